Source: an optimization exercise on an open RTL-to-GDS flow (aim: small area, a short achievable clock period and few clock cycles). Production flows keep margins and buffers that such runs may drop. The RTL was checked by simulation tests, not by an equivalence proof against the original design. The runs stand in the order in which they began. Some may have run side by side, so a run need not build on the results above it, and the first need not be the original design. Not every run is shown, and edits may drop behaviour that the tests do not exercise. Power figures rest on the tool's default switching activity, not on a simulated workload.

==> flow/design.v <==
package isaPkg;
    typedef enum logic [5-1:0] {
        opLdi  = 5'd0,
        opAdd  = 5'd3,
        opSub  = 5'd4,
        opAnd  = 5'd5,
        opOr   = 5'd6,
        opMul  = 5'd15,   
        opMfhi = 5'd16,
        opMflo = 5'd17
    } opcodeT;
    parameter int opcodeHi = 31;
    parameter int opcodeLo = opcodeHi - 5 + 1;
    parameter int raHi = 26;
    parameter int raLo = raHi - 4 + 1;
    parameter int rbHi = 22;
    parameter int rbLo = rbHi - 4 + 1;
    parameter int rcHi = 18;
    parameter int rcLo = rcHi - 4 + 1;
    parameter int immHi = 19 - 1;   
    parameter int immLo = 0;
endpackage
package ctrlPkg;
    typedef enum logic [2:0] {
        stIdle    = 3'd0,
        stDecode  = 3'd1,
        stReadA   = 3'd2,
        stCompute = 3'd3,
        stWriteLo = 3'd4,
        stWriteHi = 3'd5,
        stMove    = 3'd6
    } stepT;
    typedef enum logic [2:0] {
        srcNone  = 3'd0,
        srcMdr   = 3'd1,
        srcReg   = 3'd2,
        srcZLow  = 3'd3,
        srcZHigh = 3'd4,
        srcHi    = 3'd5,
        srcLo    = 3'd6,
        srcImm   = 3'd7
    } busSrcT;
endpackage
`timescale 1ns/1ps
module registerFile (
    input  logic                       Clock,
    input  logic                       rst,
    input  logic [32-1:0]     busData,
    input  logic [4-1:0] regReadAddr,
    input  logic [4-1:0] regWriteAddr,
    input  logic                       regWriteEn,
    input  logic                       hiWriteEn,
    input  logic                       loWriteEn,
    output logic [32-1:0]     regReadData,
    output logic [32-1:0]     hiData,
    output logic [32-1:0]     loData
);
    logic [32-1:0] regs [16];
    logic [32-1:0] hiReg;
    logic [32-1:0] loReg;
    always_ff @(posedge Clock) begin
        if (rst) begin
            for (int i = 0; i < 16; i++) begin
                regs[i] <= '0;
            end
        end else if (regWriteEn) begin
            regs[regWriteAddr] <= busData;
        end
    end
    always_ff @(posedge Clock) begin
        if (rst) begin
            hiReg <= '0;
            loReg <= '0;
        end else begin
            if (hiWriteEn) begin
                hiReg <= busData;
            end
            if (loWriteEn) begin
                loReg <= busData;
            end
        end
    end
    assign regReadData = regs[regReadAddr];   
    assign hiData      = hiReg;
    assign loData      = loReg;
endmodule
`timescale 1ns/1ps
module aluUnit (
    input  logic                   Clock,
    input  logic                   rst,
    input  logic [32-1:0] busData,
    input  logic                   yEnable,
    input  logic                   zEnable,
    input  isaPkg::opcodeT         aluOp,
    output logic [32-1:0] zLow,
    output logic [32-1:0] zHigh
);
    logic [32-1:0] yReg;
    logic [(2 * 32)-1:0] zReg;
    logic [(2 * 32)-1:0] result;
    logic signed [(2 * 32)-1:0] product;
    always_ff @(posedge Clock) begin
        if (rst) begin
            yReg <= '0;
        end else if (yEnable) begin
            yReg <= busData;
        end
    end
    assign product = $signed(yReg) * $signed(busData);   
    always_comb begin
        result = '0;
        case (aluOp)
            isaPkg::opAdd: result[32-1:0] = yReg + busData;
            isaPkg::opSub: result[32-1:0] = yReg - busData;
            isaPkg::opAnd: result[32-1:0] = yReg & busData;
            isaPkg::opOr:  result[32-1:0] = yReg | busData;
            isaPkg::opMul: result = product;
            default:       result = '0;
        endcase
    end
    always_ff @(posedge Clock) begin
        if (rst) begin
            zReg <= '0;
        end else if (zEnable) begin
            zReg <= result;
        end
    end
    assign zLow  = zReg[32-1:0];
    assign zHigh = zReg[(2 * 32)-1:32];
endmodule
`timescale 1ns/1ps
module controlSequencer (
    input  logic                       Clock,
    input  logic                       rst,
    input  logic                       instrValid,
    input  logic [32-1:0]     instrWord,
    output logic                       instrReady,
    input  logic [32-1:0]     regReadData,
    input  logic [32-1:0]     hiData,
    input  logic [32-1:0]     loData,
    input  logic [32-1:0]     zLow,
    input  logic [32-1:0]     zHigh,
    output logic [32-1:0]     busData,
    output logic [4-1:0] regReadAddr,
    output logic [4-1:0] regWriteAddr,
    output logic                       regWriteEn,
    output logic                       hiWriteEn,
    output logic                       loWriteEn,
    output logic                       yEnable,
    output logic                       zEnable,
    output isaPkg::opcodeT             aluOp,
    output logic                       retireValid,
    output logic [4-1:0] retireDest,
    output logic [32-1:0]     retireData
);
    logic [32-1:0]     mdr;
    logic [32-1:0]     ir;
    ctrlPkg::stepT              step;
    ctrlPkg::stepT              nextStep;
    ctrlPkg::busSrcT            busSrc;
    isaPkg::opcodeT             mdrOp;
    isaPkg::opcodeT             irOp;
    logic [4-1:0] raField;
    logic [4-1:0] rbField;
    logic [4-1:0] rcField;
    logic [32-1:0]     immExt;
    logic                       accept;
    logic                       lastStep;
    assign mdrOp   = isaPkg::opcodeT'(mdr[isaPkg::opcodeHi:isaPkg::opcodeLo]);
    assign irOp    = isaPkg::opcodeT'(ir[isaPkg::opcodeHi:isaPkg::opcodeLo]);
    assign raField = ir[isaPkg::raHi:isaPkg::raLo];
    assign rbField = ir[isaPkg::rbHi:isaPkg::rbLo];
    assign rcField = ir[isaPkg::rcHi:isaPkg::rcLo];
    assign immExt  = {{(32-19){ir[isaPkg::immHi]}},
                      ir[isaPkg::immHi:isaPkg::immLo]};   
    assign instrReady = (step == ctrlPkg::stIdle);
    assign accept     = instrValid && instrReady;
    always_ff @(posedge Clock) begin
        if (accept) begin
            mdr <= instrWord;
        end
        if (step == ctrlPkg::stDecode) begin
            ir <= busData;
        end
    end
    always_comb begin
        nextStep = step;
        case (step)
            ctrlPkg::stIdle: begin
                if (instrValid) begin
                    nextStep = ctrlPkg::stDecode;
                end
            end
            ctrlPkg::stDecode: begin
                case (mdrOp)   
                    isaPkg::opLdi, isaPkg::opMfhi, isaPkg::opMflo:
                        nextStep = ctrlPkg::stMove;
                    isaPkg::opAdd, isaPkg::opSub, isaPkg::opAnd, isaPkg::opOr,
                    isaPkg::opMul:
                        nextStep = ctrlPkg::stReadA;
                    default:
                        nextStep = ctrlPkg::stIdle;
                endcase
            end
            ctrlPkg::stReadA:   nextStep = ctrlPkg::stCompute;
            ctrlPkg::stCompute: nextStep = ctrlPkg::stWriteLo;
            ctrlPkg::stWriteLo: begin
                nextStep = (irOp == isaPkg::opMul) ? ctrlPkg::stWriteHi : ctrlPkg::stIdle;
            end
            ctrlPkg::stWriteHi: nextStep = ctrlPkg::stIdle;
            ctrlPkg::stMove:    nextStep = ctrlPkg::stIdle;
            default:            nextStep = ctrlPkg::stIdle;
        endcase
    end
    always_ff @(posedge Clock) begin
        if (rst) begin
            step <= ctrlPkg::stIdle;
        end else begin
            step <= nextStep;
        end
    end
    always_comb begin
        busSrc = ctrlPkg::srcNone;
        case (step)
            ctrlPkg::stDecode:  busSrc = ctrlPkg::srcMdr;
            ctrlPkg::stReadA:   busSrc = ctrlPkg::srcReg;
            ctrlPkg::stCompute: busSrc = ctrlPkg::srcReg;
            ctrlPkg::stWriteLo: busSrc = ctrlPkg::srcZLow;
            ctrlPkg::stWriteHi: busSrc = ctrlPkg::srcZHigh;
            ctrlPkg::stMove: begin
                case (irOp)
                    isaPkg::opMfhi: busSrc = ctrlPkg::srcHi;
                    isaPkg::opMflo: busSrc = ctrlPkg::srcLo;
                    default:        busSrc = ctrlPkg::srcImm;
                endcase
            end
            default: busSrc = ctrlPkg::srcNone;
        endcase
    end
    always_comb begin
        case (busSrc)
            ctrlPkg::srcMdr:   busData = mdr;
            ctrlPkg::srcReg:   busData = regReadData;
            ctrlPkg::srcZLow:  busData = zLow;
            ctrlPkg::srcZHigh: busData = zHigh;
            ctrlPkg::srcHi:    busData = hiData;
            ctrlPkg::srcLo:    busData = loData;
            ctrlPkg::srcImm:   busData = immExt;
            default:           busData = '0;
        endcase
    end
    assign regReadAddr  = (step == ctrlPkg::stCompute) ? rbField : raField;   
    assign regWriteAddr = rcField;
    assign yEnable      = (step == ctrlPkg::stReadA);
    assign zEnable      = (step == ctrlPkg::stCompute);
    assign aluOp        = irOp;
    assign regWriteEn = (step == ctrlPkg::stMove) ||
                        (step == ctrlPkg::stWriteLo && irOp != isaPkg::opMul);
    assign loWriteEn  = (step == ctrlPkg::stWriteLo) && (irOp == isaPkg::opMul);
    assign hiWriteEn  = (step == ctrlPkg::stWriteHi);
    assign lastStep = regWriteEn || hiWriteEn;
    always_ff @(posedge Clock) begin
        if (rst) begin
            retireValid <= 1'b0;
        end else begin
            retireValid <= lastStep;
        end
    end
    always_ff @(posedge Clock) begin
        if (lastStep) begin
            retireDest <= rcField;
            retireData <= hiWriteEn ? zLow : busData;   
        end
    end
endmodule
`timescale 1ns/1ps
module busCpu (
    input  logic                       Clock,
    input  logic                       rst,
    input  logic                       instrValid,
    input  logic [32-1:0]     instrWord,
    output logic                       instrReady,
    output logic                       retireValid,
    output logic [4-1:0] retireDest,
    output logic [32-1:0]     retireData
);
    logic [32-1:0]     busData;
    logic [4-1:0] regReadAddr;
    logic [4-1:0] regWriteAddr;
    logic                       regWriteEn;
    logic                       hiWriteEn;
    logic                       loWriteEn;
    logic                       yEnable;
    logic                       zEnable;
    isaPkg::opcodeT             aluOp;
    logic [32-1:0]     regReadData;
    logic [32-1:0]     hiData;
    logic [32-1:0]     loData;
    logic [32-1:0]     zLow;
    logic [32-1:0]     zHigh;
    controlSequencer controlSequencer_i (
        .Clock        (Clock),
        .rst          (rst),
        .instrValid   (instrValid),
        .instrWord    (instrWord),
        .instrReady   (instrReady),
        .regReadData  (regReadData),
        .hiData       (hiData),
        .loData       (loData),
        .zLow         (zLow),
        .zHigh        (zHigh),
        .busData      (busData),
        .regReadAddr  (regReadAddr),
        .regWriteAddr (regWriteAddr),
        .regWriteEn   (regWriteEn),
        .hiWriteEn    (hiWriteEn),
        .loWriteEn    (loWriteEn),
        .yEnable      (yEnable),
        .zEnable      (zEnable),
        .aluOp        (aluOp),
        .retireValid  (retireValid),
        .retireDest   (retireDest),
        .retireData   (retireData)
    );
    registerFile registerFile_i (
        .Clock        (Clock),
        .rst          (rst),
        .busData      (busData),
        .regReadAddr  (regReadAddr),
        .regWriteAddr (regWriteAddr),
        .regWriteEn   (regWriteEn),
        .hiWriteEn    (hiWriteEn),
        .loWriteEn    (loWriteEn),
        .regReadData  (regReadData),
        .hiData       (hiData),
        .loData       (loData)
    );
    aluUnit aluUnit_i (
        .Clock   (Clock),
        .rst     (rst),
        .busData (busData),
        .yEnable (yEnable),
        .zEnable (zEnable),
        .aluOp   (aluOp),
        .zLow    (zLow),
        .zHigh   (zHigh)
    );
endmodule
==> flow/run.sh <==
#!/bin/bash
# synth_recipe.tcl (not shown) runs the flow's synth.tcl, then flattens the netlist and writes it again
# the make line also repeats each setting of config.mk as NAME=value (left out here)
make -C /OpenROAD-flow-scripts/flow DESIGN_CONFIG=/design/flow/config.mk WORK_HOME=/design/flow/orfs CLKGATE_MAP_FILE= SYNTH_SCRIPT=/design/flow/synth_recipe.tcl finish
==> flow/config.mk <==
export PLATFORM = sky130hd
export DESIGN_NAME = busCpu
export DESIGN_NICKNAME = busCpu
export VERILOG_FILES = /design/flow/design.v
export SDC_FILE = /design/flow/constraint.sdc
export NUM_CORES = 4
export LEC_CHECK = 0
export CAP_MARGIN = 20
export CORE_MARGIN = 2
export CORE_UTILIZATION = 40
export SLEW_MARGIN = 20
==> flow/constraint.sdc <==
create_clock -name core_clock -period 11.0 [get_ports {Clock}]
set_input_delay 2.2000 -clock core_clock [delete_from_list [all_inputs] [get_ports {Clock}]]
set_output_delay 2.2000 -clock core_clock [all_outputs]
set_load 0.01 [all_outputs]
==> results of run 1 <==
synth_stat cells (13+ instances only):
cell          n  share of area (%)
buf_1        46               0.24
nand4_1      21               0.18
nor3_1       36               0.25
ha_1        221                3.8
nor2b_1     248                2.1
and2_1      264                2.3
edfxtp_1    612                 25
o21ai_0     122               0.83
buf_2        34               0.23
a21o_1       57               0.59
a31oi_1      28               0.24
clkbuf_1    454                2.3
nand2b_1     32               0.27
a2111oi_0    14               0.17
dfxtp_1     166                4.5
mux2_2       32               0.49
a311oi_1     22               0.26
xor2_1       36               0.43
a21oi_1     204                1.4
mux4_2       35                1.1
fa_1       1083                 30
a22oi_1      51               0.52
nand2_1     817                4.2
a222oi_1     18               0.25
mux2i_1     118                1.6
o211ai_1     15               0.15
xnor2_1      92                1.1
o21bai_1     23               0.24
a221oi_1     13               0.16
o22ai_1      27               0.23
nand3_1      65               0.44
and3_1       68               0.58
a211oi_1    177                1.8
inv_1      1108                5.7
nor2_1      773                4.0
worst register-to-register path, delay by kind of cell, from the launching register on:
family                   cells  cell delay [ns]
adder cells (fa/ha/maj)      9             4.37
AO/OA/AOI/OAI                9             2.51
AND/OR/NAND/NOR              8             2.11
buffers and inverters        7             1.08
flip-flops                   1             0.59
routing by layer:
metal | track usage [%] | share of wire [%] | vias to the layer above
li1 | - | - | 23390
met1 | 35.45 | 40 | 28100
met2 | 43.75 | 46 | 2637
met3 | 4.077 | 8.6 | 507
met4 | 12.45 | 5.4 | 2
met5 | 0 | 0.0052 | -
layout make-up:
cell class              count  area [sq um]  area share (%)
well taps                2370          2965           3.680
diodes                      1         2.502        0.003105
multi-input cells        4915         45440           56.39
repair buffers            396          3637           4.513
inverters                1121          4219           5.235
flip-flops and latches    778         21710           26.94
clock buffers             100          2171           2.694
clock inverters            45         440.4          0.5465
cell families after synthesis:
kind of cell             Yosys count  share of synthesized area [%]
AO/OA/AOI/OAI                    896                          8.353
XOR/XNOR                         129                          1.563
adder cells (fa/ha/maj)         1304                          33.42
buffers and inverters           1665                          8.664
flip-flops                       778                          29.67
multiplexers                     185                          3.185
AND/OR/NAND/NOR                 2401                          15.15
registers in the layout (all words and copies together), names as in the netlist, named ones only:
| name | cells |
|---|---|
| aluUnit_i.yReg | 32 |
| aluUnit_i.zReg | 64 |
| controlSequencer_i.ir | 32 |
| controlSequencer_i.mdr | 32 |
| controlSequencer_i.retireData | 32 |
| controlSequencer_i.retireDest | 4 |
| controlSequencer_i.retireValid | 1 |
| controlSequencer_i.step | 3 |
| registerFile_i.hiReg | 32 |
| registerFile_i.loReg | 32 |
| registerFile_i.regs | 512 |
per-stage QoR:
step	setup slack, ns	hold WS (ns)	cell area (sq um)
after global routing	-0.009913	0.4817	80590
after global placement	0.1154	0.4380	77690
after CTS	0.009236	0.4609	80360
after detailed placement	0.04675	0.4505	77750
after floorplan	0.7090	0.4196	73150
final	0.1992	0.4638	80590
final timing paths:
path / slack, ns / endpoint / start / cells after the start
setup reg to reg: 0.20 / aluUnit_i.zReg[58]$_SDFFE_PP0P_ / controlSequencer_i.ir[19]$_DFFE_PP_ / 33
setup / recovery: 0.20 / aluUnit_i.zReg[58]$_SDFFE_PP0P_ / controlSequencer_i.ir[19]$_DFFE_PP_ / 33
hold reg to reg: 0.46 / aluUnit_i.zReg[57]$_SDFFE_PP0P_ / aluUnit_i.zReg[57]$_SDFFE_PP0P_ / 2
hold / removal: 0.46 / aluUnit_i.zReg[57]$_SDFFE_PP0P_ / aluUnit_i.zReg[57]$_SDFFE_PP0P_ / 2
what timing repair did:
action | CTS | global route
resized for setup | 0 | 18
setup endpoints to repair | 0 | 15
setup buffers | 0 | 9
report_power, final:
group,internal [mW],switching (mW),total (mW),leakage (nW)
clock network,1.55,1.25,2.80,1.27
registers,3.26,0.0746,3.34,7.58
logic,0.630,1.26,1.89,26.0
==> flow_summary.ini, run 1 <==
[flow_run]
maxCapViolations = 0

[cts]
cts.path.max_buffers = 3
root_buffer = clkbuf_16
cts.sink_count = 778
h-tree-depth = 3
cts_tree = built
cts_buffers = 80
clk_pin_slew_ns = 0.07
insertion_delay_ns = 0.71
cts_hold_buf = 0

[cells_and_area]
fin_cells = 9726
final_common_cell = inv_1
area_delta_synth_final_pct = 10.17
final_util_pct = 44.49
nets = 8631
layout_common_cells = 1106 x inv_1, 1081 x fa_1, 817 x nand2_1
fillCellCount = 17050
drive_gt1_share_pct = 8.266

[detailed_routing]
drc = 0
ant_nets = 0
dr.pass1.iters = 9
wl_per_cell_um = 25.73
vias_per_cell = 5.617
wl_mm = 250.2
drt-initial-drc-count = 5954
vias = 54640

[logic_synthesis]
avgSynthCellArea_sq_um = 9.941
synth_edf_count = 612
synth_area_sq_um = 73150
synthFlopType = edfxtp_1
ys_seq_area_share_pct = 29.67
synthCells = 7358
syn-num-nets = 8697
yosysWarnings = 3
async_reset_ff_share_pct = 0
ys_types = 93
ys_ff_latch = 778

[setup_path]
required_ns = 11.57
crit_family = adder cells
path_buf_inv = 7
startpoint_type = flip-flop
crit_top_cell = fa_1
slowest_stage = edfxtp_1
path_class = reg2reg
crit_path_max_fanout = 25
endpoint_kind = flip-flop
arrival_ns = 11.37
cpPeakStageDelay_ns = 0.59

[timing]
timing.fmax_mhz = 92.59
finalHoldViolCount = 0
skew_ns = 0.06859
timing.final.crit_period_ns = 10.80
fin_crit_sh_pct = 98.19
setup_violations = 0
drv_slew = 0
fin_setup_tns_ns = 0
worstMarginPinSlew_ns = 1.183
relSlewSlack_pct = 21.15

[floorplan]
die-area_sq_um = 186300
io_pins = 73
fp.coreArea_sq_um = 181100
start_util_pct = 40.38
die_y_um = 431.6
rows = 156
die_x_um = 431.6

[worst_hold_path]
hold_class = reg2reg

[global_routing]
first_global_vias = 56780
grt_overflow = 0
grt_max_degree = 66
grt.total_usage_pct = 26.90
grt_first_pass_wirelength_mm = 373.1
antenna_found_initial = 7

[place]
place.port_buffers = 72
place.gp.congestion = 0.9585
placedCellCount = 9568
dp_hpwl_mm = 184.2

[power]
irDropWorstVdd_mv = 0.1178
leakagePower_nw = 34.86
p_total_mw = 8.031
p_per_area_nw_per_um2 = 99.65

[run_status]
status = finished clean
Testbench counts, summed over its fixed seeds: cycles 69,832.
==> run 2: too many edits to list; what changed since run 1 <==
flow/design.v: 348 -> 1919 lines; modules unchanged: 0
  registerFile: edited, 42 -> 12 lines
  aluUnit: edited, 43 -> 18 lines
  mulTree: new, 1673 lines, shown in part
  controlSequencer: edited, 144 -> 23 lines
  busCpu: edited, 72 -> 155 lines
  code outside the modules changed too, not shown
==> module registerFile as of run 2 <==
module registerFile (
    input  logic [16-1:0]                  sel,
    input  logic [16-1:0][32-1:0] regs,
    output logic [32-1:0]                 rdata
);
    always_comb begin
        rdata = '0;
        for (int i = 0; i < 16; i++) begin
            rdata = rdata | (regs[i] & {32{sel[i]}});
        end
    end
endmodule
==> module aluUnit as of run 2 <==
module aluUnit (
    input  ctrlPkg::opClassT       cls,
    input  logic [32-1:0] a,
    input  logic [32-1:0] b,
    input  logic [32-1:0] hi,
    input  logic [32-1:0] lo,
    output logic [32-1:0] result
);
    logic [32-1:0] sum;
    logic                   unusedLsb;
    assign {sum, unusedLsb} = {a, 1'b1} + {b ^ {32{cls.sub}}, cls.sub};
    assign result = ({32{cls.ldi}}   & a)
                  | ({32{cls.arith}} & sum)
                  | ({32{cls.land}}  & (a & b))
                  | ({32{cls.lor}}   & (a | b))
                  | ({32{cls.mfhi}}  & hi)
                  | ({32{cls.mflo}}  & lo);
endmodule
==> module mulTree as of run 2, first 37 of 1673 lines <==
module mulTree (
    input  logic [31:0] a,
    input  logic [31:0] b,
    input  logic [15:0] one,
    input  logic [15:0] two,
    output logic [63:0] x,
    output logic [63:0] y
);
    wire neg0 = b[1];
    wire one0 = one[0];
    wire two0 = two[0];
    wire pp0_0 = (one0 & a[0]) ^ neg0;
    wire pp0_1 = ((one0 & a[1]) | (two0 & a[0])) ^ neg0;
    wire pp0_2 = ((one0 & a[2]) | (two0 & a[1])) ^ neg0;
    wire pp0_3 = ((one0 & a[3]) | (two0 & a[2])) ^ neg0;
    wire pp0_4 = ((one0 & a[4]) | (two0 & a[3])) ^ neg0;
    wire pp0_5 = ((one0 & a[5]) | (two0 & a[4])) ^ neg0;
    wire pp0_6 = ((one0 & a[6]) | (two0 & a[5])) ^ neg0;
    wire pp0_7 = ((one0 & a[7]) | (two0 & a[6])) ^ neg0;
    wire pp0_8 = ((one0 & a[8]) | (two0 & a[7])) ^ neg0;
    wire pp0_9 = ((one0 & a[9]) | (two0 & a[8])) ^ neg0;
    wire pp0_10 = ((one0 & a[10]) | (two0 & a[9])) ^ neg0;
    wire pp0_11 = ((one0 & a[11]) | (two0 & a[10])) ^ neg0;
    wire pp0_12 = ((one0 & a[12]) | (two0 & a[11])) ^ neg0;
    wire pp0_13 = ((one0 & a[13]) | (two0 & a[12])) ^ neg0;
    wire pp0_14 = ((one0 & a[14]) | (two0 & a[13])) ^ neg0;
    wire pp0_15 = ((one0 & a[15]) | (two0 & a[14])) ^ neg0;
    wire pp0_16 = ((one0 & a[16]) | (two0 & a[15])) ^ neg0;
    wire pp0_17 = ((one0 & a[17]) | (two0 & a[16])) ^ neg0;
    wire pp0_18 = ((one0 & a[18]) | (two0 & a[17])) ^ neg0;
    wire pp0_19 = ((one0 & a[19]) | (two0 & a[18])) ^ neg0;
    wire pp0_20 = ((one0 & a[20]) | (two0 & a[19])) ^ neg0;
    wire pp0_21 = ((one0 & a[21]) | (two0 & a[20])) ^ neg0;
    wire pp0_22 = ((one0 & a[22]) | (two0 & a[21])) ^ neg0;
    wire pp0_23 = ((one0 & a[23]) | (two0 & a[22])) ^ neg0;
    wire pp0_24 = ((one0 & a[24]) | (two0 & a[23])) ^ neg0;
    wire pp0_25 = ((one0 & a[25]) | (two0 & a[24])) ^ neg0;
==> module controlSequencer as of run 2 <==
module controlSequencer (
    input  logic [5-1:0] op,
    output logic                     legal,
    output logic                     writesReg,
    output ctrlPkg::opClassT         cls
);
    always_comb begin
        cls = '0;
        case (op)
            isaPkg::opLdi:  cls.ldi = 1'b1;
            isaPkg::opAdd:  cls.arith = 1'b1;
            isaPkg::opSub:  begin cls.arith = 1'b1; cls.sub = 1'b1; end
            isaPkg::opAnd:  cls.land = 1'b1;
            isaPkg::opOr:   cls.lor = 1'b1;
            isaPkg::opMul:  cls.mul = 1'b1;
            isaPkg::opMfhi: cls.mfhi = 1'b1;
            isaPkg::opMflo: cls.mflo = 1'b1;
            default:        cls = '0;
        endcase
    end
    assign legal     = |cls;
    assign writesReg = legal && !cls.mul;
endmodule
==> module busCpu as of run 2 <==
module busCpu (
    input  logic                       Clock,
    input  logic                       rst,
    input  logic                       instrValid,
    input  logic [32-1:0]     instrWord,
    output logic                       instrReady,
    output logic                       retireValid,
    output logic [4-1:0] retireDest,
    output logic [32-1:0]     retireData
);
    localparam int DW = 32;
    localparam int RN = 16;
    localparam int AW = 4;
    logic [RN-1:0][DW-1:0] regs;
    logic [RN-1:0]         regValid;
    logic [DW-1:0]         hiReg;
    logic [DW-1:0]         loReg;
    logic                  hiloValid;
    logic          irV;
    logic [DW-1:0] ir;
    logic          stallD;      
    logic [AW-1:0] wRa, wRb;
    assign instrReady = !stallD;
    assign wRa = instrWord[isaPkg::raHi:isaPkg::raLo];
    assign wRb = instrWord[isaPkg::rbHi:isaPkg::rbLo];
    always_ff @(posedge Clock) begin
        if (!stallD) begin
            ir <= instrWord;
        end
        if (rst) begin
            irV    <= 1'b0;
            stallD <= 1'b0;
        end else begin
            if (!stallD) begin
                irV <= instrValid;
            end
            stallD <= !stallD && instrValid &&
                      instrWord[isaPkg::opcodeHi:isaPkg::opcodeLo] == isaPkg::opMul &&
                      irV && dWr && (dRc == wRa || dRc == wRb);
        end
    end
    logic              dLegal;
    logic              dWr;
    ctrlPkg::opClassT  dCls;
    logic [AW-1:0]     dRa, dRb, dRc;
    logic [RN-1:0]     selA, selB;
    logic [DW-1:0]     rdA, rdB;
    logic [DW-1:0]     immExt;
    controlSequencer decode_i (
        .op        (ir[isaPkg::opcodeHi:isaPkg::opcodeLo]),
        .legal     (dLegal),
        .writesReg (dWr),
        .cls       (dCls)
    );
    assign dRa    = ir[isaPkg::raHi:isaPkg::raLo];
    assign dRb    = ir[isaPkg::rbHi:isaPkg::rbLo];
    assign dRc    = ir[isaPkg::rcHi:isaPkg::rcLo];
    assign immExt = {{(DW-19){ir[isaPkg::immHi]}}, ir[isaPkg::immHi:isaPkg::immLo]};
    always_comb begin
        for (int i = 0; i < RN; i++) begin
            selA[i] = (dRa == AW'(i)) && regValid[i];
            selB[i] = (dRb == AW'(i)) && regValid[i];
        end
    end
    registerFile readA_i (.sel(selA), .regs(regs), .rdata(rdA));
    registerFile readB_i (.sel(selB), .regs(regs), .rdata(rdB));
    logic [RN-1:0] dOne, dTwo;
    always_comb begin
        for (int i = 0; i < DW/2; i++) begin
            logic bm1;
            bm1 = (i == 0) ? 1'b0 : rdB[2*i-1];
            dOne[i] = rdB[2*i] ^ bm1;
            dTwo[i] = (rdB[2*i+1] & ~rdB[2*i] & ~bm1) | (~rdB[2*i+1] & rdB[2*i] & bm1);
        end
    end
    logic              xV;
    logic              xWr;
    ctrlPkg::opClassT  xCls;
    logic [AW-1:0]     xRc;
    logic [DW-1:0]     xA, xB;
    logic              xFwdA, xFwdB;
    logic [RN-1:0]     xOne, xTwo;
    always_ff @(posedge Clock) begin
        xV    <= irV && dLegal && !stallD && !rst;
        xOne  <= dOne;
        xTwo  <= dTwo;
        xWr   <= dWr;
        xCls  <= dCls;
        xRc   <= dRc;
        xA    <= dCls.ldi ? immExt : rdA;
        xB    <= rdB;
        xFwdA <= !dCls.ldi && xV && xWr && (xRc == dRa);
        xFwdB <= xV && xWr && (xRc == dRb);
    end
    logic          mV;
    logic          mMul;
    logic [AW-1:0] mRc;
    logic [DW-1:0] mRes;
    logic [2*DW-1:0] mX, mY;
    logic [2*DW-1:0] prod;
    logic [DW-1:0] opA, opB;
    logic [DW-1:0] hiSrc, loSrc;
    logic [DW-1:0] xRes;
    logic [2*DW-1:0] csX, csY;
    assign opA = xFwdA ? mRes : xA;
    assign opB = xFwdB ? mRes : xB;
    assign prod  = mX + mY;
    assign hiSrc = (mV && mMul) ? prod[2*DW-1:DW] : (hiReg & {DW{hiloValid}});
    assign loSrc = (mV && mMul) ? prod[DW-1:0]    : (loReg & {DW{hiloValid}});
    aluUnit alu_i (
        .cls   (xCls),
        .a     (opA),
        .b     (opB),
        .hi    (hiSrc),
        .lo    (loSrc),
        .result(xRes)
    );
    mulTree mul_i (.a(xA), .b(xB), .one(xOne), .two(xTwo), .x(csX), .y(csY));
    always_ff @(posedge Clock) begin
        for (int i = 0; i < RN; i++) begin
            if (xV && xWr && xRc == AW'(i)) begin
                regs[i] <= xRes;
            end
        end
        if (rst) begin
            regValid <= '0;
        end else if (xV && xWr) begin
            regValid[xRc] <= 1'b1;
        end
    end
    always_ff @(posedge Clock) begin
        mV   <= xV && !rst;
        mMul <= xCls.mul;
        mRc  <= xRc;
        mRes <= xRes;
        mX   <= csX;
        mY   <= csY;
    end
    always_ff @(posedge Clock) begin
        if (mV && mMul) begin
            hiReg <= prod[2*DW-1:DW];
            loReg <= prod[DW-1:0];
        end
        if (rst) begin
            hiloValid <= 1'b0;
        end else if (mV && mMul) begin
            hiloValid <= 1'b1;
        end
    end
    always_ff @(posedge Clock) begin
        retireValid <= mV && !rst;
        retireDest  <= mRc;
        retireData  <= mMul ? prod[DW-1:0] : mRes;
    end
endmodule
removed: flow/run.sh
==> flow/flow/run.sh (new file) <==
#!/bin/bash
set -euo pipefail
bash standard.sh SETUP_SLACK_MARGIN=7 finish > flow_make.log 2>&1
==> flow/standard.sh (new file) <==
#!/bin/bash
# synth_recipe.tcl (not shown) runs the flow's synth.tcl, then flattens the netlist and writes it again
# the make line also repeats each setting of config.mk as NAME=value (left out here)
make -C /OpenROAD-flow-scripts/flow DESIGN_CONFIG=/design/flow/config.mk WORK_HOME=/design/flow/orfs CLKGATE_MAP_FILE= SYNTH_SCRIPT=/design/flow/synth_recipe.tcl "${@:-finish}"
==> run 2 against run 1 <==
Flip-flop and latch count is 168 higher. Cell count is 20% lower. Critical path type unchanged. Highest routed layer unchanged. Hold slack worse by 0.14 ns.
==> flow_summary.ini, run 2 <==
[run_status]
status = finished clean

[setup_path]
endpoint_kind = flip-flop
startpoint_type = flip-flop
reg2reg_from = xTwo[2]$_DFF_P_
crit_path_max_fanout = 11
crit_start = xTwo[2]$_DFF_P_
path_class = reg2reg
arrival_ns = 4.91
required_ns = 11.70

[timing]
fin_crit_sh_pct = 38.23
setup_violations = 0
skew_ns = 0.08832
timing.final.crit_period_ns = 4.205
fin_setup_tns_ns = 0
drv_slew = 0
worstMarginPinSlew_ns = 1.214
finalHoldViolCount = 0
grt_setup_unrepaired = yes
relSlewSlack_pct = 18.46
setup_ws_ns = 6.795
timing.fmax_mhz = 237.8

[power]
p_per_area_nw_per_um2 = 105.4
p_total_mw = 7.817
leakagePower_nw = 27.85
irDropWorstVdd_mv = 0.1407

[cells_and_area]
area_delta_synth_final_pct = 20.58
layout_common_cells = 621 x a22oi_1, 608 x edfxtp_1, 461 x inv_1
nets = 6274
largest_reg_flops = 512
final_common_cell = a22oi_1
reg_top3 = regs (512), mX (63), mY (62)
regMostFlops = regs
drive_gt1_share_pct = 20.22

[detailed_routing]
wl_per_cell_um = 35.08
vias_per_cell = 6.651
drc = 0
wl_mm = 273.7
vias = 51900
dr.pass1.iters = 8
ant_nets = 0
drt-initial-drc-count = 9056

[place]
place_ws_ns = 5.936
place.gp.congestion = 0.9838
place.port_buffers = 72
dp_hpwl_mm = 148.5

[floorplan]
rows = 143
io_pins = 73
fp.coreArea_sq_um = 152300
die-area_sq_um = 156900
die_x_um = 396.1
start_util_pct = 40.38
die_y_um = 396.1

[cts]
cts.path.max_buffers = 3
clk_pin_slew_ns = 0.06
root_buffer = clkbuf_16
cts_buffers = 106
cts_tree = built
cts.sink_count = 946
h-tree-depth = 3
insertion_delay_ns = 0.79

[logic_synthesis]
avgSynthCellArea_sq_um = 10.98
yosysTopAreaCell = edfxtp_1
synth_area_sq_um = 61480
ys_seq_area_share_pct = 40.70
ys_ff_latch = 946
yosys.area.top_type_share_pct = 29.70
synth_edf_count = 608
yosysWarnings = 3
syn-num-nets = 6204
yosysMostFrequentCell = a22oi_1
async_reset_ff_share_pct = 0
synthCells = 5600
synth_area_leaders = edfxtp_1 30%, fa_1 14%, dfxtp_1 11%, a22oi_1 8.8%, xnor2_1 4.9%
ys_types = 80
synth_commonest_cells = 721 x a22oi_1, 608 x edfxtp_1, 503 x inv_1
synthFlopType = edfxtp_1

[global_routing]
grt.total_usage_pct = 33.57
first_global_vias = 50610
grt_max_degree = 42
grt_overflow = 0
antenna_found_initial = 19
grt_first_pass_wirelength_mm = 377.0

[worst_hold_path]
hold_class = reg2reg
holdCritStartpoint = mRc[2]$_DFF_P_

[flow_run]
maxCapViolations = 0
[run 2: changes by cell type in the layout (fill, tap and decap cells not counted), sizes merged, moves of 72 or more]
cell    delta
a22oi    +670
fa       -668
nand2    -645
inv      -608
nor2     -606
xor2     +297
and2     -254
xnor2    +250
nor2b    -225
dfxtp    +172
a211oi   -169
a221oi   +142
a22o     +132
mux2i     -72
[run 2: cell type report]
cell class | instances | area (sq um)
Antenna cell | 12 | 30.03
Clock buffer | 143 | 2923
Clock inverter | 56 | 757.0
Fill cell | 13350 | 78130
Inverter | 505 | 1909
Multi-Input combinational cell | 3618 | 34340
Sequential cell | 946 | 25240
Tap cell | 2030 | 2540
Timing Repair Buffer | 493 | 6391
[run 2: kinds of logic after synthesis]
kind of cell    count (synthesis)  share of synthesized area (%)
fa+ha+maj                     569                          16.65
compound gates               1538                          18.78
xor+xnor                      675                          9.616
buf+inv                      1038                          6.345
flops                         946                          40.70
simple gates                  690                          5.360
mux                           144                          2.550
[run 2: metal layers]
metal	vias to the layer above	routed length (um)	GRT usage (%)
met5	-	104	0
met4	16	22230	21.65
met3	1207	42150	12.10
met2	4622	112200	48.11
met1	25640	97050	42.66
li1	20420	-	-
[run 2: critical path: stages (launching register included)]
cell and delay, ns:
dfxtp_4 0.36, buf_12 0.15, buf_6 0.16, a22oi_2 0.21
xnor2_2 0.11, fa_1 0.52, inv_2 0.05, fa_1 0.54
inv_2 0.05, fa_2 0.53, inv_2 0.04, fa_2 0.33
fa_1 0.50, inv_2 0.04, fa_2 0.53
[run 2: report_power, final]
group	internal, mW	switching, mW
Sequential	3.75	0.0185
Clock	2.17	1.60
Combinational	0.103	0.182
[run 2: timing repair]
item                       4_1_cts  5_1_grt
hold buffers                     0        0
setup buffers                  116       79
pin swaps                      101      156
setup endpoints to repair      552      407
gates resized for setup        420      294
gates cloned                    47       14
[run 2: path summary, 6_finish.rpt]
kind	to	slack (ns)	depth (start not counted)
worst min-delay path	retireDest[2]$_DFF_P_	0.33	0
worst max-delay path	mY[34]$_DFF_P_	6.80	14
worst min register to register	retireDest[2]$_DFF_P_	0.33	0
worst max register to register	mY[34]$_DFF_P_	6.80	14
[run 2: through the flow]
step / area, sq um / util, % / hold slack, ns / std cells
after floorplan: 61990 / - / 0.3096 / 5600
after global placement: 64260 / 42.20 / 0.3115 / 7336
after CTS: 71930 / 47.24 / 0.3277 / 7698
after global routing: 74110 / 48.67 / 0.3348 / 7793
final: 74130 / 48.69 / 0.3266 / 7803
after detailed placement: 64260 / 42.21 / 0.3138 / 7336
Testbench counts for the RTL of run 2, summed over its fixed seeds: cycles 16,245.
==> inputs of run 3 (changes only) <==
--- a/flow/design.v
+++ b/flow/design.v
@@ -70,7 +70,8 @@
     input  logic [15:0] one,
     input  logic [15:0] two,
     output logic [63:0] x,
-    output logic [63:0] y
+    output logic [63:0] y,
+    output logic [63:0] z
 );
     wire neg0 = b[1];
     wire one0 = one[0];
@@ -1488,254 +1489,198 @@
     wire t838 = (t728 & pp13_32) | (t728 & pp14_30) | (pp13_32 & pp14_30);
     wire t839 = pp14_31 ^ pp15_29;
     wire t840 = pp14_31 & pp15_29;
-    wire t841 = pp0_2 ^ pp1_0;
-    wire t842 = pp0_2 & pp1_0;
-    wire t843 = pp0_3 ^ pp1_1;
-    wire t844 = pp0_3 & pp1_1;
-    wire t845 = t729 ^ pp2_0 ^ neg2;
-    wire t846 = (t729 & pp2_0) | (t729 & neg2) | (pp2_0 & neg2);
-    wire t847 = t730 ^ t731 ^ pp2_1;
-    wire t848 = (t730 & t731) | (t730 & pp2_1) | (t731 & pp2_1);
-    wire t849 = t732 ^ t733 ^ neg3;
-    wire t850 = (t732 & t733) | (t732 & neg3) | (t733 & neg3);
-    wire t851 = t734 ^ t735 ^ pp3_1;
-    wire t852 = (t734 & t735) | (t734 & pp3_1) | (t735 & pp3_1);
-    wire t853 = t736 ^ t737 ^ neg4;
-    wire t854 = (t736 & t737) | (t736 & neg4) | (t737 & neg4);
-    wire t855 = t738 ^ t739 ^ t539;
-    wire t856 = (t738 & t739) | (t738 & t539) | (t739 & t539);
-    wire t857 = t740 ^ t741 ^ t543;
-    wire t858 = (t740 & t741) | (t740 & t543) | (t741 & t543);
-    wire t859 = t742 ^ t743 ^ t547;
-    wire t860 = (t742 & t743) | (t742 & t547) | (t743 & t547);
-    wire t861 = t744 ^ t745 ^ t551;
-    wire t862 = (t744 & t745) | (t744 & t551) | (t745 & t551);
-    wire t863 = t746 ^ t747 ^ t555;
-    wire t864 = (t746 & t747) | (t746 & t555) | (t747 & t555);
-    wire t865 = t748 ^ t749 ^ t559;
-    wire t866 = (t748 & t749) | (t748 & t559) | (t749 & t559);
-    wire t867 = t750 ^ t751 ^ t563;
-    wire t868 = (t750 & t751) | (t750 & t563) | (t751 & t563);
-    wire t869 = t752 ^ t753 ^ t567;
-    wire t870 = (t752 & t753) | (t752 & t567) | (t753 & t567);
-    wire t871 = t754 ^ t755 ^ t571;
-    wire t872 = (t754 & t755) | (t754 & t571) | (t755 & t571);
-    wire t873 = t756 ^ t757 ^ t575;
-    wire t874 = (t756 & t757) | (t756 & t575) | (t757 & t575);
-    wire t875 = t758 ^ t759 ^ t579;
-    wire t876 = (t758 & t759) | (t758 & t579) | (t759 & t579);
-    wire t877 = t760 ^ t761 ^ t583;
-    wire t878 = (t760 & t761) | (t760 & t583) | (t761 & t583);
-    wire t879 = t762 ^ t763 ^ t587;
-    wire t880 = (t762 & t763) | (t762 & t587) | (t763 & t587);
-    wire t881 = t764 ^ t765 ^ t591;
-    wire t882 = (t764 & t765) | (t764 & t591) | (t765 & t591);
-    wire t883 = t766 ^ t767 ^ t595;
-    wire t884 = (t766 & t767) | (t766 & t595) | (t767 & t595);
-    wire t885 = t768 ^ t769 ^ t599;
-    wire t886 = (t768 & t769) | (t768 & t599) | (t769 & t599);
-    wire t887 = t770 ^ t771 ^ t603;
-    wire t888 = (t770 & t771) | (t770 & t603) | (t771 & t603);
-    wire t889 = t772 ^ t773 ^ t607;
-    wire t890 = (t772 & t773) | (t772 & t607) | (t773 & t607);
-    wire t891 = t774 ^ t775 ^ t611;
-    wire t892 = (t774 & t775) | (t774 & t611) | (t775 & t611);
-    wire t893 = t776 ^ t777 ^ t615;
-    wire t894 = (t776 & t777) | (t776 & t615) | (t777 & t615);
-    wire t895 = t778 ^ t779 ^ t619;
-    wire t896 = (t778 & t779) | (t778 & t619) | (t779 & t619);
-    wire t897 = t780 ^ t781 ^ t623;
-    wire t898 = (t780 & t781) | (t780 & t623) | (t781 & t623);
-    wire t899 = t782 ^ t783 ^ t627;
-    wire t900 = (t782 & t783) | (t782 & t627) | (t783 & t627);
-    wire t901 = t784 ^ t785 ^ t631;
-    wire t902 = (t784 & t785) | (t784 & t631) | (t785 & t631);
-    wire t903 = t786 ^ t787 ^ t635;
-    wire t904 = (t786 & t787) | (t786 & t635) | (t787 & t635);
-    wire t905 = t788 ^ t789 ^ t639;
-    wire t906 = (t788 & t789) | (t788 & t639) | (t789 & t639);
-    wire t907 = t790 ^ t791 ^ t643;
-    wire t908 = (t790 & t791) | (t790 & t643) | (t791 & t643);
-    wire t909 = t792 ^ t793 ^ t647;
-    wire t910 = (t792 & t793) | (t792 & t647) | (t793 & t647);
-    wire t911 = t794 ^ t795 ^ t651;
-    wire t912 = (t794 & t795) | (t794 & t651) | (t795 & t651);
-    wire t913 = t796 ^ t797 ^ t655;
-    wire t914 = (t796 & t797) | (t796 & t655) | (t797 & t655);
-    wire t915 = t798 ^ t799 ^ t659;
-    wire t916 = (t798 & t799) | (t798 & t659) | (t799 & t659);
-    wire t917 = t800 ^ t801 ^ t663;
-    wire t918 = (t800 & t801) | (t800 & t663) | (t801 & t663);
-    wire t919 = t802 ^ t803 ^ t667;
-    wire t920 = (t802 & t803) | (t802 & t667) | (t803 & t667);
-    wire t921 = t804 ^ t805 ^ t671;
-    wire t922 = (t804 & t805) | (t804 & t671) | (t805 & t671);
-    wire t923 = t806 ^ t807 ^ t675;
-    wire t924 = (t806 & t807) | (t806 & t675) | (t807 & t675);
-    wire t925 = t808 ^ t809 ^ t679;
-    wire t926 = (t808 & t809) | (t808 & t679) | (t809 & t679);
-    wire t927 = t810 ^ t811 ^ t683;
-    wire t928 = (t810 & t811) | (t810 & t683) | (t811 & t683);
-    wire t929 = t812 ^ t813 ^ t687;
-    wire t930 = (t812 & t813) | (t812 & t687) | (t813 & t687);
-    wire t931 = t814 ^ t815 ^ t691;
-    wire t932 = (t814 & t815) | (t814 & t691) | (t815 & t691);
-    wire t933 = t816 ^ t817 ^ t695;
-    wire t934 = (t816 & t817) | (t816 & t695) | (t817 & t695);
-    wire t935 = t818 ^ t819 ^ t699;
-    wire t936 = (t818 & t819) | (t818 & t699) | (t819 & t699);
-    wire t937 = t820 ^ t821 ^ t703;
-    wire t938 = (t820 & t821) | (t820 & t703) | (t821 & t703);
-    wire t939 = t822 ^ t823 ^ t707;
-    wire t940 = (t822 & t823) | (t822 & t707) | (t823 & t707);
-    wire t941 = t824 ^ t825 ^ t711;
-    wire t942 = (t824 & t825) | (t824 & t711) | (t825 & t711);
-    wire t943 = t826 ^ t827 ^ t715;
-    wire t944 = (t826 & t827) | (t826 & t715) | (t827 & t715);
-    wire t945 = t828 ^ t829 ^ t719;
-    wire t946 = (t828 & t829) | (t828 & t719) | (t829 & t719);
-    wire t947 = t830 ^ t831 ^ t723;
-    wire t948 = (t830 & t831) | (t830 & t723) | (t831 & t723);
-    wire t949 = t832 ^ t833 ^ pp15_26;
-    wire t950 = (t832 & t833) | (t832 & pp15_26) | (t833 & pp15_26);
-    wire t951 = t834 ^ t835 ^ 1'b1;
-    wire t952 = (t834 & t835) | (t834 & 1'b1) | (t835 & 1'b1);
-    wire t953 = t836 ^ t837 ^ pp15_28;
-    wire t954 = (t836 & t837) | (t836 & pp15_28) | (t837 & pp15_28);
-    wire t955 = t838 ^ t839 ^ 1'b1;
-    wire t956 = (t838 & t839) | (t838 & 1'b1) | (t839 & 1'b1);
-    wire t957 = t840 ^ pp14_32 ^ pp15_30;
-    wire t958 = (t840 & pp14_32) | (t840 & pp15_30) | (pp14_32 & pp15_30);
-    wire t959 = pp15_31 ^ 1'b1;
-    wire t960 = pp15_31 & 1'b1;
     assign x[0] = pp0_0;
     assign y[0] = neg0;
+    assign z[0] = 1'b0;
     assign x[1] = pp0_1;
     assign y[1] = 1'b0;
-    assign x[2] = t841;
-    assign y[2] = neg1;
-    assign x[3] = t842;
-    assign y[3] = t843;
-    assign x[4] = t844;
-    assign y[4] = t845;
-    assign x[5] = t846;
-    assign y[5] = t847;
-    assign x[6] = t848;
-    assign y[6] = t849;
-    assign x[7] = t850;
-    assign y[7] = t851;
-    assign x[8] = t852;
-    assign y[8] = t853;
-    assign x[9] = t854;
-    assign y[9] = t855;
-    assign x[10] = t856;
-    assign y[10] = t857;
-    assign x[11] = t858;
-    assign y[11] = t859;
-    assign x[12] = t860;
-    assign y[12] = t861;
-    assign x[13] = t862;
-    assign y[13] = t863;
-    assign x[14] = t864;
-    assign y[14] = t865;
-    assign x[15] = t866;
-    assign y[15] = t867;
-    assign x[16] = t868;
-    assign y[16] = t869;
-    assign x[17] = t870;
-    assign y[17] = t871;
-    assign x[18] = t872;
-    assign y[18] = t873;
-    assign x[19] = t874;
-    assign y[19] = t875;
-    assign x[20] = t876;
-    assign y[20] = t877;
-    assign x[21] = t878;
-    assign y[21] = t879;
-    assign x[22] = t880;
-    assign y[22] = t881;
-    assign x[23] = t882;
-    assign y[23] = t883;
-    assign x[24] = t884;
-    assign y[24] = t885;
-    assign x[25] = t886;
-    assign y[25] = t887;
-    assign x[26] = t888;
-    assign y[26] = t889;
-    assign x[27] = t890;
-    assign y[27] = t891;
-    assign x[28] = t892;
-    assign y[28] = t893;
-    assign x[29] = t894;
-    assign y[29] = t895;
-    assign x[30] = t896;
-    assign y[30] = t897;
-    assign x[31] = t898;
-    assign y[31] = t899;
-    assign x[32] = t900;
-    assign y[32] = t901;
-    assign x[33] = t902;
-    assign y[33] = t903;
-    assign x[34] = t904;
-    assign y[34] = t905;
-    assign x[35] = t906;
-    assign y[35] = t907;
-    assign x[36] = t908;
-    assign y[36] = t909;
-    assign x[37] = t910;
-    assign y[37] = t911;
-    assign x[38] = t912;
-    assign y[38] = t913;
-    assign x[39] = t914;
-    assign y[39] = t915;
-    assign x[40] = t916;
-    assign y[40] = t917;
-    assign x[41] = t918;
-    assign y[41] = t919;
-    assign x[42] = t920;
-    assign y[42] = t921;
-    assign x[43] = t922;
-    assign y[43] = t923;
-    assign x[44] = t924;
-    assign y[44] = t925;
-    assign x[45] = t926;
-    assign y[45] = t927;
-    assign x[46] = t928;
-    assign y[46] = t929;
-    assign x[47] = t930;
-    assign y[47] = t931;
-    assign x[48] = t932;
-    assign y[48] = t933;
-    assign x[49] = t934;
-    assign y[49] = t935;
-    assign x[50] = t936;
-    assign y[50] = t937;
-    assign x[51] = t938;
-    assign y[51] = t939;
-    assign x[52] = t940;
-    assign y[52] = t941;
-    assign x[53] = t942;
-    assign y[53] = t943;
-    assign x[54] = t944;
-    assign y[54] = t945;
-    assign x[55] = t946;
-    assign y[55] = t947;
-    assign x[56] = t948;
-    assign y[56] = t949;
-    assign x[57] = t950;
-    assign y[57] = t951;
-    assign x[58] = t952;
-    assign y[58] = t953;
-    assign x[59] = t954;
-    assign y[59] = t955;
-    assign x[60] = t956;
-    assign y[60] = t957;
-    assign x[61] = t958;
-    assign y[61] = t959;
-    assign x[62] = t960;
-    assign y[62] = pp15_32;
+    assign z[1] = 1'b0;
+    assign x[2] = pp0_2;
+    assign y[2] = pp1_0;
+    assign z[2] = neg1;
+    assign x[3] = pp0_3;
+    assign y[3] = pp1_1;
+    assign z[3] = 1'b0;
+    assign x[4] = t729;
+    assign y[4] = pp2_0;
+    assign z[4] = neg2;
+    assign x[5] = t730;
+    assign y[5] = t731;
+    assign z[5] = pp2_1;
+    assign x[6] = t732;
+    assign y[6] = t733;
+    assign z[6] = neg3;
+    assign x[7] = t734;
+    assign y[7] = t735;
+    assign z[7] = pp3_1;
+    assign x[8] = t736;
+    assign y[8] = t737;
+    assign z[8] = neg4;
+    assign x[9] = t738;
+    assign y[9] = t739;
+    assign z[9] = t539;
+    assign x[10] = t740;
+    assign y[10] = t741;
+    assign z[10] = t543;
+    assign x[11] = t742;
+    assign y[11] = t743;
+    assign z[11] = t547;
+    assign x[12] = t744;
+    assign y[12] = t745;
+    assign z[12] = t551;
+    assign x[13] = t746;
+    assign y[13] = t747;
+    assign z[13] = t555;
+    assign x[14] = t748;
+    assign y[14] = t749;
+    assign z[14] = t559;
+    assign x[15] = t750;
+    assign y[15] = t751;
+    assign z[15] = t563;
+    assign x[16] = t752;
+    assign y[16] = t753;
+    assign z[16] = t567;
+    assign x[17] = t754;
+    assign y[17] = t755;
+    assign z[17] = t571;
+    assign x[18] = t756;
+    assign y[18] = t757;
+    assign z[18] = t575;
+    assign x[19] = t758;
+    assign y[19] = t759;
+    assign z[19] = t579;
+    assign x[20] = t760;
+    assign y[20] = t761;
+    assign z[20] = t583;
+    assign x[21] = t762;
+    assign y[21] = t763;
+    assign z[21] = t587;
+    assign x[22] = t764;
+    assign y[22] = t765;
+    assign z[22] = t591;
+    assign x[23] = t766;
+    assign y[23] = t767;
+    assign z[23] = t595;
+    assign x[24] = t768;
+    assign y[24] = t769;
+    assign z[24] = t599;
+    assign x[25] = t770;
+    assign y[25] = t771;
+    assign z[25] = t603;
+    assign x[26] = t772;
+    assign y[26] = t773;
+    assign z[26] = t607;
+    assign x[27] = t774;
+    assign y[27] = t775;
+    assign z[27] = t611;
+    assign x[28] = t776;
+    assign y[28] = t777;
+    assign z[28] = t615;
+    assign x[29] = t778;
+    assign y[29] = t779;
+    assign z[29] = t619;
+    assign x[30] = t780;
+    assign y[30] = t781;
+    assign z[30] = t623;
+    assign x[31] = t782;
+    assign y[31] = t783;
+    assign z[31] = t627;
+    assign x[32] = t784;
+    assign y[32] = t785;
+    assign z[32] = t631;
+    assign x[33] = t786;
+    assign y[33] = t787;
+    assign z[33] = t635;
+    assign x[34] = t788;
+    assign y[34] = t789;
+    assign z[34] = t639;
+    assign x[35] = t790;
+    assign y[35] = t791;
+    assign z[35] = t643;
+    assign x[36] = t792;
+    assign y[36] = t793;
+    assign z[36] = t647;
+    assign x[37] = t794;
+    assign y[37] = t795;
+    assign z[37] = t651;
+    assign x[38] = t796;
+    assign y[38] = t797;
+    assign z[38] = t655;
+    assign x[39] = t798;
+    assign y[39] = t799;
+    assign z[39] = t659;
+    assign x[40] = t800;
+    assign y[40] = t801;
+    assign z[40] = t663;
+    assign x[41] = t802;
+    assign y[41] = t803;
+    assign z[41] = t667;
+    assign x[42] = t804;
+    assign y[42] = t805;
+    assign z[42] = t671;
+    assign x[43] = t806;
+    assign y[43] = t807;
+    assign z[43] = t675;
+    assign x[44] = t808;
+    assign y[44] = t809;
+    assign z[44] = t679;
+    assign x[45] = t810;
+    assign y[45] = t811;
+    assign z[45] = t683;
+    assign x[46] = t812;
+    assign y[46] = t813;
+    assign z[46] = t687;
+    assign x[47] = t814;
+    assign y[47] = t815;
+    assign z[47] = t691;
+    assign x[48] = t816;
+    assign y[48] = t817;
+    assign z[48] = t695;
+    assign x[49] = t818;
+    assign y[49] = t819;
+    assign z[49] = t699;
+    assign x[50] = t820;
+    assign y[50] = t821;
+    assign z[50] = t703;
+    assign x[51] = t822;
+    assign y[51] = t823;
+    assign z[51] = t707;
+    assign x[52] = t824;
+    assign y[52] = t825;
+    assign z[52] = t711;
+    assign x[53] = t826;
+    assign y[53] = t827;
+    assign z[53] = t715;
+    assign x[54] = t828;
+    assign y[54] = t829;
+    assign z[54] = t719;
+    assign x[55] = t830;
+    assign y[55] = t831;
+    assign z[55] = t723;
+    assign x[56] = t832;
+    assign y[56] = t833;
+    assign z[56] = pp15_26;
+    assign x[57] = t834;
+    assign y[57] = t835;
+    assign z[57] = 1'b1;
+    assign x[58] = t836;
+    assign y[58] = t837;
+    assign z[58] = pp15_28;
+    assign x[59] = t838;
+    assign y[59] = t839;
+    assign z[59] = 1'b1;
+    assign x[60] = t840;
+    assign y[60] = pp14_32;
+    assign z[60] = pp15_30;
+    assign x[61] = pp15_31;
+    assign y[61] = 1'b1;
+    assign z[61] = 1'b0;
+    assign x[62] = pp15_32;
+    assign y[62] = 1'b0;
+    assign z[62] = 1'b0;
     assign x[63] = 1'b1;
     assign y[63] = 1'b0;
+    assign z[63] = 1'b0;
 endmodule
 `timescale 1ns/1ps
 module controlSequencer (
@@ -1780,13 +1725,23 @@
     logic [DW-1:0]         hiReg;
     logic [DW-1:0]         loReg;
     logic                  hiloValid;
-    logic          irV;
-    logic [DW-1:0] ir;
-    logic          stallD;      
-    logic [AW-1:0] wRa, wRb;
+    logic              irV;
+    logic [DW-1:0]     ir;
+    logic              xV, xWr;
+    ctrlPkg::opClassT  xCls;
+    logic [AW-1:0]     xRc;
+    logic [DW-1:0]     xA, xB;
+    logic [RN-1:0]     xOne, xTwo;
+    logic              mV, mWr, mMul;
+    logic [AW-1:0]     mRc;
+    logic [DW-1:0]     mRes;
+    logic [2*DW-1:0]   mX, mY, mZ;
+    logic             stallD;   
+    logic             wHilo;
+    ctrlPkg::opClassT dCls;
     assign instrReady = !stallD;
-    assign wRa = instrWord[isaPkg::raHi:isaPkg::raLo];
-    assign wRb = instrWord[isaPkg::rbHi:isaPkg::rbLo];
+    assign wHilo = instrWord[isaPkg::opcodeHi:isaPkg::opcodeLo] == isaPkg::opMfhi ||
+                   instrWord[isaPkg::opcodeHi:isaPkg::opcodeLo] == isaPkg::opMflo;
     always_ff @(posedge Clock) begin
         if (!stallD) begin
             ir <= instrWord;
@@ -1798,18 +1753,19 @@
             if (!stallD) begin
                 irV <= instrValid;
             end
-            stallD <= !stallD && instrValid &&
-                      instrWord[isaPkg::opcodeHi:isaPkg::opcodeLo] == isaPkg::opMul &&
-                      irV && dWr && (dRc == wRa || dRc == wRb);
+            stallD <= !stallD && instrValid && wHilo && irV && dCls.mul;
         end
     end
-    logic              dLegal;
-    logic              dWr;
-    ctrlPkg::opClassT  dCls;
+    logic              dLegal, dWr;
     logic [AW-1:0]     dRa, dRb, dRc;
-    logic [RN-1:0]     selA, selB;
-    logic [DW-1:0]     rdA, rdB;
     logic [DW-1:0]     immExt;
+    logic              fwdXA, fwdXB, fwdMA, fwdMB;
+    logic [RN-1:0]     selA, selB;
+    logic [DW-1:0]     rfA, rfB;
+    logic [DW-1:0]     earlyA, earlyB;
+    logic [DW-1:0]     dA, dB;
+    logic [RN-1:0]     dOne, dTwo;
+    logic [DW-1:0]     xRes;
     controlSequencer decode_i (
         .op        (ir[isaPkg::opcodeHi:isaPkg::opcodeLo]),
         .legal     (dLegal),
@@ -1820,85 +1776,80 @@
     assign dRb    = ir[isaPkg::rbHi:isaPkg::rbLo];
     assign dRc    = ir[isaPkg::rcHi:isaPkg::rcLo];
     assign immExt = {{(DW-19){ir[isaPkg::immHi]}}, ir[isaPkg::immHi:isaPkg::immLo]};
+    assign fwdXA = !dCls.ldi && xV && xWr && (xRc == dRa);
+    assign fwdXB = xV && xWr && (xRc == dRb);
+    assign fwdMA = mV && mWr && (mRc == dRa);
+    assign fwdMB = mV && mWr && (mRc == dRb);
     always_comb begin
         for (int i = 0; i < RN; i++) begin
-            selA[i] = (dRa == AW'(i)) && regValid[i];
-            selB[i] = (dRb == AW'(i)) && regValid[i];
+            selA[i] = (dRa == AW'(i)) && regValid[i] && !fwdMA;
+            selB[i] = (dRb == AW'(i)) && regValid[i] && !fwdMB;
         end
     end
-    registerFile readA_i (.sel(selA), .regs(regs), .rdata(rdA));
-    registerFile readB_i (.sel(selB), .regs(regs), .rdata(rdB));
-    logic [RN-1:0] dOne, dTwo;
+    registerFile readA_i (.sel(selA), .regs(regs), .rdata(rfA));
+    registerFile readB_i (.sel(selB), .regs(regs), .rdata(rfB));
+    assign earlyA = dCls.ldi ? immExt : (rfA | (mRes & {DW{fwdMA}}));
+    assign earlyB = rfB | (mRes & {DW{fwdMB}});
+    assign dA     = fwdXA ? xRes : earlyA;
+    assign dB     = fwdXB ? xRes : earlyB;
     always_comb begin
         for (int i = 0; i < DW/2; i++) begin
             logic bm1;
-            bm1 = (i == 0) ? 1'b0 : rdB[2*i-1];
-            dOne[i] = rdB[2*i] ^ bm1;
-            dTwo[i] = (rdB[2*i+1] & ~rdB[2*i] & ~bm1) | (~rdB[2*i+1] & rdB[2*i] & bm1);
+            bm1 = (i == 0) ? 1'b0 : dB[2*i-1];
+            dOne[i] = dB[2*i] ^ bm1;
+            dTwo[i] = (dB[2*i+1] & ~dB[2*i] & ~bm1) | (~dB[2*i+1] & dB[2*i] & bm1);
         end
     end
-    logic              xV;
-    logic              xWr;
-    ctrlPkg::opClassT  xCls;
-    logic [AW-1:0]     xRc;
-    logic [DW-1:0]     xA, xB;
-    logic              xFwdA, xFwdB;
-    logic [RN-1:0]     xOne, xTwo;
     always_ff @(posedge Clock) begin
-        xV    <= irV && dLegal && !stallD && !rst;
-        xOne  <= dOne;
-        xTwo  <= dTwo;
-        xWr   <= dWr;
-        xCls  <= dCls;
-        xRc   <= dRc;
-        xA    <= dCls.ldi ? immExt : rdA;
-        xB    <= rdB;
-        xFwdA <= !dCls.ldi && xV && xWr && (xRc == dRa);
-        xFwdB <= xV && xWr && (xRc == dRb);
+        xV   <= irV && dLegal && !stallD && !rst;
+        xWr  <= dWr;
+        xCls <= dCls;
+        xRc  <= dRc;
+        xA   <= dA;
+        xB   <= dB;
+        xOne <= dOne;
+        xTwo <= dTwo;
     end
-    logic          mV;
-    logic          mMul;
-    logic [AW-1:0] mRc;
-    logic [DW-1:0] mRes;
-    logic [2*DW-1:0] mX, mY;
     logic [2*DW-1:0] prod;
-    logic [DW-1:0] opA, opB;
-    logic [DW-1:0] hiSrc, loSrc;
-    logic [DW-1:0] xRes;
-    logic [2*DW-1:0] csX, csY;
-    assign opA = xFwdA ? mRes : xA;
-    assign opB = xFwdB ? mRes : xB;
-    assign prod  = mX + mY;
-    assign hiSrc = (mV && mMul) ? prod[2*DW-1:DW] : (hiReg & {DW{hiloValid}});
-    assign loSrc = (mV && mMul) ? prod[DW-1:0]    : (loReg & {DW{hiloValid}});
+    logic [2*DW-1:0] pS, pC;
+    logic [DW-1:0]   hiSrc, loSrc;
+    logic [2*DW-1:0] csX, csY, csZ;
+    assign pS   = mX ^ mY ^ mZ;
+    assign pC   = {(mX[2*DW-2:0] & mY[2*DW-2:0]) | (mX[2*DW-2:0] & mZ[2*DW-2:0]) |
+                   (mY[2*DW-2:0] & mZ[2*DW-2:0]), 1'b0};
+    assign prod = pS + pC;
+    assign hiSrc = hiReg & {DW{hiloValid}};
+    assign loSrc = loReg & {DW{hiloValid}};
     aluUnit alu_i (
         .cls   (xCls),
-        .a     (opA),
-        .b     (opB),
+        .a     (xA),
+        .b     (xB),
         .hi    (hiSrc),
         .lo    (loSrc),
         .result(xRes)
     );
-    mulTree mul_i (.a(xA), .b(xB), .one(xOne), .two(xTwo), .x(csX), .y(csY));
-    always_ff @(posedge Clock) begin
-        for (int i = 0; i < RN; i++) begin
-            if (xV && xWr && xRc == AW'(i)) begin
-                regs[i] <= xRes;
-            end
-        end
-        if (rst) begin
-            regValid <= '0;
-        end else if (xV && xWr) begin
-            regValid[xRc] <= 1'b1;
-        end
-    end
+    mulTree mul_i (.a(xA), .b(xB), .one(xOne), .two(xTwo), .x(csX), .y(csY), .z(csZ));
     always_ff @(posedge Clock) begin
         mV   <= xV && !rst;
+        mWr  <= xWr;
         mMul <= xCls.mul;
         mRc  <= xRc;
         mRes <= xRes;
         mX   <= csX;
         mY   <= csY;
+        mZ   <= csZ;
+    end
+    always_ff @(posedge Clock) begin
+        for (int i = 0; i < RN; i++) begin
+            if (mV && mWr && mRc == AW'(i)) begin
+                regs[i] <= mRes;
+            end
+        end
+        if (rst) begin
+            regValid <= '0;
+        end else if (mV && mWr) begin
+            regValid[mRc] <= 1'b1;
+        end
     end
     always_ff @(posedge Clock) begin
         if (mV && mMul) begin
--- a/flow/config.mk
+++ b/flow/config.mk
@@ -8,4 +8,6 @@
 export CAP_MARGIN = 20
 export CORE_MARGIN = 2
 export CORE_UTILIZATION = 40
+export CTS_CLUSTER_DIAMETER = 110
+export CTS_CLUSTER_SIZE = 24
 export SLEW_MARGIN = 20
==> run 3 against run 2 <==
First-iteration DRC count shrank 9.0%. Combinational power up 57%. Non-clock buffer count is 237 lower. Synthesized area decreased by 0.14%. Largest cell class unchanged. Still clean.
==> flow_summary.ini, run 3 <==
[place]
place_ws_ns = 6.428
placedCellCount = 7196
dp_hpwl_mm = 144.1
place.port_buffers = 72
place.gp.congestion = 0.9248

[cts]
clk_pin_slew_ns = 0.10
cts_buffers = 50
h-tree-depth = 2
cts_hold_buf = 0
cts_tree = built
insertion_delay_ns = 0.73
cts.path.max_buffers = 3
root_buffer = clkbuf_16
cts.sink_count = 999

[floorplan]
start_util_pct = 40.32
rows = 143
die-area_sq_um = 156600
fp.coreArea_sq_um = 152300
io_pins = 73
die_x_um = 395.8
die_y_um = 395.8

[timing]
setup_ws_ns = 7.048
relSlewSlack_pct = 17.70
worstMarginPinSlew_ns = 1.226
fin_setup_tns_ns = 0
finalHoldViolCount = 0
skew_ns = 0.04872
timing.final.crit_period_ns = 3.952
timing.fmax_mhz = 253.0
fin_crit_sh_pct = 35.93
setup_violations = 0
drv_slew = 0
grt_setup_unrepaired = no

[logic_synthesis]
yosysWarnings = 3
ys_types = 104
synth_area_sq_um = 61400
yosysTopAreaCell = edfxtp_1
synth_edf_count = 608
synthCells = 5434
synth_commonest_cells = 734 x a22oi_1, 608 x edfxtp_1, 420 x clkbuf_1
yosysMostFrequentCell = a22oi_1
synth_area_leaders = edfxtp_1 30%, fa_1 14%, dfxtp_1 13%, a22oi_1 9.0%, xnor2_1 5.1%
syn-num-nets = 6039
ys_seq_area_share_pct = 42.49
yosys.area.top_type_share_pct = 29.74
synthFlopType = edfxtp_1
async_reset_ff_share_pct = 0
ys_ff_latch = 999
avgSynthCellArea_sq_um = 11.30

[setup_path]
slowest_stage = edfxtp_1
cpPeakStageDelay_ns = 0.54
endpoint_kind = flip-flop
crit_path_max_fanout = 36
required_ns = 11.53
arrival_ns = 4.48
crit_chain = xnor2_1 -> nand3_1 -> nor3_4 -> buf_12 -> and3b_1 -> and3_2 -> buf_4 -> a22o_1 -> a221oi_1 -> nand4_1 -> o22ai_2 -> mux2i_1
startpoint_type = flip-flop
path_class = reg2reg

[global_routing]
first_global_vias = 48250
grt_first_pass_wirelength_mm = 342.8
antenna_found_initial = 5
grt.total_usage_pct = 29.85
grt_max_degree = 60
grt_overflow = 0

[cells_and_area]
layout_common_cells = 732 x a22oi_1, 608 x edfxtp_1, 416 x fa_1
drive_gt1_share_pct = 8.561
reg_top3 = regs (512), mX (63), mY (60)
nets = 5843
area_delta_synth_final_pct = 8.178
final_common_cell = a22oi_1
fin_cells = 7313
largest_reg_flops = 512
regMostFlops = regs

[detailed_routing]
drc = 0
vias = 48150
dr.pass1.iters = 10
ant_nets = 0
vias_per_cell = 6.584
wl_mm = 239.9
wl_per_cell_um = 32.81
drt-initial-drc-count = 8241

[power]
irDropWorstVdd_mv = 0.1348
leakagePower_nw = 24.69
p_per_area_nw_per_um2 = 100.7

[run_status]
status = finished clean

[flow_run]
maxCapViolations = 0

[worst_hold_path]
hold_class = reg2reg
-- run 3: repair_timing --
action	CTS	global route
gates cloned	0	1
endpoints found under the setup margin	122	85
gates resized for setup	47	82
setup buffers	7	12
pin swaps	1	11
-- run 3: logic make-up after synthesis --
group / share of synthesized area, %
AOI/OAI and AO/OA: 18.66
xor gates and xnor gates: 9.654
adders and majority gates: 16.71
buffers and inverters: 5.755
DFF: 42.49
muxes: 1.245
and+or+nand+nor: 5.488
-- run 3: layer usage --
| metal | wire, um | global-route usage (%) | up-vias |
|---|---|---|---|
| met1 | 90510 | 40.31 | 23960 |
| met4 | 12740 | 12.78 | 4 |
| met2 | 102000 | 44.23 | 3959 |
| met3 | 34550 | 9.136 | 795 |
| met5 | 63 | 0 | - |
| li1 | - | - | 19430 |
-- run 3: through the flow --
| stage | utilization [%] | power [mW] | instance area [sq um] | hold WS, ns |
|---|---|---|---|---|
| floorplan | - | 4.341 | 61400 | 0.3096 |
| global placement | 42.14 | 4.496 | 64170 | 0.3120 |
| detailed placement | 42.14 | 4.499 | 64170 | 0.3143 |
| CTS | 43.33 | 6.686 | 65980 | 0.3325 |
| global route | 43.62 | 6.858 | 66410 | 0.3443 |
| finish | 43.62 | 6.689 | 66420 | 0.3257 |
-- run 3: layout make-up --
| type | instances | area, sq um |
|---|---|---|
| Fill cell | 14210 | 85840 |
| Multi-Input combinational cell | 3515 | 32290 |
| Sequential cell | 999 | 26130 |
| Tap cell | 2030 | 2540 |
| Timing Repair Buffer | 256 | 2307 |
| Inverter | 416 | 1573 |
| Clock buffer | 82 | 1393 |
| Clock inverter | 12 | 180.2 |
| Antenna cell | 3 | 7.507 |
-- run 3: power breakdown --
part           internal [mW]  leakage (nW)  switching (mW)
logic                  0.169          14.7           0.281
clock network          0.924         0.743            1.31
registers               3.97          9.20          0.0318
total                   5.06          24.7            1.63
-- run 3: worst paths after layout --
check	startpoint	to	slack [ns]	cells after the start
worst max-delay path	ir[25]$_DFFE_PN_	xA[17]$_DFF_P_	7.05	12
worst min-delay path	xWr$_DFF_P_	mWr$_DFF_P_	0.33	0
worst max register to register	ir[25]$_DFFE_PN_	xA[17]$_DFF_P_	7.05	12
worst min register to register	xWr$_DFF_P_	mWr$_DFF_P_	0.33	0
-- run 3: worst max-delay path: cells and delay by family, from the launching register on --
family	cells	cell delay [ns]
buffers and inverters	2	0.69
muxes	1	0.23
DFF	1	0.54
xor gates and xnor gates	1	0.20
AOI/OAI and AO/OA	3	0.90
and+or+nand+nor	5	1.13
Testbench counts for the RTL of run 3, summed over its fixed seeds: cycles 16,430.
==> inputs of run 4 (changes only) <==
--- a/flow/design.v
+++ b/flow/design.v
@@ -55,8 +55,12 @@
     output logic [32-1:0] result
 );
     logic [32-1:0] sum;
-    logic                   unusedLsb;
-    assign {sum, unusedLsb} = {a, 1'b1} + {b ^ {32{cls.sub}}, cls.sub};
+    prefixAdder #(.N(32), .L(5)) add_i (
+        .a   (a),
+        .b   (b ^ {32{cls.sub}}),
+        .cin (cls.sub),
+        .sum (sum)
+    );
     assign result = ({32{cls.ldi}}   & a)
                   | ({32{cls.arith}} & sum)
                   | ({32{cls.land}}  & (a & b))
@@ -64,6 +68,35 @@
                   | ({32{cls.mfhi}}  & hi)
                   | ({32{cls.mflo}}  & lo);
 endmodule
+module prefixAdder #(
+    parameter int N = 64,
+    parameter int L = 6    
+) (
+    input  logic [N-1:0] a,
+    input  logic [N-1:0] b,
+    input  logic         cin,
+    output logic [N-1:0] sum
+);
+    logic [N-1:0] p0;
+    logic [N-1:0] gl [L+1];
+    logic [N-1:0] pl [L+1];
+    assign p0    = a ^ b;
+    assign gl[0] = (a & b) | {{(N-1){1'b0}}, p0[0] & cin};
+    assign pl[0] = p0;
+    for (genvar l = 0; l < L; l++) begin : g_level
+        for (genvar i = 0; i < N; i++) begin : g_bit
+            if ((i >> l) & 1) begin : g_join
+                localparam int J = ((i >> l) << l) - 1;
+                assign gl[l+1][i] = gl[l][i] | (pl[l][i] & gl[l][J]);
+                assign pl[l+1][i] = pl[l][i] & pl[l][J];
+            end else begin : g_pass
+                assign gl[l+1][i] = gl[l][i];
+                assign pl[l+1][i] = pl[l][i];
+            end
+        end
+    end
+    assign sum = p0 ^ {gl[L][N-2:0], cin};
+endmodule
 module mulTree (
     input  logic [31:0] a,
     input  logic [31:0] b,
@@ -1736,28 +1769,32 @@
     logic [AW-1:0]     mRc;
     logic [DW-1:0]     mRes;
     logic [2*DW-1:0]   mX, mY, mZ;
-    logic             stallD;   
-    logic             wHilo;
+    logic             readyR;   
+    logic             stallD;
+    logic [AW-1:0]    wRa, wRb;
     ctrlPkg::opClassT dCls;
-    assign instrReady = !stallD;
-    assign wHilo = instrWord[isaPkg::opcodeHi:isaPkg::opcodeLo] == isaPkg::opMfhi ||
-                   instrWord[isaPkg::opcodeHi:isaPkg::opcodeLo] == isaPkg::opMflo;
+    logic [AW-1:0]    dRc;
+    assign instrReady = readyR;
+    assign stallD     = !readyR;
+    assign wRa = instrWord[isaPkg::raHi:isaPkg::raLo];
+    assign wRb = instrWord[isaPkg::rbHi:isaPkg::rbLo];
     always_ff @(posedge Clock) begin
         if (!stallD) begin
             ir <= instrWord;
         end
         if (rst) begin
             irV    <= 1'b0;
-            stallD <= 1'b0;
+            readyR <= 1'b1;
         end else begin
             if (!stallD) begin
                 irV <= instrValid;
             end
-            stallD <= !stallD && instrValid && wHilo && irV && dCls.mul;
+            readyR <= !(readyR && instrValid && irV && (dCls.mfhi || dCls.mflo) &&
+                        xV && xCls.mul && (dRc == wRa || dRc == wRb));
         end
     end
     logic              dLegal, dWr;
-    logic [AW-1:0]     dRa, dRb, dRc;
+    logic [AW-1:0]     dRa, dRb;
     logic [DW-1:0]     immExt;
     logic              fwdXA, fwdXB, fwdMA, fwdMB;
     logic [RN-1:0]     selA, selB;
@@ -1765,7 +1802,7 @@
     logic [DW-1:0]     earlyA, earlyB;
     logic [DW-1:0]     dA, dB;
     logic [RN-1:0]     dOne, dTwo;
-    logic [DW-1:0]     xRes;
+    logic [DW-1:0]     xRes, xResFwd;
     controlSequencer decode_i (
         .op        (ir[isaPkg::opcodeHi:isaPkg::opcodeLo]),
         .legal     (dLegal),
@@ -1790,8 +1827,8 @@
     registerFile readB_i (.sel(selB), .regs(regs), .rdata(rfB));
     assign earlyA = dCls.ldi ? immExt : (rfA | (mRes & {DW{fwdMA}}));
     assign earlyB = rfB | (mRes & {DW{fwdMB}});
-    assign dA     = fwdXA ? xRes : earlyA;
-    assign dB     = fwdXB ? xRes : earlyB;
+    assign dA     = fwdXA ? xResFwd : earlyA;
+    assign dB     = fwdXB ? xResFwd : earlyB;
     always_comb begin
         for (int i = 0; i < DW/2; i++) begin
             logic bm1;
@@ -1812,22 +1849,30 @@
     end
     logic [2*DW-1:0] prod;
     logic [2*DW-1:0] pS, pC;
-    logic [DW-1:0]   hiSrc, loSrc;
+    logic            late;
+    ctrlPkg::opClassT fwdCls;
     logic [2*DW-1:0] csX, csY, csZ;
     assign pS   = mX ^ mY ^ mZ;
     assign pC   = {(mX[2*DW-2:0] & mY[2*DW-2:0]) | (mX[2*DW-2:0] & mZ[2*DW-2:0]) |
                    (mY[2*DW-2:0] & mZ[2*DW-2:0]), 1'b0};
-    assign prod = pS + pC;
-    assign hiSrc = hiReg & {DW{hiloValid}};
-    assign loSrc = loReg & {DW{hiloValid}};
+    prefixAdder #(.N(2*DW), .L(6)) prodAdd_i (.a(pS), .b(pC), .cin(1'b0), .sum(prod));
+    assign late = mV && mMul;
+    always_comb begin
+        fwdCls      = xCls;
+        fwdCls.mfhi = xCls.mfhi && hiloValid && !late;
+        fwdCls.mflo = xCls.mflo && hiloValid && !late;
+    end
     aluUnit alu_i (
-        .cls   (xCls),
+        .cls   (fwdCls),
         .a     (xA),
         .b     (xB),
-        .hi    (hiSrc),
-        .lo    (loSrc),
-        .result(xRes)
+        .hi    (hiReg),
+        .lo    (loReg),
+        .result(xResFwd)
     );
+    assign xRes = xResFwd
+                | (prod[2*DW-1:DW] & {DW{xCls.mfhi && late}})
+                | (prod[DW-1:0]    & {DW{xCls.mflo && late}});
     mulTree mul_i (.a(xA), .b(xB), .one(xOne), .two(xTwo), .x(csX), .y(csY), .z(csZ));
     always_ff @(posedge Clock) begin
         mV   <= xV && !rst;
==> run 4 against run 3 <==
Still clean. Worst setup slack lost 0.0091 ns. Register-to-register slack hardly changed. Wire length shrank 3.2%. Cell count shrank 2.3%. Synthesized area shrank 1.4%. Power rose by 1.1%. Sequential share of layout area rose by 0.34 points.
==> flow_summary.ini, run 4 <==
[power]
leakagePower_nw = 23.88
combPwrFrac_pct = 6.7
switchingPower_mw = 1.662
internal-power_mw = 5.103
irDropWorstVdd_mv = 0.1163
swShare_pct = 24.56
p_seq_share_pct = 59.0
clockPowerShare_pct = 34.3
p_per_area_nw_per_um2 = 102.7

[place]
place.gp.congestion = 0.9112
place_ws_ns = 6.401
dp_hpwl_mm = 136.3
place.port_buffers = 72

[cells_and_area]
drive_gt1_share_pct = 8.777
reg_top3 = regs (512), mX (63), mY (60)
regMostFlops = regs
layout_common_cells = 673 x a22oi_1, 608 x edfxtp_1, 422 x fa_1
nets = 5699
fillCellCount = 13890
area_delta_synth_final_pct = 8.797
largest_reg_flops = 512
final_common_cell = a22oi_1

[global_routing]
grt_max_degree = 59
antenna_found_initial = 8
grt.total_usage_pct = 29.66
grt_overflow = 0
grt_first_pass_wirelength_mm = 333.3
first_global_vias = 48070

[timing]
setup_ws_ns = 7.038
fin_crit_sh_pct = 36.01
timing.final.crit_period_ns = 3.962
finalHoldViolCount = 0
skew_ns = 0.04251
relSlewSlack_pct = 21.91
grt_setup_unrepaired = yes
worstMarginPinSlew_ns = 1.163
timing.fmax_mhz = 252.4
setup_violations = 0
drv_slew = 0
fin_setup_tns_ns = 0

[floorplan]
start_util_pct = 40.33
fp.coreArea_sq_um = 150100
rows = 142
die_x_um = 393.1
die-area_sq_um = 154500
die_y_um = 393.1
io_pins = 73

[detailed_routing]
route.met3.wl_mm = 31.53
drc = 0
top_layer = met5
m1WireLength_mm = 87.74
met2WireLength_mm = 98.86
ant_nets = 0
drt-initial-drc-count = 8014
vias_per_cell = 6.577
wl_mm = 232.1
wl_per_cell_um = 32.49
dr.pass1.iters = 12
vias = 47000

[logic_synthesis]
yosys.area.top_type_share_pct = 30.15
synthFlopType = edfxtp_1
synth_area_sq_um = 60550
synth_area_leaders = edfxtp_1 30%, fa_1 14%, dfxtp_1 13%, a22oi_1 8.3%, xnor2_1 5.2%
yosysTopAreaCell = edfxtp_1
ys_types = 81
yosysMostFrequentCell = a22oi_1
async_reset_ff_share_pct = 0
yosysWarnings = 9
synth_edf_count = 608
syn-num-nets = 5882
ys_ff_latch = 999
ys_seq_area_share_pct = 43.08
synthCells = 5268
avgSynthCellArea_sq_um = 11.49
synth_commonest_cells = 673 x a22oi_1, 608 x edfxtp_1, 426 x fa_1

[cts]
cts_tree = built
cts.sink_count = 999
root_buffer = clkbuf_16
cts.path.max_buffers = 3
insertion_delay_ns = 0.73
h-tree-depth = 2
clk_pin_slew_ns = 0.10
cts_buffers = 52

[setup_path]
reg2reg_from = ir[20]$_DFFE_PP_
required_ns = 11.64
endpoint_kind = flip-flop
slowest_stage = edfxtp_1
path_class = reg2reg
crit_path_max_fanout = 39
crit_chain = xnor2_1 -> and3_1 -> and3_2 -> clkbuf_8 -> nor2b_2 -> buf_4 -> a221oi_1 -> nand4_1 -> o22a_2 -> nand2b_1 -> mux2i_1
crit_start = ir[20]$_DFFE_PP_
startpoint_type = flip-flop
cpPeakStageDelay_ns = 0.57
arrival_ns = 4.60

[worst_hold_path]
holdCritStartpoint = dCls[3]$_SDFF_PP0_
hold_class = reg2reg

[flow_run]
maxCapViolations = 0

[run_status]
status = finished clean
==> run 4: changes by cell type after synthesis, sizes merged, moves of 14 or more <==
cell and change:
nor3 -14, nand2 -34, a21o -34, a221oi +26
a22o +31, nor2 -17, clkbuf -16, a22oi -61
a221o +19, a21oi -25
==> run 4: critical path: cells and delay by family (launching register included) <==
kind,cells,cell delay [ns]
and+or+nand+nor,5,1.16
AOI/OAI and AO/OA,2,0.82
buffers and inverters,2,0.80
DFF,1,0.57
xor gates and xnor gates,1,0.36
muxes,1,0.13
==> run 4: path summary, 6_finish.rpt <==
| check | endpoint | slack (ns) | cells after the start |
|---|---|---|---|
| max | xTwo[9]$_DFF_P_ | 7.04 | 11 |
| min | xCls[3]$_DFF_P_ | 0.35 | 0 |
| max reg2reg | xTwo[9]$_DFF_P_ | 7.04 | 11 |
| min reg2reg | xCls[3]$_DFF_P_ | 0.35 | 0 |
==> run 4: through the flow <==
| step | hold slack, ns | util [%] | total power, mW | std cells | cell area (sq um) |
|---|---|---|---|---|---|
| finish | 0.3516 | 43.88 | 6.765 | 7145 | 65870 |
| global route | 0.3567 | 43.87 | 6.939 | 7143 | 65870 |
| CTS | 0.3560 | 43.56 | 6.745 | 7134 | 65400 |
| detailed placement | 0.3362 | 42.28 | 4.470 | 7028 | 63480 |
| global placement | 0.3341 | 42.28 | 4.465 | 7028 | 63480 |
| floorplan | 0.3227 | - | 4.312 | 5268 | 60550 |
==> run 4: per-layer routing <==
metal,vias to the layer above,GRT usage [%]
met5,-,0
met4,2,14.87
li1,18880,-
met1,23550,39.95
met3,830,7.690
met2,3740,44.14
==> run 4: timing repair <==
action,in CTS,in global routing
gates resized for setup,41,87
endpoints found under the setup margin,127,95
cloned,0,1
pin swaps,7,17
hold buffers,0,0
setup buffers,10,7
==> run 4: cells by family after synthesis <==
kind of cell	synth area share, %
buffers and inverters	5.706
flip-flops	43.08
XOR/XNOR	9.605
adder cells (fa/ha/maj)	17.25
multiplexers	1.091
AND/OR/NAND/NOR	4.916
AO/OA/AOI/OAI	18.35
==> run 4: area by class of cell <==
cell class	instances	area, sq um	area share, %
multi-input combinational	3356	31640	48.03
sequential	999	26140	39.69
tap	2016	2522	3.829
timing repair buffer	260	2325	3.529
inverter	416	1569	2.382
clock buffer	81	1420	2.156
clock inverter	15	249.0	0.3780
antenna	2	5.005	0.007598
==> run 4: power groups by stage <==
stage          registers [mW]  logic (mW)  clock network, mW
6_report                 3.99       0.452               2.32
5_1_grt                  4.00       0.472               2.47
4_1_cts                  3.99       0.404               2.35
3_5_place_dp             4.08       0.386                  0
3_3_place_gp             4.08       0.382                  0
2_1_floorplan            4.07       0.245                  0
Testbench counts for the RTL of run 4, summed over its fixed seeds: cycles 16,083.

-- afterwards: timing with drivers on the ports --
How much do the figures lean on ideal ports? The routed layouts below were timed once more, with nothing changed but the port constraints. Step 1, drivers: a clkbuf_16 drives Clock and a buf_2 each remaining input, both assumed. Step 2 moves the port delays by t, midway between the first and last clock arrival at a register: inputs arrive t later, outputs are due t later. That takes back most of the time a late clock gives input paths. Three values: ideal ports, drivers, drivers and shift; two values: the first two.
run	shift t [ns]	setup WS [ns]	pins driven straight from the clock port
run 1	0.740	0.199 / 0.199 / 0.199	1
run 2	0.831	6.795 / 6.795 / 6.795	1
run 3	0.784	7.048 / 6.993 / 7.048	1
run 4	0.784	7.038 / 7.015 / 6.830	1
After both steps setup and hold are still met in every run listed. For run 4, which loses most, drivers alone change the setup slack by -0.023 ns; drivers and shift together by -0.208 ns.
